From an optimization exercise on the open Yosys and OpenROAD flow, aimed at small area, a short achievable clock period and few clock cycles per item; shortcuts taken in it are not production practice.
At most, simulation tests tie the RTL to the original design; equivalence was not proved.
Order is by start time. A run may have started before the one above it ended, and the first run may already hold edits.
Some runs may be left out. An edit can pass the tests and still lose a function that they never use.
No functional check of the RTL was part of run 3.
No activity file was given, so power comes from the tool's default toggle rates.

--- design/flow/run.sh ---
#!/bin/bash
# synth_recipe.tcl (not shown) runs the flow's synth.tcl, then flattens the netlist and writes it again
# the make line also repeats each setting of config.mk as NAME=value (left out here)
make -C /OpenROAD-flow-scripts/flow DESIGN_CONFIG=/design/flow/config.mk WORK_HOME=/design/flow/orfs CLKGATE_MAP_FILE= SYNTH_SCRIPT=/design/flow/synth_recipe.tcl finish
--- design/flow/config.mk ---
export PLATFORM = sky130hd
export DESIGN_NAME = byte_string_sorter
export DESIGN_NICKNAME = byte_string_sorter
export VERILOG_FILES = /design/flow/design.v
export SDC_FILE = /design/flow/constraint.sdc
export NUM_CORES = 4
export LEC_CHECK = 0
export CAP_MARGIN = 20
export CORE_MARGIN = 2
export CORE_UTILIZATION = 40
export SLEW_MARGIN = 20
--- design/flow/constraint.sdc ---
create_clock -name core_clock -period 4.2 [get_ports {clk}]
set_input_delay 0.8400 -clock core_clock [delete_from_list [all_inputs] [get_ports {clk}]]
set_output_delay 0.8400 -clock core_clock [all_outputs]
set_load 0.01 [all_outputs]
--- design/flow/design.v ---
package bss_pkg;
    localparam int MAX_LEN_DEFAULT = 64;
    localparam int CHAR_W          = 8;
    typedef struct packed {
        logic insert;    
        logic shift;     
    } bss_cmd_t;
    typedef struct packed {
        logic last_one;  
    } bss_status_t;
    function automatic logic bss_goes_after(input logic [CHAR_W-1:0] a,
                                            input logic [CHAR_W-1:0] b,
                                            input logic desc);
        logic [CHAR_W-1:0] ka;
        logic [CHAR_W-1:0] kb;
        ka = {~a[CHAR_W-1], a[CHAR_W-2:0]};
        kb = {~b[CHAR_W-1], b[CHAR_W-2:0]};
        bss_goes_after = desc ? (ka < kb) : (ka > kb);
    endfunction
endpackage
module bss_ctrl (
    input  logic                 clk,
    input  logic                 rst_n,
    input  logic                 in_valid,
    input  logic                 in_is_last,
    output logic                 in_ready,
    output logic                 out_valid,
    input  logic                 out_ready,
    input  bss_pkg::bss_status_t status,
    output bss_pkg::bss_cmd_t    cmd
);
    typedef enum logic [1:0] {
        S_FILL  = 2'b01,
        S_DRAIN = 2'b10
    } state_t;
    state_t state_reg, state_next;
    assign in_ready   = (state_reg == S_FILL);
    assign out_valid  = (state_reg == S_DRAIN);
    assign cmd.insert = in_valid && in_ready;
    assign cmd.shift  = out_valid && out_ready;
    always_comb
    begin
        state_next = state_reg;
        case (state_reg)
            S_FILL:
            begin
                if (cmd.insert && in_is_last)
                begin
                    state_next = S_DRAIN;
                end
            end
            S_DRAIN:
            begin
                if (cmd.shift && status.last_one)
                begin
                    state_next = S_FILL;
                end
            end
            default:
            begin
                state_next = S_FILL;
            end
        endcase
    end
    always_ff @(posedge clk or negedge rst_n)
    begin
        if (!rst_n)
        begin
            state_reg <= S_FILL;
        end
        else
        begin
            state_reg <= state_next;
        end
    end
endmodule
module bss_datapath #(
    parameter int MAX_LEN = bss_pkg::MAX_LEN_DEFAULT
) (
    input  logic                       clk,
    input  logic                       rst_n,
    input  bss_pkg::bss_cmd_t          cmd,
    input  logic [bss_pkg::CHAR_W-1:0] char_in,
    input  logic                       cfg_we,
    input  logic                       cfg_wdata,
    output logic [bss_pkg::CHAR_W-1:0] char_out,
    output logic                       end_of_string,
    output logic                       overflow,
    output bss_pkg::bss_status_t       status
);
    localparam int CW = $clog2(MAX_LEN + 1);
    logic [bss_pkg::CHAR_W-1:0] cell_reg  [MAX_LEN];
    logic [bss_pkg::CHAR_W-1:0] cell_next [MAX_LEN];
    logic [MAX_LEN-1:0] gt;
    logic [CW-1:0] count_reg, count_next;
    logic          flag_reg, flag_next;
    logic          desc_reg, desc_next;
    logic          full;
    assign full       = (count_reg == CW'(MAX_LEN));
    for (genvar i = 0; i < MAX_LEN; i++)
    begin : g_cell
        logic occupied;
        logic [bss_pkg::CHAR_W-1:0] up_val;
        logic [bss_pkg::CHAR_W-1:0] down_val;
        assign occupied    = (CW'(i) < count_reg);
        assign gt[i]       = !occupied || bss_pkg::bss_goes_after(cell_reg[i], char_in, desc_reg);
        if (i == 0)
        begin : g_first
            assign up_val = char_in;
        end
        else
        begin : g_rest
            assign up_val = gt[i-1] ? cell_reg[i-1] : char_in;
        end
        if (i == MAX_LEN - 1)
        begin : g_top
            assign down_val = cell_reg[i];
        end
        else
        begin : g_mid
            assign down_val = cell_reg[i+1];
        end
        always_comb
        begin
            cell_next[i] = cell_reg[i];
            if (cmd.insert && !full && gt[i])
            begin
                cell_next[i] = up_val;
            end
            else if (cmd.shift)
            begin
                cell_next[i] = down_val;
            end
        end
        always_ff @(posedge clk)
        begin
            cell_reg[i] <= cell_next[i];
        end
    end
    always_comb
    begin
        count_next = count_reg;
        flag_next  = flag_reg;
        desc_next  = desc_reg;
        if (cfg_we)
        begin
            desc_next = cfg_wdata;
        end
        if (cmd.insert)
        begin
            if (full)
            begin
                flag_next = 1'b1;
            end
            else
            begin
                count_next = count_reg + CW'(1);
            end
        end
        else if (cmd.shift)
        begin
            count_next = count_reg - CW'(1);
            if (status.last_one)
            begin
                flag_next = 1'b0;
            end
        end
    end
    always_ff @(posedge clk or negedge rst_n)
    begin
        if (!rst_n)
        begin
            count_reg <= '0;
            flag_reg  <= 1'b0;
            desc_reg  <= 1'b0;
        end
        else
        begin
            count_reg <= count_next;
            flag_reg  <= flag_next;
            desc_reg  <= desc_next;
        end
    end
    assign status.last_one = (count_reg == CW'(1));
    assign char_out        = cell_reg[0];
    assign end_of_string   = status.last_one;
    assign overflow        = flag_reg;
endmodule
module byte_string_sorter #(
    parameter int MAX_LEN = bss_pkg::MAX_LEN_DEFAULT
) (
    input  logic                       clk,
    input  logic                       rst_n,
    input  logic                       in_valid,
    output logic                       in_ready,
    input  logic [bss_pkg::CHAR_W-1:0] in_char,
    input  logic                       in_is_last,
    output logic                       out_valid,
    input  logic                       out_ready,
    output logic [bss_pkg::CHAR_W-1:0] out_char,
    output logic                       out_end_of_string,
    output logic                       out_overflow,
    input  logic                       cfg_we,
    input  logic                       cfg_wdata
);
    bss_pkg::bss_cmd_t    cmd;
    bss_pkg::bss_status_t status;
    bss_ctrl u_ctrl (
        .clk        (clk),
        .rst_n      (rst_n),
        .in_valid   (in_valid),
        .in_is_last (in_is_last),
        .in_ready   (in_ready),
        .out_valid  (out_valid),
        .out_ready  (out_ready),
        .status     (status),
        .cmd        (cmd)
    );
    bss_datapath #(
        .MAX_LEN (MAX_LEN)
    ) u_datapath (
        .clk           (clk),
        .rst_n         (rst_n),
        .cmd           (cmd),
        .char_in       (in_char),
        .cfg_we        (cfg_we),
        .cfg_wdata     (cfg_wdata),
        .char_out      (out_char),
        .end_of_string (out_end_of_string),
        .overflow      (out_overflow),
        .status        (status)
    );
endmodule
==> flow_summary.toml, run 1 <==
[status]
status = "no timing/DRC/antenna violations"

[cells_and_area]
final_nets = 4429
area_growth_pct = 13.1
fin_area_sq_um = 46800
diodes = 0
largest_reg_flops = 512
drive_gt1_frac = 0.224
seqCellArea_sq_um = 15700
instances_no_fill = 5329
fillers = 9703
multi_input_area_sq_um = 24500

[routing]
wl_mm = 128
drtAntennaViolNets = 0
wl_per_cell_um = 24.0
drt-pass1-iter-count = 5
drtIter0Drc = 2378
drc_errors = 0
viasPerCell = 5.92
vias = 31531

[worst_setup_path]
worstPathArrival_ns = 3.11
endpoint_kind = "primary output"
critical_path_required_ns = 3.36
crit_type = "reg -> out"
critPathLaunchType = "flop"
crit_fanout = 15

[yosys]
yosysTopAreaCell = "edfxtp_1"
synth_adder_area_share = 0.156
synth_xor_area_frac = 0.00127
synth_area_sq_um = 41400
synth-seq-cells = 523
syn_nets = 4328
synth_comb_area_leader = "multiplexers"
synth_ff_type = "edfxtp_1"
synth_compound_area_frac = 0.146
avgSynthCellArea_sq_um = 10.9
muxShareOfSynthArea = 0.205
synth_cell_type_count = 77
synthArstFlopShare = 0.0210
synth_cells = 3798
synth_edf_count = 512
yosysSeqAreaShare = 0.378
ys_warn_count = 4
synth_area_leaders = "edfxtp_1, ha_1, mux2_2"
synth_top_area_frac = 0.371
yosys.area_share.simple = 0.0766

[clock_tree]
cts-root-buf = "clkbuf_16"
clk_pin_slew_ns = 0.06
clockBufferDepth = 3
htreeDepth = 3
post-cts-setup-buffers = 0
post_cts_resized = 0
insertion_delay_ns = 0.63
cts_buffers = 66
cts_tree = "built"
cts_hold_buf = 0
cts_sinks = 523

[placement]
routabilityCongestion = 0.860
hpwl_mm = 90.9
dp_cells = 5211
postPlaceCellArea_sq_um = 44700
preCtsSetupSlack_ns = 0.205
io_buffer_count = 26

[floorplan]
core_area_sq_um = 103000
io_pins = 27
initial_utilization = 0.402
row_count = 118
chipHeight_um = 326
die_x_um = 326
die-area_sq_um = 106000

[power_and_ir_drop]
p_total_mw = 26.4
p_sw_frac = 0.380
p_leak_nw = 18.9
comb_power_share = 0.448
p_clk_frac = 0.216
peakVddDrop_mv = 0.366
cellInternalPower_mw = 16.3
switchingPower_mw = 10.0
power_density_nw_per_um2 = 563
power_frac_seq = 0.335

[global_routing]
antenna_found_initial = 1
grt_start_max_net_pins = 48
grt_pass1_vias = 31565
grt_pass1_wl_mm = 194
gr-usage-all-layers = 0.236
grt_overflow = 0

[timing]
finalHoldViolCount = 0
period_needed_ns = 3.95
setup-violations-final = 0
tightest_slew_ns = 0.969
post-route-period-util = 0.940
setup_slack_ns = 0.251
final_max_slew_viol_count = 0
rsz0062_at_grt = "false"
fin_hold_ws_ns = 0.597
maxSlewHeadroom = 0.353
fmax_mhz = 253
skew_ns = 0.0305

[min_path]
hold_path.class = "in -> async"

[job]
cap_violations = 0
## synthesized netlist by cell type (all sizes together), types with 5 or more instances
cell	n
ha	515
edfxtp	512
mux2	462
a21oi	375
mux2i	326
o21ai	314
nand2	239
inv	147
nand4	129
buf	116
nor2	98
clkbuf	94
nor2b	65
o211ai	65
nand2b	49
a211oi	33
a21o	27
o22ai	22
o221a	18
and2	17
o31ai	17
nor3	15
o221ai	11
a221oi	10
dfrtp	10
o21a	10
o22a	10
a211o	8
a31oi	8
o311a	8
and3	6
or2	6
nand3	5
o21bai	5
o32ai	5
## area by class of cell
| type | count | area share |
|---|---|---|
| multi-input combinational | 2918 | 0.524 |
| sequential | 523 | 0.334 |
| timing repair buffer | 243 | 0.0481 |
| clock buffer | 83 | 0.0393 |
| tap | 1380 | 0.0369 |
| inverter | 147 | 0.0123 |
| clock inverter | 35 | 0.00542 |
## layout by cell type, fill, tap and decap left out, types with 17 or more instances in the layout
| cell | synthesis | layout |
|---|---|---|
| nor2b_1 | 65 | 65 |
| o211ai_1 | 65 | 65 |
| ha_1 | 515 | 497 |
| nor2_1 | 86 | 86 |
| ha_4 | 0 | 17 |
| o21ai_0 | 296 | 292 |
| a21oi_1 | 372 | 372 |
| a211oi_1 | 19 | 18 |
| clkinv_1 | 0 | 22 |
| nand2_1 | 237 | 235 |
| o22ai_1 | 22 | 22 |
| nand4_1 | 129 | 129 |
| mux2i_1 | 326 | 326 |
| buf_12 | 0 | 30 |
| o31ai_1 | 17 | 17 |
| o221a_2 | 18 | 18 |
| inv_1 | 146 | 140 |
| edfxtp_1 | 512 | 512 |
| a21o_1 | 27 | 27 |
| buf_4 | 18 | 193 |
| nand2b_1 | 49 | 48 |
| clkbuf_16 | 0 | 71 |
| mux2_2 | 450 | 444 |
| clkdlybuf4s50_1 | 0 | 18 |
## cells by family (layout without fill, tap and decap cells)
kind of cell               after synthesis  after routing
xor gates and xnor gates                 6              6
AOI/OAI and AO/OA                      975            975
DFF                                    523            523
buffers and inverters                  357            508
muxes                                  788            788
and+or+nand+nor                        634            634
adders and majority gates              515            515
## critical path, stage by stage, from the launching register on
cell and delay, ns:
dfrtp_1 0.63, nor2_2 0.48, nand2_1 0.25, nor2_1 0.48
clkdlybuf4s50_1 0.65
## power by group through the flow
stage	clock [mW]	combinational, mW	sequential [mW]
floorplan	0	8.71	8.19
global placement	0	11.5	8.90
detailed placement	0	11.7	8.91
CTS	5.78	11.7	8.81
global route	5.95	12.9	8.93
finish	5.70	11.8	8.84
## final timing paths
| check | to | cells past startpoint | startpoint | slack (ns) |
|---|---|---|---|---|
| min in group core_clock | u_datapath.cell_reg[62][1]$_DFFE_PP_ | 1 | u_datapath.cell_reg[63][1]$_DFFE_PP_ | 0.60 |
| max reg2reg | u_datapath.cell_reg[2][4]$_DFFE_PP_ | 6 | u_datapath.count_reg[2]$_DFFE_PN0P_ | 0.75 |
| min reg2reg | u_datapath.cell_reg[62][1]$_DFFE_PP_ | 1 | u_datapath.cell_reg[63][1]$_DFFE_PP_ | 0.60 |
| max | out_end_of_string | 4 | u_datapath.count_reg[2]$_DFFE_PN0P_ | 0.25 |
| min | u_datapath.count_reg[1]$_DFFE_PN0P_ | 1 | rst_n | 0.60 |
| max in group asynchronous | u_datapath.desc_reg$_DFFE_PN0P_ | 1 | rst_n | 3.16 |
## per-stage QoR
stage / utilization / TNS (ns)
2_1_floorplan: - / -44.65
3_3_place_gp: 0.434 / 0
3_5_place_dp: 0.434 / 0
4_1_cts: 0.454 / 0
5_1_grt: 0.454 / 0
6_report: 0.454 / 0
## metal layers
metal / global-route usage / routed length, um
met1: 0.324 / 58500
met2: 0.384 / 58700
met3: 0.0292 / 6160
met4: 0.0815 / 4530
met5: 0 / 15
Testbench counts, summed over its fixed seeds: cycles 25,684, bytes 12,838.
==> inputs of run 2 (changes only) <==
==> design/flow/design.v (replaced) <==
package bss_pkg;
    localparam int MAX_LEN_DEFAULT = 64;
    localparam int CHAR_W          = 8;
    localparam int MAX_STR         = 4;
    function automatic logic [CHAR_W-1:0] bss_key_mask(input logic desc);
        bss_key_mask = desc ? 8'h7F : 8'h80;
    endfunction
endpackage
module bss_ctrl #(
    parameter int W = 10
) (
    input  logic         clk,
    input  logic         rst_n,
    input  logic         push,
    input  logic [W-1:0] push_data,
    output logic         can_push,
    output logic         out_valid,
    input  logic         out_ready,
    output logic [W-1:0] out_data
);
    logic         has1_reg;    
    logic         has2_reg;    
    logic [W-1:0] head_reg;
    logic [W-1:0] next_reg;
    logic         take;
    assign out_valid = has1_reg;
    assign out_data  = head_reg;
    assign can_push  = !has2_reg;
    assign take      = has1_reg && out_ready;
    always_ff @(posedge clk or negedge rst_n)
    begin
        if (!rst_n)
        begin
            has1_reg <= 1'b0;
            has2_reg <= 1'b0;
        end
        else
        begin
            has1_reg <= has2_reg || push || (has1_reg && !out_ready);
            has2_reg <= (has2_reg && !out_ready) || (has1_reg && !out_ready && push);
        end
    end
    always_ff @(posedge clk)
    begin
        if (has2_reg)
        begin
            if (take)
                head_reg <= next_reg;
        end
        else if (!has1_reg || take)
        begin
            head_reg <= push_data;
        end
        if (!has2_reg)
            next_reg <= push_data;
    end
endmodule
module bss_datapath #(
    parameter int MAX_LEN = bss_pkg::MAX_LEN_DEFAULT,
    parameter int CW      = $clog2(MAX_LEN + 1)
) (
    input  logic                       clk,
    input  logic                       ins,
    input  logic                       pop,
    input  logic [bss_pkg::CHAR_W-1:0] key_in,
    input  logic [CW-1:0]              count,
    input  logic [CW-1:0]              base,
    output logic [bss_pkg::CHAR_W-1:0] key_head
);
    logic [bss_pkg::CHAR_W-1:0] cell_reg [MAX_LEN];
    logic [MAX_LEN+1:0] gt;
    assign gt[0]         = 1'b0;
    assign gt[MAX_LEN+1] = 1'b1;
    for (genvar i = 0; i < MAX_LEN; i++)
    begin : g_cell
        logic [bss_pkg::CHAR_W-1:0] up_val;
        logic [bss_pkg::CHAR_W-1:0] down_val;
        logic [bss_pkg::CHAR_W-1:0] cell_next;
        logic gt_prev, gt_here, gt_next;
        assign gt_prev = gt[i];
        assign gt_here = gt[i+1];
        assign gt_next = gt[i+2];
        assign gt[i+1] = (CW'(i) >= base) && ((CW'(i) >= count) || (cell_reg[i] > key_in));
        if (i == 0)
        begin : g_first
            assign up_val = key_in;
        end
        else
        begin : g_rest
            assign up_val = gt_prev ? cell_reg[i-1] : key_in;
        end
        if (i == MAX_LEN - 1)
        begin : g_top
            assign down_val = cell_reg[i];
        end
        else
        begin : g_mid
            assign down_val = cell_reg[i+1];
        end
        always_comb
        begin
            cell_next = cell_reg[i];
            case ({ins, pop})
                2'b10: if (gt_here) cell_next = up_val;
                2'b01: cell_next = down_val;
                2'b11:
                begin
                    if (!gt_next)
                        cell_next = down_val;
                    else if (!gt_here)
                        cell_next = key_in;
                end
                default: cell_next = cell_reg[i];
            endcase
        end
        always_ff @(posedge clk)
        begin
            cell_reg[i] <= cell_next;
        end
    end
    assign key_head = cell_reg[0];
endmodule
module byte_string_sorter #(
    parameter int MAX_LEN = bss_pkg::MAX_LEN_DEFAULT
) (
    input  logic                       clk,
    input  logic                       rst_n,
    input  logic                       in_valid,
    output logic                       in_ready,
    input  logic [bss_pkg::CHAR_W-1:0] in_char,
    input  logic                       in_is_last,
    output logic                       out_valid,
    input  logic                       out_ready,
    output logic [bss_pkg::CHAR_W-1:0] out_char,
    output logic                       out_end_of_string,
    output logic                       out_overflow,
    input  logic                       cfg_we,
    input  logic                       cfg_wdata
);
    localparam int CW = $clog2(MAX_LEN + 1);
    localparam int NS = bss_pkg::MAX_STR;
    localparam int SW = $clog2(NS + 1);
    localparam int KW = bss_pkg::CHAR_W;
    logic desc_reg;
    logic [KW-1:0] mask;
    assign mask = bss_pkg::bss_key_mask(desc_reg);
    always_ff @(posedge clk or negedge rst_n)
    begin
        if (!rst_n)
            desc_reg <= 1'b0;
        else if (cfg_we)
            desc_reg <= cfg_wdata;
    end
    logic          rdy_reg;
    logic          xv_reg, sv_reg;
    logic [KW-1:0] x_reg, s_reg;
    logic          xl_reg, sl_reg;
    logic          accept;
    logic          consume;
    logic          x_free;
    assign in_ready = rdy_reg;
    assign accept   = in_valid && rdy_reg;
    assign x_free   = !xv_reg || consume;
    always_ff @(posedge clk or negedge rst_n)
    begin
        if (!rst_n)
        begin
            rdy_reg <= 1'b1;
            xv_reg  <= 1'b0;
            sv_reg  <= 1'b0;
        end
        else
        begin
            if (x_free)
            begin
                xv_reg  <= sv_reg || accept;
                sv_reg  <= 1'b0;
                rdy_reg <= 1'b1;
            end
            else if (accept)
            begin
                sv_reg  <= 1'b1;
                rdy_reg <= 1'b0;
            end
        end
    end
    always_ff @(posedge clk)
    begin
        if (x_free)
        begin
            if (sv_reg)
            begin
                x_reg  <= s_reg;
                xl_reg <= sl_reg;
            end
            else
            begin
                x_reg  <= in_char ^ mask;
                xl_reg <= in_is_last;
            end
        end
        if (!sv_reg)
        begin
            s_reg  <= in_char ^ mask;
            sl_reg <= in_is_last;
        end
    end
    logic [CW-1:0] count_reg, base_reg, cur_reg;
    logic          cur_ovf_reg;
    logic [SW-1:0] nstr_reg;
    logic [CW-1:0] len_reg [NS];
    logic          lovf_reg [NS];
    logic pop, ins, drop, complete, can_push, head_last, str_room;
    logic [CW-1:0] count_next;
    logic [CW-1:0] done_len;
    logic          done_ovf;
    assign head_last = (len_reg[0] == CW'(1));
    assign pop       = (nstr_reg != '0) && can_push;
    assign str_room  = (nstr_reg != SW'(NS)) || (pop && head_last);
    assign drop      = xv_reg && (cur_reg == CW'(MAX_LEN)) && (!xl_reg || str_room);
    assign ins       = xv_reg && (cur_reg != CW'(MAX_LEN)) && ((count_reg != CW'(MAX_LEN)) || pop)
                       && (!xl_reg || str_room);
    assign consume   = ins || drop;
    assign complete  = consume && xl_reg;
    assign done_len  = cur_reg + CW'(ins);
    assign done_ovf  = cur_ovf_reg || drop;
    assign count_next = count_reg + CW'(ins) - CW'(pop);
    always_ff @(posedge clk or negedge rst_n)
    begin
        if (!rst_n)
        begin
            count_reg   <= '0;
            base_reg    <= '0;
            cur_reg     <= '0;
            cur_ovf_reg <= 1'b0;
            nstr_reg    <= '0;
        end
        else
        begin
            count_reg <= count_next;
            if (complete)
            begin
                base_reg    <= count_next;
                cur_reg     <= '0;
                cur_ovf_reg <= 1'b0;
            end
            else
            begin
                base_reg    <= base_reg - CW'(pop);
                cur_reg     <= done_len;
                cur_ovf_reg <= done_ovf;
            end
            nstr_reg <= nstr_reg + SW'(complete) - SW'(pop && head_last);
        end
    end
    for (genvar k = 0; k < NS; k++)
    begin : g_str
        logic shift_in;
        logic write_here;
        assign shift_in   = pop && head_last;
        assign write_here = complete && (nstr_reg == SW'(shift_in ? k + 1 : k));
        always_ff @(posedge clk)
        begin
            if (write_here)
            begin
                len_reg[k]  <= done_len;
                lovf_reg[k] <= done_ovf;
            end
            else if (shift_in)
            begin
                if (k < NS - 1)
                begin
                    len_reg[k]  <= len_reg[(k < NS - 1) ? k + 1 : k];
                    lovf_reg[k] <= lovf_reg[(k < NS - 1) ? k + 1 : k];
                end
            end
            else if (k == 0 && pop)
            begin
                len_reg[k] <= len_reg[k] - CW'(1);
            end
        end
    end
    logic [KW-1:0] key_head;
    bss_datapath #(
        .MAX_LEN (MAX_LEN)
    ) u_datapath (
        .clk      (clk),
        .ins      (ins),
        .pop      (pop),
        .key_in   (x_reg),
        .count    (count_reg),
        .base     (base_reg),
        .key_head (key_head)
    );
    logic [KW+1:0] res_data;
    bss_ctrl #(
        .W (KW + 2)
    ) u_res (
        .clk       (clk),
        .rst_n     (rst_n),
        .push      (pop),
        .push_data ({lovf_reg[0], head_last, key_head ^ mask}),
        .can_push  (can_push),
        .out_valid (out_valid),
        .out_ready (out_ready),
        .out_data  ({out_overflow, out_end_of_string, out_char})
    );
endmodule
==> run 2 against run 1 <==
Maximum frequency decreased by 2.6%. Synthesized cell count increased by 64%. Flip-flop and latch count increased by 90. Area after synthesis increased by 35%. Critical path depth increased by 5. Clock skew increased by 0.014 ns. First-iteration DRC count increased by 130%. Die area increased by 35%. Setup slack got worse by 0.11 ns. Core utilization decreased by 0.72 points. Critical path type is now reg -> reg.
==> flow_summary.toml, run 2 <==
[yosys]
synth_area_leaders = "edfxtp_1, ha_1, mux2i_1"
synth_edf_count = 573
yosysSeqAreaShare = 0.324
synth_cells = 6245
synth_area_sq_um = 56100
synth_ff_type = "edfxtp_1"
synth_top_area_frac = 0.307
ys_top_cells_by_count = "a21oi_1, nand2_1, edfxtp_1, ha_1, mux2i_1"
synth_cell_type_count = 90
muxShareOfSynthArea = 0.105
synthArstFlopShare = 0.0506
synth-seq-cells = 613
yosys.area_share.simple = 0.128
ys_warn_count = 6
yosysTopAreaCell = "edfxtp_1"
synth_adder_area_share = 0.123
avgSynthCellArea_sq_um = 8.98
syn_nets = 6808
synth_compound_area_frac = 0.273
synth_xor_area_frac = 0.00593
synth_comb_area_leader = "compound AO/OA/AOI/OAI gates"
yosysMostFrequentCell = "a21oi_1"

[worst_setup_path]
critPathLaunch = "x_reg[4]$_DFFE_PN_"
critical_path_required_ns = 4.62
worstRegToRegCells = 9
worstPathArrival_ns = 4.48
worst-path-buf-inv = 2
r2r-end = "u_datapath.cell_reg[9][2]$_DFFE_PP_"
critPathTopFamily = "compound AO/OA/AOI/OAI gates"
cp.depth = 9
crit_fanout = 19
crit_type = "reg -> reg"
critPathLaunchType = "flop"
r2r-start = "x_reg[4]$_DFFE_PN_"
cpPeakStageDelay_ns = 0.60
critical-path-slowest-cell = "clkinvlp_4"
endpoint_kind = "flop"
critPathCapture = "u_datapath.cell_reg[9][2]$_DFFE_PP_"
crit_chain = "clkinvlp_4 > buf_4 > ha_1 > nand4_1 > a21oi_1 > o211a_2 > o21ai_1 > a222oi_1 > o31ai_1"
rrSetupSlack_ns = 0.14

[min_path]
hold_path.class = "in -> async"

[routing]
drtIter0Drc = 5417
drtAntennaViolNets = 0
wl_per_cell_um = 24.3
wl_mm = 196
viasPerCell = 6.39
drc_errors = 0
vias = 51573
drt-pass1-iter-count = 8

[global_routing]
gr-usage-all-layers = 0.265
grt_pass1_wl_mm = 298
grt_pass1_vias = 48055
grt_start_max_net_pins = 187
grt_overflow = 0
antenna_found_initial = 0

[timing]
skew_ns = 0.0449
tightest_slew_ns = 1.13
finalHoldViolCount = 0
post-route-period-util = 0.965
rsz0062_at_grt = "false"
period_needed_ns = 4.06
maxSlewHeadroom = 0.249
fmax_mhz = 247
setup-violations-final = 0
final_max_slew_viol_count = 0

[placement]
io_buffer_count = 26
dp_cells = 7921
routabilityCongestion = 1.00
hpwl_mm = 131

[cells_and_area]
seqCellArea_sq_um = 18200
largest_reg_flops = 512
instances_no_fill = 8069
diodes = 0
drive_gt1_frac = 0.102
multi_input_area_sq_um = 35800
fillers = 13284
finish.utilization = 0.447
area_growth_pct = 11.1
layout_common_cells = "a21oi_1, nand2_1, edfxtp_1"
final_nets = 6690
final_common_cell = "a21oi_1"

[clock_tree]
cts_tree = "built"
clk_pin_slew_ns = 0.06
cts_hold_buf = 0
cts_buffers = 78
clockBufferDepth = 3
cts-root-buf = "clkbuf_16"
htreeDepth = 3
insertion_delay_ns = 0.72
cts_sinks = 613
post-cts-setup-buffers = 0

[floorplan]
initial_utilization = 0.402
row_count = 137
die-area_sq_um = 143000
die_x_um = 378
io_pins = 27
core_area_sq_um = 139000
chipHeight_um = 378

[job]
cap_violations = 0

[status]
status = "no timing/DRC/antenna violations"
==> run 2: final cells by class <==
cell class                 count  share of cell area
timing repair buffer         293              0.0447
clock inverter                57              0.0105
sequential                   613               0.291
clock buffer                  89              0.0325
multi-input combinational   5017               0.575
tap                         1876              0.0377
inverter                     124             0.00809
==> run 2: cells by family after synthesis <==
family | count (synthesis)
buf+inv | 615
flops | 613
compound gates | 2295
mux | 565
simple gates | 1571
fa+ha+maj | 548
xor+xnor | 38
==> run 2: worst min path at each step <==
stage                               start                          end  cells after the start
CTS                                 rst_n         cur_reg[5]$_DFF_PN0_                      1
global placement         s_reg[1]$_DFF_P_             s_reg[1]$_DFF_P_                      2
finish                              rst_n         cur_reg[2]$_DFF_PN0_                      1
detailed placement       s_reg[1]$_DFF_P_             s_reg[1]$_DFF_P_                      2
floorplan           lovf_reg[0]$_DFFE_PP_  u_res.next_reg[9]$_DFFE_PN_                      0
global route                        rst_n         cur_reg[2]$_DFF_PN0_                      1
==> run 2: worst register-to-register path, stage by stage (launching register included) <==
cell,delay (ns)
edfxtp_1,0.41
clkinvlp_4,0.60
buf_4,0.48
ha_1,0.32
nand4_1,0.17
a21oi_1,0.37
o211a_2,0.54
o21ai_1,0.32
a222oi_1,0.43
o31ai_1,0.13
==> run 2: metal layers <==
| layer | GRT usage | wire length, um |
|---|---|---|
| met5 | 0 | 0 |
| met4 | 0.100 | 7770 |
| met3 | 0.0362 | 13700 |
| met2 | 0.414 | 86900 |
| met1 | 0.371 | 87300 |
==> run 2: what timing repair did <==
action,CTS,global route
gates resized for setup,0,1
setup endpoints to repair,0,5
hold endpoints to repair,0,0
==> run 2: through the flow <==
step / setup TNS [ns] / worst slack (ns) / instance area, sq um / hold WS (ns)
2_1_floorplan: -2662.12 / -5.37 / 56200 / 0.422
3_3_place_gp: 0 / 0.181 / 59600 / 0.460
3_5_place_dp: 0 / 0.160 / 59600 / 0.471
4_1_cts: 0 / 0.127 / 62300 / 0.232
5_1_grt: 0 / 0.0361 / 62300 / 0.268
6_report: 0 / 0.145 / 62300 / 0.243
Testbench counts for the RTL of run 2, summed over its fixed seeds: cycles 13,864, bytes 12,838.
Power of run 2 is not shown: the default activity estimate is doubtful for this run.
==> inputs of run 3 (changes only) <==
==> design/flow/design.v (replaced) <==
package bss_pkg;
    localparam int MAX_LEN_DEFAULT = 64;
    localparam int CHAR_W          = 8;
    localparam int MAX_STR         = 4;
    function automatic logic [CHAR_W-1:0] bss_key_mask(input logic desc);
        bss_key_mask = desc ? 8'h7F : 8'h80;
    endfunction
    function automatic logic bss_key_gt(input logic [CHAR_W-1:0] a,
                                        input logic [CHAR_W-1:0] b);
        logic r;
        r = 1'b0;
        for (int k = 0; k < CHAR_W; k++)
            r = (a[k] & ~b[k]) | ((a[k] | ~b[k]) & r);
        bss_key_gt = r;
    endfunction
endpackage
module bss_ctrl #(
    parameter int W = 10
) (
    input  logic         clk,
    input  logic         rst_n,
    input  logic         push,
    input  logic [W-1:0] push_data,
    output logic         can_push,
    output logic         has2_next,
    output logic         out_valid,
    input  logic         out_ready,
    output logic [W-1:0] out_data
);
    logic         has1_reg;    
    logic         has2_reg;    
    logic [W-1:0] head_reg;
    logic [W-1:0] next_reg;
    logic         take;
    assign out_valid = has1_reg;
    assign out_data  = head_reg;
    assign can_push  = !has2_reg;
    assign take      = has1_reg && out_ready;
    assign has2_next = (has2_reg && !out_ready) || (has1_reg && !out_ready && push);
    always_ff @(posedge clk or negedge rst_n)
    begin
        if (!rst_n)
        begin
            has1_reg <= 1'b0;
            has2_reg <= 1'b0;
        end
        else
        begin
            has1_reg <= has2_reg || push || (has1_reg && !out_ready);
            has2_reg <= has2_next;
        end
    end
    always_ff @(posedge clk)
    begin
        if (has2_reg)
        begin
            if (take)
                head_reg <= next_reg;
        end
        else if (!has1_reg || take)
        begin
            head_reg <= push_data;
        end
        if (!has2_reg)
            next_reg <= push_data;
    end
endmodule
module bss_datapath #(
    parameter int MAX_LEN = bss_pkg::MAX_LEN_DEFAULT,
    parameter int CW      = $clog2(MAX_LEN + 1)
) (
    input  logic                       clk,
    input  logic                       ins,       
    input  logic                       pop,       
    input  logic                       b_load,    
    input  logic [bss_pkg::CHAR_W-1:0] key_a,
    input  logic [bss_pkg::CHAR_W-1:0] key_b,
    input  logic [CW-1:0]              count,
    input  logic [CW-1:0]              base,
    output logic [bss_pkg::CHAR_W-1:0] key_head
);
    localparam int KW = bss_pkg::CHAR_W;
    logic [KW-1:0] cell_reg [MAX_LEN];
    logic [MAX_LEN-1:0] cmp_reg;
    logic [MAX_LEN+1:0] cmp_src;
    logic [MAX_LEN+1:0] gt;
    logic [MAX_LEN-1:0] ge_base, ge_count;
    logic               b_gt_a;
    assign ge_base  = {MAX_LEN{1'b1}} << base;
    assign ge_count = {MAX_LEN{1'b1}} << count;
    assign b_gt_a   = bss_pkg::bss_key_gt(key_b, key_a);
    assign gt[0]              = 1'b0;
    assign gt[MAX_LEN+1]      = 1'b1;
    assign cmp_src[0]         = 1'b0;
    assign cmp_src[MAX_LEN+1] = 1'b0;
    for (genvar i = 0; i < MAX_LEN; i++)
    begin : g_cell
        localparam logic [KW-1:0] POL = (i % 2 == 1) ? {KW{1'b1}} : '0;
        logic [KW-1:0] key;
        logic [KW-1:0] up_val;
        logic [KW-1:0] down_val;
        logic [KW-1:0] new_val;
        logic gt_prev, gt_here, gt_next;
        logic src_prev, src_here, src_next;
        logic sel_up, sel_key, sel_down, load;
        assign key = cell_reg[i] ^ POL;
        assign cmp_src[i+1] = b_load ? bss_pkg::bss_key_gt(key, key_a) : cmp_reg[i];
        assign gt[i+1]      = ge_base[i] && (ge_count[i] || cmp_reg[i]);
        assign gt_prev  = gt[i];
        assign gt_here  = gt[i+1];
        assign gt_next  = gt[i+2];
        assign src_prev = cmp_src[i];
        assign src_here = cmp_src[i+1];
        assign src_next = cmp_src[i+2];
        if (i == 0)
        begin : g_first
            assign up_val = '0;
        end
        else
        begin : g_rest
            assign up_val = cell_reg[i-1];
        end
        if (i == MAX_LEN - 1)
        begin : g_top
            assign down_val = '0;
        end
        else
        begin : g_mid
            assign down_val = cell_reg[i+1];
        end
        assign new_val = key_b ^ ~POL;
        assign sel_up   = ins && !pop && gt_here && gt_prev;
        assign sel_key  = ins && (pop ? (gt_next && !gt_here) : (gt_here && !gt_prev));
        assign sel_down = pop && !(ins && gt_next);
        assign load     = sel_up || sel_key || sel_down;
        always_ff @(posedge clk)
        begin
            if (load)
                cell_reg[i] <= ~(({KW{sel_up}} & up_val) | ({KW{sel_key}} & new_val) |
                                 ({KW{sel_down}} & down_val));
        end
        always_ff @(posedge clk)
        begin
            cmp_reg[i] <= (sel_up && src_prev) || (sel_key && b_gt_a) ||
                          (sel_down && src_next) || (!load && src_here);
        end
    end
    assign key_head = cell_reg[0];
endmodule
module byte_string_sorter #(
    parameter int MAX_LEN = bss_pkg::MAX_LEN_DEFAULT
) (
    input  logic                       clk,
    input  logic                       rst_n,
    input  logic                       in_valid,
    output logic                       in_ready,
    input  logic [bss_pkg::CHAR_W-1:0] in_char,
    input  logic                       in_is_last,
    output logic                       out_valid,
    input  logic                       out_ready,
    output logic [bss_pkg::CHAR_W-1:0] out_char,
    output logic                       out_end_of_string,
    output logic                       out_overflow,
    input  logic                       cfg_we,
    input  logic                       cfg_wdata
);
    localparam int CW = $clog2(MAX_LEN + 1);
    localparam int NS = bss_pkg::MAX_STR;
    localparam int SW = $clog2(NS + 1);
    localparam int KW = bss_pkg::CHAR_W;
    logic desc_reg;
    logic [KW-1:0] mask;
    assign mask = bss_pkg::bss_key_mask(desc_reg);
    always_ff @(posedge clk or negedge rst_n)
    begin
        if (!rst_n)
            desc_reg <= 1'b0;
        else if (cfg_we)
            desc_reg <= cfg_wdata;
    end
    logic ins_reg, drop_reg, pop_reg, bload_reg, rdy_reg;
    logic          av_reg, bv_reg;
    logic [KW-1:0] a_reg, b_reg;
    logic          al_reg, bl_reg;
    logic          accept, consume, b_free;
    logic          av_next, bv_next, bl_next;
    assign in_ready = rdy_reg;
    assign accept   = in_valid && rdy_reg;
    assign consume  = ins_reg || drop_reg;
    assign b_free   = !bv_reg || consume;
    assign av_next  = accept || (av_reg && !b_free);
    assign bv_next  = b_free ? av_reg : bv_reg;
    assign bl_next  = b_free ? al_reg : bl_reg;
    always_ff @(posedge clk)
    begin
        if (accept)
        begin
            a_reg  <= in_char ^ mask;
            al_reg <= in_is_last;
        end
        if (b_free)
        begin
            b_reg  <= a_reg;
            bl_reg <= al_reg;
        end
    end
    logic [CW-1:0] count_reg, base_reg, cur_reg;
    logic          full_reg, cur_full_reg;
    logic          cur_ovf_reg;
    logic [SW-1:0] nstr_reg;
    logic          head_last_reg;
    logic [CW-1:0] len_reg [NS];
    logic          lovf_reg [NS];
    logic complete, shift_str;
    logic [CW-1:0] done_len;
    logic          done_ovf;
    logic [SW-1:0] nstr_next;
    logic          full_next, cur_full_next, head_last_next;
    assign complete  = consume && bl_reg;
    assign shift_str = pop_reg && head_last_reg;
    assign done_len  = cur_reg + CW'(ins_reg);
    assign done_ovf  = cur_ovf_reg || drop_reg;
    assign nstr_next = nstr_reg + SW'(complete) - SW'(shift_str);
    assign full_next = (full_reg && (ins_reg == pop_reg)) ||
                       ((count_reg == CW'(MAX_LEN - 1)) && ins_reg && !pop_reg);
    assign cur_full_next = !complete &&
                           (cur_full_reg || ((cur_reg == CW'(MAX_LEN - 1)) && ins_reg));
    logic write_head;
    assign write_head = complete && (nstr_reg == SW'(shift_str ? 1 : 0));
    assign head_last_next = write_head ? (done_len == CW'(1)) :
                            shift_str  ? (len_reg[1] == CW'(1)) :
                            pop_reg    ? (len_reg[0] == CW'(2)) : head_last_reg;
    logic has2_next;
    logic pop_next, str_room_next, ins_next, drop_next, gate_next;
    assign pop_next      = (nstr_next != '0) && !has2_next;
    assign str_room_next = !bl_next || (nstr_next != SW'(NS)) || (pop_next && head_last_next);
    assign gate_next     = bv_next && str_room_next;
    assign ins_next      = gate_next && !cur_full_next && (!full_next || pop_next);
    assign drop_next     = gate_next && cur_full_next;
    always_ff @(posedge clk or negedge rst_n)
    begin
        if (!rst_n)
        begin
            rdy_reg       <= 1'b1;
            ins_reg       <= 1'b0;
            drop_reg      <= 1'b0;
            pop_reg       <= 1'b0;
            bload_reg     <= 1'b0;
            av_reg        <= 1'b0;
            bv_reg        <= 1'b0;
            count_reg     <= '0;
            full_reg      <= 1'b0;
            base_reg      <= '0;
            cur_reg       <= '0;
            cur_full_reg  <= 1'b0;
            cur_ovf_reg   <= 1'b0;
            nstr_reg      <= '0;
            head_last_reg <= 1'b0;
        end
        else
        begin
            ins_reg       <= ins_next;
            drop_reg      <= drop_next;
            pop_reg       <= pop_next;
            bload_reg     <= av_next && (!bv_next || ins_next || drop_next);
            rdy_reg       <= !av_next || !bv_next || ins_next || drop_next;
            av_reg        <= av_next;
            bv_reg        <= bv_next;
            count_reg     <= count_reg + CW'(ins_reg) - CW'(pop_reg);
            full_reg      <= full_next;
            cur_full_reg  <= cur_full_next;
            if (complete)
            begin
                base_reg    <= count_reg + CW'(ins_reg) - CW'(pop_reg);
                cur_reg     <= '0;
                cur_ovf_reg <= 1'b0;
            end
            else
            begin
                base_reg    <= base_reg - CW'(pop_reg);
                cur_reg     <= done_len;
                cur_ovf_reg <= done_ovf;
            end
            nstr_reg      <= nstr_next;
            head_last_reg <= head_last_next;
        end
    end
    for (genvar k = 0; k < NS; k++)
    begin : g_str
        logic write_here;
        assign write_here = complete && (nstr_reg == SW'(shift_str ? k + 1 : k));
        always_ff @(posedge clk)
        begin
            if (write_here)
            begin
                len_reg[k]  <= done_len;
                lovf_reg[k] <= done_ovf;
            end
            else if (shift_str)
            begin
                if (k < NS - 1)
                begin
                    len_reg[k]  <= len_reg[(k < NS - 1) ? k + 1 : k];
                    lovf_reg[k] <= lovf_reg[(k < NS - 1) ? k + 1 : k];
                end
            end
            else if (k == 0 && pop_reg)
            begin
                len_reg[k] <= len_reg[k] - CW'(1);
            end
        end
    end
    logic [KW-1:0] key_head;
    bss_datapath #(
        .MAX_LEN (MAX_LEN)
    ) u_datapath (
        .clk      (clk),
        .ins      (ins_reg),
        .pop      (pop_reg),
        .b_load   (bload_reg),
        .key_a    (a_reg),
        .key_b    (b_reg),
        .count    (count_reg),
        .base     (base_reg),
        .key_head (key_head)
    );
    logic can_push_unused;
    bss_ctrl #(
        .W (KW + 2)
    ) u_res (
        .clk       (clk),
        .rst_n     (rst_n),
        .push      (pop_reg),
        .push_data ({lovf_reg[0], head_last_reg, key_head ^ mask}),
        .can_push  (can_push_unused),
        .has2_next (has2_next),
        .out_valid (out_valid),
        .out_ready (out_ready),
        .out_data  ({out_overflow, out_end_of_string, out_char})
    );
endmodule
--- a/design/flow/config.mk
+++ b/design/flow/config.mk
@@ -8,4 +8,5 @@
 export CAP_MARGIN = 20
 export CORE_MARGIN = 2
 export CORE_UTILIZATION = 40
+export SETUP_SLACK_MARGIN = 0.0
 export SLEW_MARGIN = 20
==> run 3 against run 2 <==
Non-clock buffer count decreased by 73. Area after synthesis decreased by 26%. Clock skew decreased by 0.022 ns. Largest cell class is now sequential cells. Final cell count decreased by 33%. Routed wire length decreased by 16%. Die area decreased by 26%. Still clean on timing, DRC and antenna. Global-route usage increased by 3.3 points. First-iteration DRC count increased by 51%. Critical path depth increased by 2.
==> flow_summary.toml, run 3 <==
[yosys]
synth_area_leaders = "edfxtp_1, a222oi_1, dfxtp_1"
synth-seq-cells = 684
synthArstFlopShare = 0.0556
synth_edf_count = 581
synth_cells = 4032
ys_warn_count = 6
ys_top_cells_by_count = "edfxtp_1, a222oi_1, nor2_1, nand2_1, a21oi_1"
yosysTopAreaCell = "edfxtp_1"
yosysMostFrequentCell = "edfxtp_1"
synth_ff_type = "edfxtp_1"
synth_area_sq_um = 41600
synth_cell_type_count = 115
yosysSeqAreaShare = 0.473
synth_top_area_frac = 0.419
avgSynthCellArea_sq_um = 10.3
syn_nets = 4077

[routing]
drc_errors = 0
drt-pass1-iter-count = 13
wl_per_cell_um = 30.3
vias = 38523
wl_mm = 164
drtAntennaViolNets = 0
drtIter0Drc = 8172
viasPerCell = 7.12

[timing]
fmax_mhz = 274
final_max_slew_viol_count = 0
maxSlewHeadroom = 0.218
skew_ns = 0.0231
period_needed_ns = 3.65
rsz0062_at_grt = "false"
finalHoldViolCount = 0
tightest_slew_ns = 1.17
setup-tns-final_ns = 0
post-route-period-util = 0.869
setup-violations-final = 0

[cells_and_area]
final_nets = 4010
layout_common_cells = "edfxtp_1, a222oi_1, nor2_1"
drive_gt1_frac = 0.114
area_growth_pct = 11.1
final_common_cell = "edfxtp_1"
largest_reg_flops = 512

[floorplan]
io_pins = 27
initial_utilization = 0.403
die_x_um = 327
chipHeight_um = 327
core_area_sq_um = 103000
row_count = 118
die-area_sq_um = 107000

[worst_setup_path]
crit_type = "reg -> reg"
critPathLaunchType = "flop"
critical_path_required_ns = 4.75
endpoint_kind = "flop"
crit_fanout = 18
worstPathArrival_ns = 4.20

[global_routing]
grt_start_max_net_pins = 91
grt_pass1_vias = 35685
grt_overflow = 0
gr-usage-all-layers = 0.298
grt_pass1_wl_mm = 242
antenna_found_initial = 3

[placement]
hpwl_mm = 110
io_buffer_count = 26
routabilityCongestion = 0.976

[min_path]
hold_path.class = "in -> async"

[clock_tree]
cts_buffers = 79
htreeDepth = 3
clockBufferDepth = 3
cts-root-buf = "clkbuf_16"
post-cts-setup-buffers = 0
cts_tree = "built"
post_cts_resized = 0
cts_sinks = 684
insertion_delay_ns = 0.67
cts_hold_buf = 0
clk_pin_slew_ns = 0.06

[job]
cap_violations = 0

[status]
status = "no timing/DRC/antenna violations"
-- run 3: path summary, 6_finish.rpt --
check,startpoint,to,slack (ns),cells after the start
setup / recovery,count_reg[2]$_DFF_PN0_,u_datapath.cmp_reg[42]$_DFF_P_,0.55,11
hold reg to reg,av_reg$_DFF_PN0_,bv_reg$_DFF_PN0_,0.51,1
min in group core_clock,av_reg$_DFF_PN0_,bv_reg$_DFF_PN0_,0.51,1
hold / removal,rst_n,desc_reg$_DFFE_PN0P_,0.32,1
setup reg to reg,count_reg[2]$_DFF_PN0_,u_datapath.cmp_reg[42]$_DFF_P_,0.55,11
max in group asynchronous,rst_n,bload_reg$_DFF_PN0_,3.16,1
-- run 3: layer usage --
| layer | share of wire | wire [um] | GRT usage | vias up |
|---|---|---|---|---|
| li1 | - | - | - | 16538 |
| met1 | 0.39 | 63400 | 0.411 | 18744 |
| met2 | 0.43 | 71200 | 0.448 | 2805 |
| met3 | 0.13 | 21600 | 0.0645 | 436 |
| met4 | 0.047 | 7750 | 0.139 | 0 |
| met5 | 0 | 0 | 0 | - |
-- run 3: cell families after synthesis --
group | synth area share
AO/OA/AOI/OAI | 0.303
AND/OR/NAND/NOR | 0.128
flip-flops | 0.473
buffers and inverters | 0.0563
adder cells (fa/ha/maj) | 0.0242
XOR/XNOR | 0.00799
multiplexers | 0.00742
-- run 3: critical path, stage by stage, from the launching register on --
cell and delay, ns:
dfrtp_1 0.72, inv_1 0.18, ha_1 0.31, nand2b_1 0.28, a211oi_1 0.27, nor3_1 0.13
buf_4 0.19, or3_1 0.36, a21oi_2 0.38, or3_1 0.44, a2bb2oi_1 0.19, o211ai_1 0.10
-- run 3: per-stage QoR --
step / setup slack, ns / cells / cell area, sq um / hold slack, ns / utilization
global placement: 0.643 / 5264 / 43600 / 0.490 / 0.422
CTS: 0.658 / 5411 / 46300 / 0.316 / 0.448
finish: 0.550 / 5412 / 46300 / 0.318 / 0.448
floorplan: 0.972 / 4032 / 41600 / 0.421 / -
global route: 0.347 / 5411 / 46300 / 0.368 / 0.448
detailed placement: 0.665 / 5264 / 43600 / 0.498 / 0.422
-- run 3: final cells by class --
cell class,instances,area [sq um]
inverter,192,723
sequential,684,19700
timing repair buffer,220,1850
clock inverter,39,433
antenna,1,2.50
fill,9785,57100
multi-input combinational,2788,19600
clock buffer,108,2210
tap,1380,1730
Power of run 3 is not shown: the default activity estimate is doubtful for this run.
==> inputs of run 4 (changes only) <==
==> design/flow/design.v (replaced) <==
package bss_pkg;
    localparam int MAX_LEN_DEFAULT = 64;
    localparam int CHAR_W          = 8;
    localparam int MAX_STR         = 4;
    function automatic logic [CHAR_W-1:0] bss_key(input logic [CHAR_W-1:0] c);
        bss_key = c ^ 8'h80;
    endfunction
    function automatic logic bss_key_gt(input logic [CHAR_W-1:0] a,
                                        input logic [CHAR_W-1:0] b);
        logic [7:0] g1, e1;
        logic [3:0] g2, e2;
        logic [1:0] g3, e3;
        g1 = a & ~b;
        e1 = a | ~b;
        for (int k = 0; k < 4; k++)
        begin
            g2[k] = g1[2*k+1] | (e1[2*k+1] & g1[2*k]);
            e2[k] = e1[2*k+1] & e1[2*k];
        end
        for (int k = 0; k < 2; k++)
        begin
            g3[k] = g2[2*k+1] | (e2[2*k+1] & g2[2*k]);
            e3[k] = e2[2*k+1] & e2[2*k];
        end
        bss_key_gt = g3[1] | (e3[1] & g3[0]);
    endfunction
    typedef struct packed {
        logic [7:0] hi_gt;   
        logic [8:0] hi_eq;   
        logic [7:0] lo_ge;   
    } bss_pos_t;
    localparam logic [24:0] BSS_POS_ZERO = {8'hFE, 9'h001, 8'hFF};
    function automatic bss_pos_t bss_pos_inc(input bss_pos_t p);
        bss_pos_t q;
        q = p;
        if (!p.lo_ge[6])
        begin
            q.lo_ge = 8'hFF;
            q.hi_eq = {p.hi_eq[7:0], 1'b0};
            q.hi_gt = p.hi_gt & ~q.hi_eq[7:0];
        end
        else
        begin
            q.lo_ge = {p.lo_ge[6:0], 1'b0};
        end
        bss_pos_inc = q;
    endfunction
    function automatic bss_pos_t bss_pos_dec(input bss_pos_t p);
        bss_pos_t q;
        q = p;
        if (p.lo_ge[0])
        begin
            q.lo_ge = 8'h80;
            q.hi_eq = {1'b0, p.hi_eq[8:1]};
            q.hi_gt = p.hi_gt | p.hi_eq[7:0];
        end
        else
        begin
            q.lo_ge = {1'b1, p.lo_ge[7:1]};
        end
        bss_pos_dec = q;
    endfunction
endpackage
module bss_ctrl #(
    parameter int W = 10
) (
    input  logic         clk,
    input  logic         rst_n,
    input  logic         push,
    input  logic [W-1:0] push_data,
    output logic         can_push,
    output logic         has2_next,
    output logic         out_valid,
    input  logic         out_ready,
    output logic [W-1:0] out_data
);
    logic         has1_reg;    
    logic         has2_reg;    
    logic [W-1:0] head_reg;
    logic [W-1:0] next_reg;
    logic         take;
    assign out_valid = has1_reg;
    assign out_data  = head_reg;
    assign can_push  = !has2_reg;
    assign take      = has1_reg && out_ready;
    assign has2_next = (has2_reg && !out_ready) || (has1_reg && !out_ready && push);
    always_ff @(posedge clk or negedge rst_n)
    begin
        if (!rst_n)
        begin
            has1_reg <= 1'b0;
            has2_reg <= 1'b0;
        end
        else
        begin
            has1_reg <= has2_reg || push || (has1_reg && !out_ready);
            has2_reg <= has2_next;
        end
    end
    always_ff @(posedge clk)
    begin
        if (has2_reg)
        begin
            if (take)
                head_reg <= next_reg;
        end
        else if (!has1_reg || take)
        begin
            head_reg <= push_data;
        end
        if (!has2_reg)
            next_reg <= push_data;
    end
endmodule
module bss_datapath #(
    parameter int MAX_LEN = bss_pkg::MAX_LEN_DEFAULT
) (
    input  logic                       clk,
    input  logic                       desc,      
    input  logic                       m_ins,     
    input  logic                       m_pop,     
    input  logic                       m_both,    
    input  logic                       m_none,    
    input  logic                       b_load,    
    input  logic [bss_pkg::CHAR_W-1:0] key_a,
    input  logic [bss_pkg::CHAR_W-1:0] key_b,
    input  bss_pkg::bss_pos_t          count,
    input  bss_pkg::bss_pos_t          base,
    output logic [bss_pkg::CHAR_W-1:0] key_head
);
    localparam int KW = bss_pkg::CHAR_W;
    logic [KW-1:0] cell_reg [MAX_LEN];
    logic [MAX_LEN-1:0] cmp_reg;
    logic [MAX_LEN+1:0] cmp_src;
    logic [MAX_LEN+1:0] gt;
    logic               b_gt_a;
    assign b_gt_a = bss_pkg::bss_key_gt(key_b, key_a) ^ desc;
    assign gt[0]              = 1'b0;
    assign gt[MAX_LEN+1]      = 1'b1;
    assign cmp_src[0]         = 1'b0;
    assign cmp_src[MAX_LEN+1] = 1'b0;
    for (genvar i = 0; i < MAX_LEN; i++)
    begin : g_cell
        localparam logic [KW-1:0] POL = (i % 2 == 1) ? {KW{1'b1}} : '0;
        logic [KW-1:0] key;
        logic [KW-1:0] up_val;
        logic [KW-1:0] down_val;
        logic [KW-1:0] new_val;
        logic ge_base, ge_count;
        logic gt_prev, gt_here, gt_next;
        logic src_prev, src_here, src_next;
        logic sel_up, sel_key, sel_down, hold;
        assign key = cell_reg[i] ^ POL;
        assign ge_base  = base.hi_gt[i / 8] || (base.hi_eq[i / 8] && base.lo_ge[i % 8]);
        assign ge_count = count.hi_gt[i / 8] || (count.hi_eq[i / 8] && count.lo_ge[i % 8]);
        assign cmp_src[i+1] = b_load ? (bss_pkg::bss_key_gt(key, key_a) ^ desc) : cmp_reg[i];
        assign gt[i+1]      = ge_base && (ge_count || cmp_reg[i]);
        assign gt_prev  = gt[i];
        assign gt_here  = gt[i+1];
        assign gt_next  = gt[i+2];
        assign src_prev = cmp_src[i];
        assign src_here = cmp_src[i+1];
        assign src_next = cmp_src[i+2];
        if (i == 0)
        begin : g_first
            assign up_val = '0;
        end
        else
        begin : g_rest
            assign up_val = cell_reg[i-1];
        end
        if (i == MAX_LEN - 1)
        begin : g_top
            assign down_val = '0;
        end
        else
        begin : g_mid
            assign down_val = cell_reg[i+1];
        end
        assign new_val = key_b ^ ~POL;
        assign sel_up   = m_ins && gt_prev;
        assign sel_key  = (m_ins && gt_here && !gt_prev) || (m_both && gt_next && !gt_here);
        assign sel_down = m_pop || (m_both && !gt_next);
        assign hold     = m_none || (m_ins && !gt_here) || (m_both && gt_here);
        always_ff @(posedge clk)
        begin
            cell_reg[i] <= ~(({KW{sel_up}} & up_val) | ({KW{sel_key}} & new_val) |
                             ({KW{sel_down}} & down_val) | ({KW{hold}} & ~cell_reg[i]));
        end
        always_ff @(posedge clk)
        begin
            cmp_reg[i] <= (sel_up && src_prev) || (sel_key && b_gt_a) ||
                          (sel_down && src_next) || (hold && src_here);
        end
    end
    assign key_head = cell_reg[0];
endmodule
module byte_string_sorter #(
    parameter int MAX_LEN = bss_pkg::MAX_LEN_DEFAULT
) (
    input  logic                       clk,
    input  logic                       rst_n,
    input  logic                       in_valid,
    output logic                       in_ready,
    input  logic [bss_pkg::CHAR_W-1:0] in_char,
    input  logic                       in_is_last,
    output logic                       out_valid,
    input  logic                       out_ready,
    output logic [bss_pkg::CHAR_W-1:0] out_char,
    output logic                       out_end_of_string,
    output logic                       out_overflow,
    input  logic                       cfg_we,
    input  logic                       cfg_wdata
);
    localparam int CW = $clog2(MAX_LEN + 1);
    localparam int NS = bss_pkg::MAX_STR;
    localparam int SW = $clog2(NS + 1);
    localparam int KW = bss_pkg::CHAR_W;
    logic desc_reg;
    always_ff @(posedge clk or negedge rst_n)
    begin
        if (!rst_n)
            desc_reg <= 1'b0;
        else if (cfg_we)
            desc_reg <= cfg_wdata;
    end
    logic ins_reg, drop_reg, pop_reg, rdy_reg;
    logic m_ins_reg, m_pop_reg, m_both_reg, m_none_reg;
    logic          bv_reg;
    logic [KW-1:0] b_reg;
    logic          bl_reg;
    logic [KW-1:0] key_in;
    logic          accept, consume;
    logic          bv_next, bl_next;
    assign in_ready = rdy_reg;
    assign key_in   = bss_pkg::bss_key(in_char);
    assign accept   = in_valid && rdy_reg;
    assign consume  = ins_reg || drop_reg;
    assign bv_next  = accept || (bv_reg && !consume);
    assign bl_next  = accept ? in_is_last : bl_reg;
    always_ff @(posedge clk)
    begin
        if (accept)
        begin
            b_reg  <= key_in;
            bl_reg <= in_is_last;
        end
    end
    logic [CW-1:0] cur_reg;
    logic          cur_full_reg;
    logic          cur_ovf_reg;
    logic [NS-1:0] nstr_reg;
    logic          head_last_reg;
    logic [CW-1:0] len_reg [NS];
    logic          lovf_reg [NS];
    logic complete, shift_str;
    logic [CW-1:0] done_len;
    logic          done_ovf;
    logic [NS-1:0] nstr_next;
    logic [NS:0]   nstr_is;     
    logic          full_next, cur_full_next, head_last_next;
    bss_pkg::bss_pos_t count_pos_reg, base_pos_reg;
    bss_pkg::bss_pos_t count_pos_next, base_pos_next;
    logic              full, count_is_63;
    assign complete  = consume && bl_reg;
    assign count_pos_next = m_ins_reg ? bss_pkg::bss_pos_inc(count_pos_reg) :
                            m_pop_reg ? bss_pkg::bss_pos_dec(count_pos_reg) : count_pos_reg;
    assign base_pos_next  = complete ? count_pos_next :
                            pop_reg  ? bss_pkg::bss_pos_dec(base_pos_reg) : base_pos_reg;
    assign full           = count_pos_reg.hi_eq[8];
    assign count_is_63    = count_pos_reg.hi_eq[7] && !count_pos_reg.lo_ge[6];
    assign shift_str = pop_reg && head_last_reg;
    assign done_len  = cur_reg + CW'(ins_reg);
    assign done_ovf  = cur_ovf_reg || drop_reg;
    assign nstr_next = (complete && !shift_str) ? {nstr_reg[NS-2:0], 1'b1} :
                       (shift_str && !complete) ? {1'b0, nstr_reg[NS-1:1]} : nstr_reg;
    assign nstr_is   = {1'b0, nstr_reg} ^ {nstr_reg, 1'b1};
    assign full_next = (full && (ins_reg == pop_reg)) || (count_is_63 && m_ins_reg);
    assign cur_full_next = !complete &&
                           (cur_full_reg || ((cur_reg == CW'(MAX_LEN - 1)) && ins_reg));
    logic write_head;
    assign write_head = complete && (shift_str ? nstr_is[1] : nstr_is[0]);
    assign head_last_next = write_head ? (ins_reg ? (cur_reg == '0) : (cur_reg == CW'(1))) :
                            shift_str  ? (len_reg[1] == CW'(1)) :
                            pop_reg    ? (len_reg[0] == CW'(2)) : head_last_reg;
    logic has2_next;
    logic pop_next, str_room_next, ins_next, drop_next, gate_next;
    assign pop_next      = nstr_next[0] && !has2_next;
    assign str_room_next = !bl_next || !nstr_next[NS-1] || (pop_next && head_last_next);
    assign gate_next     = bv_next && str_room_next;
    assign ins_next      = gate_next && !cur_full_next && (!full_next || pop_next);
    assign drop_next     = gate_next && cur_full_next;
    always_ff @(posedge clk or negedge rst_n)
    begin
        if (!rst_n)
        begin
            rdy_reg       <= 1'b0;
            m_ins_reg     <= 1'b0;
            m_pop_reg     <= 1'b0;
            m_both_reg    <= 1'b0;
            m_none_reg    <= 1'b1;
            ins_reg       <= 1'b0;
            drop_reg      <= 1'b0;
            pop_reg       <= 1'b0;
            bv_reg        <= 1'b0;
            count_pos_reg <= bss_pkg::BSS_POS_ZERO;
            base_pos_reg  <= bss_pkg::BSS_POS_ZERO;
            cur_reg       <= '0;
            cur_full_reg  <= 1'b0;
            cur_ovf_reg   <= 1'b0;
            nstr_reg      <= '0;
            head_last_reg <= 1'b0;
        end
        else
        begin
            ins_reg       <= ins_next;
            drop_reg      <= drop_next;
            pop_reg       <= pop_next;
            rdy_reg       <= !bv_next || ins_next || drop_next;
            m_ins_reg     <= ins_next && !pop_next;
            m_pop_reg     <= pop_next && !ins_next;
            m_both_reg    <= ins_next && pop_next;
            m_none_reg    <= !ins_next && !pop_next;
            bv_reg        <= bv_next;
            count_pos_reg <= count_pos_next;
            base_pos_reg  <= base_pos_next;
            cur_full_reg  <= cur_full_next;
            if (complete)
            begin
                cur_reg     <= '0;
                cur_ovf_reg <= 1'b0;
            end
            else
            begin
                cur_reg     <= done_len;
                cur_ovf_reg <= done_ovf;
            end
            nstr_reg      <= nstr_next;
            head_last_reg <= head_last_next;
        end
    end
    for (genvar k = 0; k < NS; k++)
    begin : g_str
        logic write_here;
        assign write_here = complete && (shift_str ? nstr_is[k+1] : nstr_is[k]);
        always_ff @(posedge clk)
        begin
            if (write_here)
            begin
                len_reg[k]  <= done_len;
                lovf_reg[k] <= done_ovf;
            end
            else if (shift_str)
            begin
                if (k < NS - 1)
                begin
                    len_reg[k]  <= len_reg[(k < NS - 1) ? k + 1 : k];
                    lovf_reg[k] <= lovf_reg[(k < NS - 1) ? k + 1 : k];
                end
            end
            else if (k == 0 && pop_reg)
            begin
                len_reg[k] <= len_reg[k] - CW'(1);
            end
        end
    end
    logic [KW-1:0] key_head;
    bss_datapath u_datapath (
        .clk      (clk),
        .desc     (desc_reg),
        .m_ins    (m_ins_reg),
        .m_pop    (m_pop_reg),
        .m_both   (m_both_reg),
        .m_none   (m_none_reg),
        .b_load   (accept),
        .key_a    (key_in),
        .key_b    (b_reg),
        .count    (count_pos_reg),
        .base     (base_pos_reg),
        .key_head (key_head)
    );
    logic can_push_unused;
    bss_ctrl #(
        .W (KW + 2)
    ) u_res (
        .clk       (clk),
        .rst_n     (rst_n),
        .push      (pop_reg),
        .push_data ({lovf_reg[0], head_last_reg, bss_pkg::bss_key(key_head)}),
        .can_push  (can_push_unused),
        .has2_next (has2_next),
        .out_valid (out_valid),
        .out_ready (out_ready),
        .out_data  ({out_overflow, out_end_of_string, out_char})
    );
endmodule
==> design/flow/flow/run.sh (new file) <==
#!/bin/bash
# Standard layout, with the port buffers made from buf_4 cells instead of
# the smallest buffer, so that the port paths are not held back by them.
# Each tool's output goes to its own log in this folder.
set -o pipefail
cp standard.sh standard_sh_copy.log
cp config.mk config_mk_copy.log
export BUFFER_PORTS_ARGS="-buffer_cell sky130_fd_sc_hd__buf_4"
bash standard.sh > standard.log 2>&1
==> design/flow/standard.sh (new file) <==
#!/bin/bash
# synth_recipe.tcl (not shown) runs the flow's synth.tcl, then flattens the netlist and writes it again
# the make line also repeats each setting of config.mk as NAME=value (left out here)
make -C /OpenROAD-flow-scripts/flow DESIGN_CONFIG=/design/flow/config.mk WORK_HOME=/design/flow/orfs CLKGATE_MAP_FILE= SYNTH_SCRIPT=/design/flow/synth_recipe.tcl "${@:-finish}"
--- a/design/flow/config.mk
+++ b/design/flow/config.mk
@@ -7,6 +7,6 @@
 export LEC_CHECK = 0
 export CAP_MARGIN = 20
 export CORE_MARGIN = 2
-export CORE_UTILIZATION = 40
-export SETUP_SLACK_MARGIN = 0.0
+export CORE_UTILIZATION = 60
+export SETUP_SLACK_MARGIN = 1.8
 export SLEW_MARGIN = 20
removed: design/flow/run.sh
==> run 4 against run 3 <==
Still clean on timing, DRC and antenna. Final cell count up 11%. Global-route usage up 15 points. Cell area up 7.7%. Maximum frequency up 40%. Core utilization up 25 points. Via count up 20%. Highest routed layer is now met5.
==> flow_summary.toml, run 4 <==
[timing]
tightest_slew_ns = 1.14
fmax_mhz = 385
final_max_slew_viol_count = 0
rsz0062_at_grt = "true"
post-route-period-util = 0.619
setup-tns-final_ns = 0
setup-violations-final = 0
finalHoldViolCount = 0
period_needed_ns = 2.60
maxSlewHeadroom = 0.239
skew_ns = 0.0187

[routing]
drtIter0Drc = 8233
drtAntennaViolNets = 0
drc_errors = 0
routedLengthMet1_mm = 67.2
vias = 46215
wl_met3_mm = 23.5
viasPerCell = 7.71
drt-pass1-iter-count = 14
route.met2.wl_mm = 74.3
wl_per_cell_um = 29.1
wl_mm = 175
top_layer = "met5"

[clock_tree]
cts_tree = "built"
cts_sinks = 713
clockBufferDepth = 3
htreeDepth = 3
cts_buffers = 80
cts-root-buf = "clkbuf_16"
cts_hold_buf = 0
insertion_delay_ns = 0.66
clk_pin_slew_ns = 0.06

[floorplan]
die_x_um = 273
chipHeight_um = 273
io_pins = 27
core_area_sq_um = 71500
initial_utilization = 0.606
row_count = 98
die-area_sq_um = 74400

[yosys]
yosysTopAreaCell = "dfxtp_1"
synth_cells = 5154
synth_ff_type = "dfxtp_1"
avgSynthCellArea_sq_um = 8.41
synth_area_leaders = "dfxtp_1, o221a_2, a222oi_1"
synth_cell_type_count = 94
syn_nets = 5173
ys_top_cells_by_count = "dfxtp_1, nor2_1, nand2_1, clkbuf_1, a22oi_1"
synth_edf_count = 60
synth_top_area_frac = 0.267
synth-seq-cells = 713
ys_warn_count = 6
synth_area_sq_um = 43300
yosysMostFrequentCell = "dfxtp_1"
yosysSeqAreaShare = 0.353
synthArstFlopShare = 0.107

[worst_setup_path]
critPathTopFamily = "compound AO/OA/AOI/OAI gates"
critPathLaunchType = "flop"
r2r-start = "b_reg[0]$_DFFE_PN_"
worstPathArrival_ns = 3.14
r2r-end = "u_datapath.cmp_reg[12]$_DFF_P_"
crit_chain = "buf_12 > nor3b_4 > o22ai_2 > maj3_2 > a211oi_4 > buf_6 > xnor2_4 > buf_6 > buf_12 > buf_4 > o221ai_1 > a311o_1"
rrSetupSlack_ns = 1.60
endpoint_kind = "flop"
crit_fanout = 5
cpPeakStageDelay_ns = 0.40
worst-path-buf-inv = 5
worstRegToRegCells = 12
critical_path_required_ns = 4.74
crit_type = "reg -> reg"
critical-path-slowest-cell = "edfxtp_1"

[cells_and_area]
instances_no_fill = 5998
fin_area_sq_um = 49800
drive_gt1_frac = 0.202
final_common_cell = "dfxtp_1"
finish.utilization = 0.697
largest_reg_flops = 512
final_nets = 4997
fillers = 5691
area_growth_pct = 15.0
layout_common_cells = "dfxtp_1, nand2_1, nor2_1"

[global_routing]
grt_overflow = 0
grt_pass1_vias = 42308
grt_start_max_net_pins = 102
gr-usage-all-layers = 0.445
grt_pass1_wl_mm = 261
antenna_found_initial = 4

[placement]
dp_cells = 5757
routabilityCongestion = 0.945
postPlaceCellArea_sq_um = 44100
hpwl_mm = 108
io_buffer_count = 26

[job]
cap_violations = 0

[min_path]
hold_path.class = "in -> async"

[status]
status = "no timing/DRC/antenna violations"
[run 4: what timing repair did]
item | 4_1_cts | 5_1_grt
gates resized for setup | 259 | 173
hold endpoints to repair | 0 | 0
setup buffers | 58 | 11
endpoints found under the setup margin | 505 | 416
pin swaps | 47 | 65
gates cloned | 14 | 6
[run 4: metrics by stage]
step	worst slack (ns)	hold slack [ns]
after floorplan	1.31	0.422
after global placement	0.603	0.453
after detailed placement	0.532	0.460
after CTS	1.71	0.348
after global routing	1.54	0.383
final	1.60	0.309
[run 4: metal layers]
metal	vias to the layer above	GRT usage
met5	-	0
li1	19952	-
met3	685	0.110
met2	3458	0.661
met4	4	0.226
met1	22116	0.600
[run 4: final cells by class]
class	instances	area, sq um	area share
tap	950	1190	0.0239
timing repair buffer	227	2860	0.0574
inverter	170	701	0.0141
clock buffer	115	2350	0.0471
sequential	713	15400	0.309
antenna	4	10.0	0.000201
clock inverter	33	369	0.00741
multi-input combinational	3786	27000	0.541
[run 4: how the worst max path moves through the flow]
stage / from / to / cells past startpoint
floorplan: in_char[0] / u_datapath.cmp_reg[18]$_DFF_P_ / 11
global placement: in_char[1] / u_datapath.cmp_reg[14]$_DFF_P_ / 10
detailed placement: in_char[1] / u_datapath.cmp_reg[14]$_DFF_P_ / 10
CTS: b_reg[4]$_DFFE_PN_ / u_datapath.cmp_reg[50]$_DFF_P_ / 13
global route: b_reg[0]$_DFFE_PN_ / u_datapath.cmp_reg[2]$_DFF_P_ / 13
finish: b_reg[0]$_DFFE_PN_ / u_datapath.cmp_reg[12]$_DFF_P_ / 12
[run 4: kinds of logic after synthesis]
| group | share of synthesized area |
|---|---|
| multiplexers | 0.0134 |
| AO/OA/AOI/OAI | 0.409 |
| XOR/XNOR | 0.0107 |
| AND/OR/NAND/NOR | 0.143 |
| adder cells (fa/ha/maj) | 0.0111 |
| flip-flops | 0.353 |
| buffers and inverters | 0.0597 |
Testbench counts for the RTL of run 4, summed over its fixed seeds: cycles 13,872, bytes 12,838.
Power of run 4 is not shown: the default activity estimate is doubtful for this run.
==> inputs of run 5 (changes only) <==
--- a/design/flow/config.mk
+++ b/design/flow/config.mk
@@ -8,5 +8,7 @@
 export CAP_MARGIN = 20
 export CORE_MARGIN = 2
 export CORE_UTILIZATION = 60
+export CTS_BUF_LIST = sky130_fd_sc_hd__clkbuf_8
+export CTS_CLUSTER_SIZE = 24
 export SETUP_SLACK_MARGIN = 1.8
 export SLEW_MARGIN = 20
==> run 5 against run 4 <==
Still clean on timing, DRC and antenna. Register-to-register slack better by 0.07 ns. Clock skew up 0.017 ns. Setup slack improved by 0.072 ns. Area after synthesis unchanged. Highest routed layer unchanged.
==> flow_summary.toml, run 5 <==
[routing]
drc_errors = 0
wl_mm = 170
drtAntennaViolNets = 0
drt-pass1-iter-count = 11
vias = 46138
drtIter0Drc = 7793
wl_per_cell_um = 28.1
viasPerCell = 7.61

[floorplan]
initial_utilization = 0.606
io_pins = 27
die_x_um = 273
row_count = 98
core_area_sq_um = 71500
chipHeight_um = 273
die-area_sq_um = 74400

[clock_tree]
cts_buffers = 120
cts_sinks = 713
cts-root-buf = "clkbuf_8"
insertion_delay_ns = 0.81
cts_tree = "built"
htreeDepth = 3
clk_pin_slew_ns = 0.07
clockBufferDepth = 3

[placement]
io_buffer_count = 26
hpwl_mm = 108
routabilityCongestion = 0.945
dp_cells = 5757

[yosys]
synth-seq-cells = 713
synth_ff_type = "dfxtp_1"
ys_top_cells_by_count = "dfxtp_1, nor2_1, nand2_1, clkbuf_1, a22oi_1"
yosysTopAreaCell = "dfxtp_1"
muxShareOfSynthArea = 0.0134
ys_warn_count = 6
synth_xor_area_frac = 0.0107
synth_cell_type_count = 94
avgSynthCellArea_sq_um = 8.41
synth_adder_area_share = 0.0111
synth_cells = 5154
yosys.area_share.simple = 0.143
synth_area_sq_um = 43300
synth_edf_count = 60
syn_nets = 5173
synth_top_area_frac = 0.267
yosysSeqAreaShare = 0.353
synth_compound_area_frac = 0.409
synth_area_leaders = "dfxtp_1, o221a_2, a222oi_1"
synthArstFlopShare = 0.107
yosysMostFrequentCell = "dfxtp_1"
synth_comb_area_leader = "compound AO/OA/AOI/OAI gates"

[timing]
post-route-period-util = 0.602
period_needed_ns = 2.53
setup-violations-final = 0
fmax_mhz = 396
setup-tns-final_ns = 0
rsz0062_at_grt = "true"
finalHoldViolCount = 0
tightest_slew_ns = 1.12
maxSlewHeadroom = 0.254
final_max_slew_viol_count = 0
skew_ns = 0.0352

[cells_and_area]
layout_common_cells = "dfxtp_1, nor2_1, nand2_1"
instances_no_fill = 6060
area_growth_pct = 12.7
drive_gt1_frac = 0.197
largest_reg_flops = 512
final_nets = 5026
fillers = 5877
final_common_cell = "dfxtp_1"

[job]
cap_violations = 0

[worst_setup_path]
worstPathArrival_ns = 3.18
r2r-end = "u_datapath.cmp_reg[28]$_DFF_P_"
r2r-start = "b_reg[0]$_DFFE_PN_"
crit_chain = "buf_12 > nor3b_4 > o22ai_2 > maj3_2 > a211oi_4 > buf_6 > xnor2_4 > buf_12 > buf_12 > buf_12 > o21ai_2 > a21oi_1 > o311ai_1"
rrSetupSlack_ns = 1.67
worstRegToRegCells = 13
critPathLaunchType = "flop"
critical_path_required_ns = 4.85
critical-path-slowest-cell = "edfxtp_1"
cpPeakStageDelay_ns = 0.40
crit_fanout = 6
crit_type = "reg -> reg"
cpMostUsedCell = "buf_12"
endpoint_kind = "flop"

[global_routing]
gr-usage-all-layers = 0.434
grt_pass1_vias = 42209
grt_overflow = 0
antenna_found_initial = 6
grt_start_max_net_pins = 102
grt_pass1_wl_mm = 256

[min_path]
hold_path.class = "in -> async"

[status]
status = "no timing/DRC/antenna violations"
[run 5: cell types whose count changed in the layout (fill, tap and decap cells not counted), sizes merged, moves of 4 or more]
cell,before,now
bufbuf,10,3
clkbuf,121,143
clkinv,22,31
buf,211,207
inv,171,214
[run 5: how the worst max path moves through the flow]
stage / cells past startpoint / start / slack [ns] / to
floorplan: 11 / in_char[0] / 1.31 / u_datapath.cmp_reg[18]$_DFF_P_
global placement: 10 / in_char[1] / 0.60 / u_datapath.cmp_reg[14]$_DFF_P_
detailed placement: 10 / in_char[1] / 0.53 / u_datapath.cmp_reg[14]$_DFF_P_
CTS: 6 / base_pos_reg[6]$_DFFE_PN1P_ / 1.68 / u_datapath.cmp_reg[46]$_DFF_P_
global route: 12 / b_reg[0]$_DFFE_PN_ / 1.57 / u_datapath.cmp_reg[21]$_DFF_P_
finish: 13 / b_reg[0]$_DFFE_PN_ / 1.67 / u_datapath.cmp_reg[28]$_DFF_P_
[run 5: cell type report]
cell class	instances	area, sq um	share of cell area
inverters	170	681	0.0139
well taps	950	1190	0.0243
clock inverters	83	503	0.0103
flip-flops and latches	713	15400	0.315
diodes	5	12.5	0.000256
repair buffers	216	2430	0.0499
multi-input cells	3786	26800	0.548
clock buffers	137	1890	0.0386
[run 5: repair_timing]
item	CTS	global route
pin swaps	35	43
setup buffers	60	9
resized for setup	208	143
cloned	4	5
hold buffers	0	0
endpoints found under the setup margin	492	332
[run 5: cell families after synthesis]
kind of cell	after synthesis
fa+ha+maj	46
compound gates	2312
flops	713
mux	56
buf+inv	655
xor+xnor	53
simple gates	1319
[run 5: stage by stage]
step | setup WS (ns) | hold WS (ns) | area (sq um) | utilization
after floorplan | 1.31 | 0.422 | 43600 | -
after global placement | 0.603 | 0.453 | 44100 | 0.616
after detailed placement | 0.532 | 0.460 | 44100 | 0.616
after CTS | 1.68 | 0.209 | 48000 | 0.671
after global routing | 1.57 | 0.227 | 48800 | 0.683
final | 1.67 | 0.182 | 48800 | 0.683
[run 5: worst max-delay path, delay by kind of cell (launching register included)]
kind | cells | cell delay [ns]
buffers and inverters | 5 | 0.72
AOI/OAI and AO/OA | 5 | 0.64
DFF | 1 | 0.40
adders and majority gates | 1 | 0.34
and+or+nand+nor | 1 | 0.17
xor gates and xnor gates | 1 | 0.12
[run 5: per-layer routing]
metal	wire length, um	global-route usage	share of wire	vias up
met5	46	0	0.00027	-
met4	8810	0.206	0.052	6
met3	22400	0.106	0.13	642
met2	72100	0.646	0.42	3382
met1	66600	0.591	0.39	22062
li1	-	-	-	20046
Power of run 5 is not shown: the default activity estimate is doubtful for this run.
==> inputs of run 6 (changes only) <==
--- a/design/flow/config.mk
+++ b/design/flow/config.mk
@@ -10,5 +10,5 @@
 export CORE_UTILIZATION = 60
 export CTS_BUF_LIST = sky130_fd_sc_hd__clkbuf_8
 export CTS_CLUSTER_SIZE = 24
-export SETUP_SLACK_MARGIN = 1.8
+export SETUP_SLACK_MARGIN = 1.7
 export SLEW_MARGIN = 20
==> run 6 against run 5 <==
Sequential share of layout area increased by 0.53 points. Clock-buffer cell count unchanged. Highest routed layer unchanged. Final cell count shrank 0.35%. Critical path type unchanged. Largest cell class unchanged. Non-clock buffer count shrank 31. Global-route usage shrank 0.90 points. Flip-flop and latch count unchanged.
==> flow_summary.toml, run 6 <==
[clock_tree]
cts-root-buf = "clkbuf_8"
clockBufferDepth = 3
cts_buffers = 121
cts_sinks = 713
cts_hold_buf = 0
cts_tree = "built"
clk_pin_slew_ns = 0.06
htreeDepth = 3
insertion_delay_ns = 0.80

[timing]
skew_ns = 0.0295
rsz0062_at_grt = "true"
fmax_mhz = 395
period_needed_ns = 2.53
post-route-period-util = 0.603
tightest_slew_ns = 1.14
finalHoldViolCount = 0
setup-violations-final = 0
setup-tns-final_ns = 0
maxSlewHeadroom = 0.242
final_max_slew_viol_count = 0

[global_routing]
grt_pass1_wl_mm = 251
gr-usage-met2 = 0.622
grt_util_met1 = 0.577
grt.busiest_layer = "met2"
grt_pass1_vias = 42061
grt_overflow = 0
grt_start_max_net_pins = 102
gr-usage-all-layers = 0.425
gr-usage-met3 = 0.102
antenna_found_initial = 5

[routing]
viasPerCell = 7.60
vias = 45926
wl_mm = 168
drtIter0Drc = 7563
drtAntennaViolNets = 0
wl_per_cell_um = 27.8
drt-pass1-iter-count = 12
drc_errors = 0

[worst_setup_path]
critPathLaunchType = "flop"
crit_type = "reg -> reg"
rrSetupSlack_ns = 1.67
critPathCapture = "u_datapath.cmp_reg[1]$_DFF_P_"
critPathLaunch = "base_pos_reg[2]$_DFFE_PN1P_"
r2r-end = "u_datapath.cmp_reg[1]$_DFF_P_"
endpoint_kind = "flop"
r2r-start = "base_pos_reg[2]$_DFFE_PN1P_"
worstPathArrival_ns = 3.19
worstRegToRegCells = 8
crit_fanout = 10
critical_path_required_ns = 4.86

[cells_and_area]
drive_gt1_frac = 0.182
largest_reg_flops = 512
final_nets = 4996
fillers = 6079
layout_common_cells = "dfxtp_1, nor2_1, nand2_1"
final_common_cell = "dfxtp_1"
area_growth_pct = 10.8

[floorplan]
core_area_sq_um = 71500
die_x_um = 273
die-area_sq_um = 74400
io_pins = 27
row_count = 98
initial_utilization = 0.606
chipHeight_um = 273

[yosys]
ys_top_cells_by_count = "dfxtp_1, nor2_1, nand2_1, clkbuf_1, a22oi_1"
ys_warn_count = 6
avgSynthCellArea_sq_um = 8.41
synth_cell_type_count = 94
synth_edf_count = 60
synth_area_sq_um = 43300
synth_area_leaders = "dfxtp_1, o221a_2, a222oi_1"
synth_top_area_frac = 0.267
yosysSeqAreaShare = 0.353
synth_cells = 5154
yosysTopAreaCell = "dfxtp_1"
yosysMostFrequentCell = "dfxtp_1"
synth-seq-cells = 713
syn_nets = 5173
synthArstFlopShare = 0.107
synth_ff_type = "dfxtp_1"

[placement]
hpwl_mm = 108
io_buffer_count = 26
routabilityCongestion = 0.929

[status]
status = "no timing/DRC/antenna violations"

[job]
cap_violations = 0

[min_path]
hold_path.class = "in -> async"
run 6: cell counts after synthesis:
Identical to the previous run, type by type.
run 6: repair_timing:
| action | 4_1_cts | 5_1_grt |
|---|---|---|
| gates resized for setup | 75 | 179 |
| setup buffers | 10 | 43 |
| pin swaps | 4 | 30 |
| endpoints found under the setup margin | 307 | 311 |
| gates cloned | 0 | 5 |
run 6: layout make-up:
| class | instances | area, sq um | share of cell area |
|---|---|---|---|
| antenna | 4 | 10.0 | 0.000209 |
| inverter | 170 | 669 | 0.0139 |
| tap | 950 | 1190 | 0.0248 |
| timing repair buffer | 185 | 1960 | 0.0407 |
| multi-input combinational | 3786 | 26400 | 0.551 |
| clock inverter | 94 | 475 | 0.00991 |
| sequential | 713 | 15400 | 0.320 |
| clock buffer | 137 | 1890 | 0.0393 |
run 6: layer usage:
layer	part of all wire	vias to the layer above
met2	0.42	3283
met1	0.39	22021
met5	0.00038	-
li1	-	19964
met3	0.13	654
met4	0.056	4
run 6: logic make-up (layout without fill, tap and decap cells):
| family | Yosys count | in the layout | synth area share |
|---|---|---|---|
| compound gates | 2312 | 2312 | 0.409 |
| simple gates | 1319 | 1319 | 0.143 |
| flops | 713 | 713 | 0.353 |
| buf+inv | 655 | 586 | 0.0597 |
| mux | 56 | 56 | 0.0134 |
| xor+xnor | 53 | 53 | 0.0107 |
| fa+ha+maj | 46 | 46 | 0.0111 |
| other cells | 0 | 4 | 0 |
run 6: critical path, stage by stage, from the launching register on:
cell and delay [ns]:
dfstp_4 0.70, clkbuf_8 0.23, a21oi_1 0.10, or2_2 0.34, a21o_4 0.28, a22o_1 0.24, a222oi_1 0.25, and3_1 0.19
o211ai_1 0.07
run 6: worst min-delay path by stage:
stage / start / endpoint / slack, ns
global route: rst_n / nstr_reg[2]$_DFFE_PN0P_ / 0.16
global placement: u_datapath.cell_reg[1][1]$_DFF_P_ / u_datapath.cell_reg[0][1]$_DFF_P_ / 0.45
floorplan: lovf_reg[0]$_DFFE_PP_ / u_res.next_reg[9]$_DFFE_PN_ / 0.42
detailed placement: u_datapath.cell_reg[1][1]$_DFF_P_ / u_datapath.cell_reg[0][1]$_DFF_P_ / 0.46
CTS: rst_n / nstr_reg[2]$_DFFE_PN0P_ / 0.15
finish: rst_n / nstr_reg[0]$_DFF_PN0_ / 0.13
run 6: stage by stage:
| stage | hold WS [ns] | area, sq um | instances | util | setup WS [ns] |
|---|---|---|---|---|---|
| 6_report | 0.131 | 48000 | 6039 | 0.671 | 1.67 |
| 5_1_grt | 0.162 | 48000 | 6036 | 0.671 | 1.59 |
| 4_1_cts | 0.145 | 46700 | 5987 | 0.654 | 1.58 |
| 3_5_place_dp | 0.463 | 43900 | 5746 | 0.614 | 0.518 |
| 3_3_place_gp | 0.454 | 43900 | 5746 | 0.614 | 0.534 |
| 2_1_floorplan | 0.422 | 43600 | 5154 | - | 1.31 |
Power of run 6 is not shown: the default activity estimate is doubtful for this run.
==> inputs of run 7 (changes only) <==
--- a/design/flow/config.mk
+++ b/design/flow/config.mk
@@ -8,7 +8,7 @@
 export CAP_MARGIN = 20
 export CORE_MARGIN = 2
 export CORE_UTILIZATION = 60
-export CTS_BUF_LIST = sky130_fd_sc_hd__clkbuf_8
+export CTS_BUF_LIST = sky130_fd_sc_hd__clkbuf_4
 export CTS_CLUSTER_SIZE = 24
-export SETUP_SLACK_MARGIN = 1.7
+export SETUP_SLACK_MARGIN = 1.8
 export SLEW_MARGIN = 20
==> run 7 against run 6 <==
Core utilization is 1.4 points higher. Critical endpoint unchanged. Final cell count up 2.5%. First-iteration DRC count rose by 2.3%. Register-to-register slack got worse by 0.07 ns. Maximum frequency is 2.5% lower. Area after synthesis did not move.
==> flow_summary.toml, run 7 <==
[floorplan]
row_count = 98
chipHeight_um = 273
initial_utilization = 0.606
die_x_um = 273
core_area_sq_um = 71500
io_pins = 27
die-area_sq_um = 74400

[job]
cap_violations = 0

[yosys]
synth-seq-cells = 713
ys_warn_count = 6
synth_cells = 5154
synth_ff_type = "dfxtp_1"
avgSynthCellArea_sq_um = 8.41
yosysSeqAreaShare = 0.353
syn_nets = 5173
synth_area_leaders = "dfxtp_1, o221a_2, a222oi_1"
ys_top_cells_by_count = "dfxtp_1, nor2_1, nand2_1, clkbuf_1, a22oi_1"
yosysTopAreaCell = "dfxtp_1"
synth_area_sq_um = 43300
synthArstFlopShare = 0.107
synth_edf_count = 60
yosysMostFrequentCell = "dfxtp_1"
synth_top_area_frac = 0.267
synth_cell_type_count = 94

[clock_tree]
htreeDepth = 4
cts_sinks = 713
insertion_delay_ns = 1.14
clk_pin_slew_ns = 0.08
cts_tree = "built"
clockBufferDepth = 3
cts-root-buf = "clkbuf_4"
cts_buffers = 193

[routing]
route.met2.wl_mm = 72.5
drt-pass1-iter-count = 14
drtAntennaViolNets = 0
wl_met3_mm = 22.6
top_layer = "met5"
wl_per_cell_um = 27.5
routedLengthMet1_mm = 66.3
wl_mm = 170
drtIter0Drc = 7740
vias = 46531
viasPerCell = 7.52
drc_errors = 0

[timing]
setup-tns-final_ns = 0
setup_slack_ns = 1.60
fin_hold_ws_ns = 0.180
finalHoldViolCount = 0
skew_ns = 0.0888
final_max_slew_viol_count = 0
tightest_slew_ns = 1.13
maxSlewHeadroom = 0.249
fmax_mhz = 385
rsz0062_at_grt = "true"
post-route-period-util = 0.618
setup-violations-final = 0
period_needed_ns = 2.60

[cells_and_area]
multi_input_area_sq_um = 26800
layout_common_cells = "dfxtp_1, nor2_1, nand2_1"
fillers = 5909
final_common_cell = "dfxtp_1"
seqCellArea_sq_um = 15400
instances_no_fill = 6189
drive_gt1_frac = 0.219
largest_reg_flops = 512
area_growth_pct = 13.2
final_nets = 5103

[global_routing]
grt_pass1_vias = 43077
antenna_found_initial = 7
grt_overflow = 0
gr-usage-all-layers = 0.439
grt_start_max_net_pins = 102
grt_pass1_wl_mm = 258

[worst_setup_path]
crit_fanout = 19
rrSetupSlack_ns = 1.60
worstPathArrival_ns = 3.59
endpoint_kind = "flop"
crit_type = "reg -> reg"
critPathLaunchType = "flop"
critical_path_required_ns = 5.19

[placement]
io_buffer_count = 26
hpwl_mm = 108
preCtsSetupSlack_ns = 0.532
dp_cells = 5757
routabilityCongestion = 0.945

[status]
status = "no timing/DRC/antenna violations"

[min_path]
hold_path.class = "in -> reg"
-- run 7: cell counts after synthesis --
Identical to the previous run, type by type.
-- run 7: critical path, cell delays in order, from the launching register on --
cell and delay (ns):
edfxtp_1 0.32, buf_4 0.31, inv_1 0.15, o22ai_2 0.22, a211oi_2 0.08, a211oi_4 0.26, buf_6 0.17, xnor2_4 0.12
buf_12 0.16, buf_16 0.13, a222oi_1 0.30, and3_1 0.20, o211ai_1 0.08
-- run 7: path summary, 6_finish.rpt --
kind	startpoint	endpoint	cells past startpoint
max in group asynchronous	rst_n	base_pos_reg[19]$_DFFE_PN1P_	3
min	in_char[1]	b_reg[1]$_DFFE_PN_	1
min reg2reg	lovf_reg[0]$_DFFE_PP_	u_res.next_reg[9]$_DFFE_PN_	0
max	b_reg[5]$_DFFE_PN_	u_datapath.cmp_reg[1]$_DFF_P_	12
max reg2reg	b_reg[5]$_DFFE_PN_	u_datapath.cmp_reg[1]$_DFF_P_	12
min in group asynchronous	rst_n	nstr_reg[2]$_DFFE_PN0P_	2
-- run 7: stage by stage --
| stage | util | instance area (sq um) |
|---|---|---|
| final | 0.686 | 49000 |
| after global routing | 0.686 | 49000 |
| after CTS | 0.672 | 48000 |
| after detailed placement | 0.616 | 44100 |
| after global placement | 0.616 | 44100 |
| after floorplan | - | 43600 |
-- run 7: final cells by class --
class	instances	area share
antenna	8	0.000408
clock buffer	283	0.0433
clock inverter	59	0.00732
inverter	170	0.0140
multi-input combinational	3786	0.547
sequential	713	0.314
tap	950	0.0242
timing repair buffer	220	0.0497
-- run 7: routing by layer --
| layer | global-route usage | up-vias |
|---|---|---|
| li1 | - | 20286 |
| met1 | 0.587 | 22181 |
| met2 | 0.648 | 3404 |
| met3 | 0.119 | 652 |
| met4 | 0.225 | 8 |
| met5 | 0.00513 | - |
-- run 7: timing repair --
action                     in CTS  in global routing
hold buffers                    5                  0
cloned                          7                  1
setup endpoints to repair     484                282
gates resized for setup       171                174
pin swaps                      32                 45
hold endpoints to repair       43                  0
setup buffers                  51                 18
-- run 7: cell families after synthesis --
kind of cell | synth area share
flops | 0.353
xor+xnor | 0.0107
mux | 0.0134
buf+inv | 0.0597
simple gates | 0.143
compound gates | 0.409
fa+ha+maj | 0.0111
Power of run 7 is not shown: the default activity estimate is doubtful for this run.
==> inputs of run 8 (changes only) <==
--- a/design/flow/config.mk
+++ b/design/flow/config.mk
@@ -8,7 +8,7 @@
 export CAP_MARGIN = 20
 export CORE_MARGIN = 2
 export CORE_UTILIZATION = 60
-export CTS_BUF_LIST = sky130_fd_sc_hd__clkbuf_4
+export CTS_BUF_LIST = sky130_fd_sc_hd__clkbuf_8
 export CTS_CLUSTER_SIZE = 24
-export SETUP_SLACK_MARGIN = 1.8
+export SETUP_SLACK_MARGIN = 1.6
 export SLEW_MARGIN = 20
==> run 8 against run 7 <==
Area after synthesis is the same. Critical endpoint is now u_datapath.cell_reg[11][1]$_DFF_P_. Cell area is 2.5% lower. Register-to-register slack better by 0.02 ns. Critical path type unchanged. Setup slack better by 0.020 ns. Worst hold slack worse by 0.051 ns.
==> flow_summary.toml, run 8 <==
[worst_setup_path]
rrSetupSlack_ns = 1.62
crit_type = "reg -> reg"
r2r-end = "u_datapath.cell_reg[11][1]$_DFF_P_"
crit_fanout = 41
worstPathArrival_ns = 3.28
crit_chain = "buf_6 > nand2_1 > o21ai_1 > a222oi_1 > o21a_1"
endpoint_kind = "flop"
critical_path_required_ns = 4.90
critical-path-slowest-cell = "dfrtp_4"
worstRegToRegCells = 5
r2r-start = "m_ins_reg$_DFF_PN0_"
cpPeakStageDelay_ns = 0.75
critPathLaunchType = "flop"

[cells_and_area]
drive_gt1_frac = 0.174
final_nets = 4978
finish.utilization = 0.669
final_common_cell = "dfxtp_1"
instances_no_fill = 6019
layout_common_cells = "dfxtp_1, nor2_1, nand2_1"
largest_reg_flops = 512
area_growth_pct = 10.3

[placement]
hpwl_mm = 106
io_buffer_count = 26
routabilityCongestion = 0.956
dp_cells = 5743
preCtsSetupSlack_ns = 0.709

[floorplan]
initial_utilization = 0.606
row_count = 98
die-area_sq_um = 74400
chipHeight_um = 273
core_area_sq_um = 71500
io_pins = 27
die_x_um = 273

[routing]
drtIter0Drc = 7544
drc_errors = 0
wl_mm = 165
viasPerCell = 7.55
vias = 45437
drt-pass1-iter-count = 13
wl_per_cell_um = 27.4
drtAntennaViolNets = 0

[power_and_ir_drop]
power_density_nw_per_um2 = 982
peakVddDrop_mv = 0.474
p_total_mw = 46.9
p_leak_nw = 18.1

[timing]
skew_ns = 0.0369
setup-tns-final_ns = 0
finalHoldViolCount = 0
final_max_slew_viol_count = 0
setup-violations-final = 0
fmax_mhz = 388
period_needed_ns = 2.58
post-route-period-util = 0.614
maxSlewHeadroom = 0.217
rsz0062_at_grt = "true"
tightest_slew_ns = 1.17
setup_slack_ns = 1.62

[clock_tree]
cts_buffers = 120
insertion_delay_ns = 0.81
htreeDepth = 3
cts-root-buf = "clkbuf_8"
clk_pin_slew_ns = 0.07
cts_tree = "built"
cts_sinks = 713
clockBufferDepth = 3

[yosys]
yosysMostFrequentCell = "dfxtp_1"
ys_warn_count = 6
synth_cell_type_count = 94
yosysSeqAreaShare = 0.353
synthArstFlopShare = 0.107
synth_cells = 5154
synth_top_area_frac = 0.267
ys_top_cells_by_count = "dfxtp_1, nor2_1, nand2_1, clkbuf_1, a22oi_1"
avgSynthCellArea_sq_um = 8.41
synth_ff_type = "dfxtp_1"
syn_nets = 5173
synth-seq-cells = 713
synth_area_leaders = "dfxtp_1, o221a_2, a222oi_1"
synth_area_sq_um = 43300
yosysTopAreaCell = "dfxtp_1"
synth_edf_count = 60

[global_routing]
antenna_found_initial = 3
grt_start_max_net_pins = 96
grt_overflow = 0
grt_pass1_wl_mm = 250
grt_pass1_vias = 42192
gr-usage-all-layers = 0.424

[status]
status = "no timing/DRC/antenna violations"

[job]
cap_violations = 0

[min_path]
hold_path.class = "in -> async"
## run 8: cell counts after synthesis
Identical to the previous run, type by type.
## run 8: area by class of cell
type / instances / area [sq um]
Clock inverter: 76 / 464
Clock buffer: 153 / 2110
Sequential cell: 713 / 15400
Tap cell: 950 / 1190
Timing Repair Buffer: 167 / 1740
Fill cell: 6034 / 23700
Multi-Input combinational cell: 3787 / 26300
Antenna cell: 3 / 7.51
Inverter: 170 / 658
## run 8: how the worst max path moves through the flow
stage | start | cells past startpoint | slack (ns) | endpoint
after floorplan | in_char[0] | 11 | 1.31 | u_datapath.cmp_reg[18]$_DFF_P_
after global placement | in_char[4] | 10 | 0.64 | u_datapath.cmp_reg[24]$_DFF_P_
after detailed placement | in_char[0] | 11 | 0.71 | u_datapath.cmp_reg[42]$_DFF_P_
after CTS | count_pos_reg[3]$_DFF_PN1_ | 8 | 1.46 | u_datapath.cmp_reg[52]$_DFF_P_
after global routing | count_pos_reg[0]$_DFF_PN1_ | 8 | 1.55 | u_datapath.cmp_reg[48]$_DFF_P_
final | m_ins_reg$_DFF_PN0_ | 5 | 1.62 | u_datapath.cell_reg[11][1]$_DFF_P_
## run 8: logic make-up (layout without fill, tap and decap cells)
logic type / Yosys count / count (layout) / synth area share
other cells: 0 / 3 / 0
mux: 56 / 56 / 0.0134
buf+inv: 655 / 566 / 0.0597
simple gates: 1319 / 1320 / 0.143
fa+ha+maj: 46 / 46 / 0.0111
xor+xnor: 53 / 53 / 0.0107
compound gates: 2312 / 2312 / 0.409
flops: 713 / 713 / 0.353
## run 8: routing by layer
metal  wire (um)  vias up  global-route usage
met4        8550        4               0.214
met1       65300    21964               0.569
met3       19700      567              0.0878
met2       71400     2971               0.646
li1            -    19931                   -
met5          67        -                   0
## run 8: report_power, final
group          switching (mW)  internal, mW
logic                    12.7          10.9
clock network            3.16          3.53
registers                5.77          10.8
## run 8: critical path: cells and delay by family (launching register included)
| kind | cells | cell delay (ns) |
|---|---|---|
| AOI/OAI and AO/OA | 3 | 1.12 |
| DFF | 1 | 0.75 |
| buffers and inverters | 1 | 0.43 |
| and+or+nand+nor | 1 | 0.13 |
## run 8: metrics by stage
| stage | area [sq um] | hold slack [ns] |
|---|---|---|
| after detailed placement | 44000 | 0.476 |
| after floorplan | 43600 | 0.422 |
| after global routing | 47800 | 0.173 |
| final | 47800 | 0.129 |
| after global placement | 43900 | 0.462 |
| after CTS | 46800 | 0.144 |
## run 8: what timing repair did
action / CTS / global route
resized for setup: 43 / 130
setup buffers: 7 / 31
hold buffers: 0 / 0
setup endpoints to repair: 85 / 242
gates cloned: 2 / 4
pin swaps: 5 / 40

==> re-timing with driven ports <==
The results above use ideal ports. As a check the final layouts listed here were re-extracted and re-timed, cells and wires unchanged. Step 1 assumes that a clkbuf_16 drives the clock port and a buf_2 every other input. Step 2 adds t to the input delays and takes it off the output delays; t is the mean of the earliest and latest rising clock arrival at the registers after step 1. Input paths then give back, and output paths get back, about the clock's delay inside the block. Slacks: ideal ports / drivers / drivers and shift; pairs: ideal ports / drivers.
run | shift t [ns] | setup slack, ns | worst setup path after step 2 | latest minus earliest clock arrival (ns) | worst register clock-pin slew, ns
run 1 | 0.688 | 0.251 / 0.179 / 0.138 | input to register | 0.034 / 0.034 | 0.06 / 0.06
run 2 | 0.778 | 0.145 / 0.145 / 0.145 | register to register | 0.046 / 0.047 | 0.07 / 0.07
run 3 | 0.732 | 0.550 / 0.550 / 0.550 | register to register | 0.023 / 0.023 | 0.06 / 0.06
run 4 | 0.714 | 1.601 / 1.459 / 0.745 | input to register | 0.019 / 0.019 | 0.07 / 0.07
run 5 | 0.857 | 1.672 / 1.612 / 0.754 | input to register | 0.035 / 0.035 | 0.07 / 0.07
run 6 | 0.849 | 1.668 / 1.632 / 0.783 | input to register | 0.035 / 0.035 | 0.07 / 0.07
run 7 | 1.149 | 1.602 / 1.602 / 0.622 | input to register | 0.102 / 0.102 | 0.09 / 0.09
run 8 | 0.859 | 1.622 / 1.622 / 0.775 | input to register | 0.040 / 0.040 | 0.08 / 0.08
After both steps setup and hold are still met in every run listed. The setup slack of run 7, which loses most, moves by 0.000 ns with the drivers and by -0.980 ns with both steps.
